What follows belongs to an exercise in optimizing a design on an open flow for small area, a short achievable clock period and few clock cycles per item; a production flow would make more cautious choices. Where RTL was checked, it was by simulation tests only, not by an equivalence proof against the original. Runs are listed by start time; runs that overlapped did not see each other's results, and the first one shown may already differ from the original design. The series may have gaps, and a smaller design here may also do less where the tests do not look. Function not checked in run 3: the RTL went through the layout flow alone.

$ cat flow/config.mk
export PLATFORM = sky130hd
export DESIGN_NAME = mips_multicycle
export DESIGN_NICKNAME = mips_multicycle
export VERILOG_FILES = /design/flow/design.v
export SDC_FILE = /design/flow/constraint.sdc
export NUM_CORES = 4
export LEC_CHECK = 0
export CAP_MARGIN = 20
export CORE_MARGIN = 2
export CORE_UTILIZATION = 25
export PLACE_DENSITY = 0.35
export SLEW_MARGIN = 20
$ cat flow/constraint.sdc
create_clock -name core_clock -period 7.0 [get_ports {clk}]
set_input_delay 1.4000 -clock core_clock [delete_from_list [all_inputs] [get_ports {clk}]]
set_output_delay 1.4000 -clock core_clock [all_outputs]
set_load 0.01 [all_outputs]
$ cat flow/design.v
module mips_multicycle #(
  parameter logic [31:0] RESET_PC = 32'h0000_0000,
  parameter int          ADDR_W   = 32
) (
  input  logic              clk,
  input  logic              reset,
  output logic              mem_req,
  output logic              mem_we,
  output logic [ADDR_W-1:0] mem_addr,
  output logic [31:0]       mem_wdata,
  input  logic [31:0]       mem_rdata,
  input  logic              mem_ready,
  output logic [31:0]       pc,
  output logic              retire,
  output logic              halted
);
  typedef enum logic [3:0] {
    FETCH, DECODE, MEMADR, MEMRD, MEMWB, MEMWR, EXEC,
    ALUWB, BRANCH, ADDIEX, ADDIWB, JUMP, TRAP
  } state_t;
  state_t      state, dec_next;
  logic [31:0] ir, a, b, alu_out, mdr, imm_ext, alu_r, addr_full;
  logic [31:0] rf [32];
  logic [5:0]  op, funct;
  logic [4:0]  rs, rt, rd, shamt;
  logic        alu_ok, take;
  assign op      = ir[31:26];
  assign rs      = ir[25:21];
  assign rt      = ir[20:16];
  assign rd      = ir[15:11];
  assign shamt   = ir[10:6];
  assign funct   = ir[5:0];
  assign imm_ext = {{16{ir[15]}}, ir[15:0]};
  always_comb begin
    alu_r  = '0;
    alu_ok = 1'b1;
    case (funct)
      6'b100000: alu_r = a + b;
      6'b100010: alu_r = a - b;
      6'b100100: alu_r = a & b;
      6'b100101: alu_r = a | b;
      6'b101010: alu_r = {31'b0, $signed(a) < $signed(b)};
      6'b000000: alu_r = b << shamt;
      6'b000010: alu_r = b >> shamt;
      default:   alu_ok = 1'b0;
    endcase
  end
  always_comb begin
    dec_next = TRAP;
    case (op)
      6'b100011, 6'b101011: dec_next = MEMADR;
      6'b000000:            dec_next = EXEC;
      6'b000100:            dec_next = BRANCH;
      6'b001000:            dec_next = ADDIEX;
      6'b000010:            dec_next = JUMP;
      default:              dec_next = TRAP;
    endcase
  end
  assign take = a == b;
  assign mem_req   = ~reset & (state == FETCH || state == MEMRD || state == MEMWR);
  assign mem_we    = state == MEMWR;
  assign addr_full = (state == FETCH) ? pc : alu_out;
  assign mem_addr  = addr_full[ADDR_W-1:0];
  assign mem_wdata = b;
  assign halted    = state == TRAP;
  assign retire    = state == MEMWB || state == ALUWB || state == BRANCH || state == ADDIWB ||
                     state == JUMP || (state == MEMWR && mem_ready);
  always_ff @(posedge clk or posedge reset) begin
    if (reset) begin
      state   <= FETCH;
      pc      <= RESET_PC;
      ir      <= '0;
      a       <= '0;
      b       <= '0;
      alu_out <= '0;
      mdr     <= '0;
      for (int i = 0; i < 32; i++) rf[i] <= '0;
    end else begin
      case (state)
        FETCH: if (mem_ready) begin
          ir    <= mem_rdata;
          pc    <= pc + 32'd4;
          state <= DECODE;
        end
        DECODE: begin
          a       <= rf[rs];
          b       <= rf[rt];
          alu_out <= pc + (imm_ext << 2);
          state   <= dec_next;
        end
        MEMADR: begin
          alu_out <= a + imm_ext;
          state   <= (op == 6'b101011) ? MEMWR : MEMRD;
        end
        MEMRD: if (mem_ready) begin
          mdr   <= mem_rdata;
          state <= MEMWB;
        end
        MEMWB: begin
          if (rt != 5'd0) rf[rt] <= mdr;
          state <= FETCH;
        end
        MEMWR: if (mem_ready) state <= FETCH;
        EXEC: begin
          alu_out <= alu_r;
          state   <= alu_ok ? ALUWB : TRAP;
        end
        ALUWB: begin
          if (rd != 5'd0) rf[rd] <= alu_out;
          state <= FETCH;
        end
        BRANCH: begin
          if (take) pc <= alu_out;
          state <= FETCH;
        end
        ADDIEX: begin
          alu_out <= a + imm_ext;
          state   <= ADDIWB;
        end
        ADDIWB: begin
          if (rt != 5'd0) rf[rt] <= alu_out;
          state <= FETCH;
        end
        JUMP: begin
          pc    <= {pc[31:28], ir[25:0], 2'b00};
          state <= FETCH;
        end
        default: state <= TRAP;
      endcase
    end
  end
endmodule
$ cat flow/run.sh
#!/bin/bash
# synth_recipe.tcl (not shown) runs the flow's synth.tcl, then flattens the netlist and writes it again
# the make line also repeats each setting of config.mk as NAME=value (left out here)
make -C /OpenROAD-flow-scripts/flow DESIGN_CONFIG=/design/flow/config.mk WORK_HOME=/design/flow/orfs CLKGATE_MAP_FILE= SYNTH_SCRIPT=/design/flow/synth_recipe.tcl finish
==> results.txt, run 1 <==
- Starting density of the core: 0.252
- Worst setup path start: state[1]
- Routed length on met3: 35800 µm
- Worst-case reg-to-reg path depth: 9
- Number of flops mapped to enable cells by yosys: 0
- Worst relative slew slack: 0.161
- Via-to-Cell Ratio: 6.13
- Complex-gate fraction of the synthesized area: 0.288
- Post-synthesis instance total: 7580
- Antenna-violating nets left: 0
- Number of flip-flops and latches in the synthesized netlist: 1220
- Routed wire length: 436000 µm
- Die Height: 529 µm
- Total iterations of the first detailed-routing run: 7
- CP Data Required Time: 5600 ps
- Async set-or-reset flop fraction in the synthesized netlist: 1.00
- Leading cell type in the layout, fill and taps excluded: a21oi_1
- CTS H-Tree Depth: 4
- Cell with the largest stage delay on the worst path: nor4_4
- Total I/O pin count: 135
- Final Hold Fails: 0
- Largest net degree at the start of global routing: 151
- Number of remaining DRC errors: 0
- FF-to-FF setup slack: 2170 ps
- Initial antenna violation count: 25
- Worst-Skew Late Latency: 870 ps
- Number of buffers inserted to repair setup after CTS: 0
- Cell at the root of the clock tree: clkbuf_16
- Mux share of post-synthesis cell area: 0.0467
- Arithmetic-cell share of the synthesized area counting full adders, half adders and majority gates: 0.0315
- Number of warnings issued by yosys: 2
- Cell area after synthesis: 68900 µm²
- Number of DRC markers after the initial detailed-route iteration: 9289
- Global-route wire length before repair: 590000 µm
- Min Tclk post-route: 5100 ps
- Clk pin slew, worst setup/hold paths: 60 ps
- Global placer's final weighted congestion: 0.966
- Core Region: 274000 µm²
- Fmax: 0.196 GHz
- Setup violators final: 0
- Xor and xnor area share after synthesis: 0.00623
- Ratio of cells with drive above 1 in the final layout: 0.120
- Number of unique standard cell types used by synthesis: 96
- Number of resized instances in the post-cts repair step: 0
- Area enclosed by the die boundary: 280000 µm²
- Reported max-cap violation count: 0
- Total routed wire length on the met1 layer: 184000 µm
- Max Slew Vio Count: 0
- Type of the tightest min-delay check: reg2reg
- Routed via count: 68473
- Critical register-to-register path startpoint: ir[7]
- Sink Count: 1220
- Seq/Total Area, Yosys: 0.443
- Most frequent cells in the layout: a21oi_1 (1225), nor2_1 (1216), dfrtp_1 (1215)
- Width of the die: 529 µm
- Highest fanout seen on the critical path: 26
- Actual transition at the worst max-transition pin: 1260 ps
- CP cell instances: nor4_4 -> buf_4 -> mux2_2 -> clkdlybuf4s50_1
- Simple-Gate Fraction of Synth Area: 0.136
- Worst reg2reg endpoint: alu_out[29]
- RSZ-0062 raised after global routing: false
- Combinational family with the most area after synthesis: compound AO/OA/AOI/OAI gates
- Run status: complete, no violations
- Number of nets in the layout: 7667
- Sequential Area: 30500 µm²
- Detailed Place HPWL: 278000 µm
- Tcrit/Tclk final: 0.729
- Cell row count: 192
- Sum of negative setup slack: 0 ps
- Via count of the first global-routing pass: 64919
- Critical path launch point type: flip-flop
- GR Util All Layers: 0.303
- Area occupied by multi-input gates: 36200 µm²
- Number of CTS-inserted buffers: 162
- Crit end category: output port
- Data arrival time of the critical path: 3700 ps
- Worst hold path stage count: 0
- Clock skew: 75.9 ps
- GR Overflow Total: 0
- Hold-fix buffers at CTS: 0
- Clock tree from TritonCTS: built
- Met2 wire len: 191000 µm
- Wire per inst: 39.0 µm
- Area overhead of the layout relative to synthesis: 17.9%
- PortBufs: 134
- Main synth FF type: dfrtp_1
- WHS Endpoint: rf[0][9]
- Critical setup path kind: reg2out
- CP peak stage delay: 820 ps
- Largest buffer count on any clock path: 4
- Average cell area after synthesis: 9.09 µm²
- Hold wc startpoint: rf[0][9]
- Number of inserted filler cells in the final layout: 28630
- Utilization after layout: 0.296
- Top Metal Used: met5
-- worst max-delay path by stage --
stage                         to  slack [ps]  depth (start not counted)
finish              mem_addr[11]        1900                          4
CTS                 mem_addr[11]        1840                          4
global route        mem_addr[17]        1740                          4
global placement      rf[11][12]        2300                          8
floorplan                   a[0]      -11260                          1
detailed placement     rf[28][1]        2250                         11
-- metal layers --
layer  GRT usage  vias to the layer above
li1            -                    28205
met1       0.404                    35112
met2       0.462                     4082
met3      0.0629                     1058
met4       0.153                       16
met5     0.00208                        -
-- synth_stat cells, drive strengths merged (26+ instances only) --
master / n / share of area
a211oi: 41 / 0.0048
a21o: 40 / 0.0044
a21oi: 1231 / 0.090
a221oi: 476 / 0.061
a22o: 403 / 0.051
a22oi: 141 / 0.015
a31oi: 27 / 0.0025
and3: 30 / 0.0027
buf: 168 / 0.012
clkbuf: 546 / 0.030
dfrtp: 1220 / 0.44
ha: 167 / 0.030
inv: 127 / 0.0069
mux2: 112 / 0.018
mux2i: 92 / 0.013
mux4: 46 / 0.015
nand2: 260 / 0.014
nand2b: 28 / 0.0025
nand3: 87 / 0.0063
nand4: 153 / 0.014
nor2: 1279 / 0.070
nor2b: 30 / 0.0027
nor3: 124 / 0.011
o211ai: 26 / 0.0028
o21ai: 264 / 0.019
o221ai: 52 / 0.0066
o22ai: 29 / 0.0026
o32ai: 32 / 0.0041
xnor2: 28 / 0.0036
-- per-stage QoR --
| stage | hold WS (ps) | std cells | setup WS [ps] | instance area [µm²] |
|---|---|---|---|---|
| floorplan | 451 | 7580 | -11260 | 68900 |
| global placement | 388 | 10874 | 2300 | 75500 |
| detailed placement | 393 | 10878 | 2250 | 75700 |
| CTS | 407 | 11157 | 1840 | 81000 |
| global route | 417 | 11166 | 1740 | 81100 |
| finish | 406 | 11179 | 1900 | 81200 |
-- state kept, by name, indices dropped and copies added (netlist names) --
signal   flops
rf        1024
a           32
mdr         32
alu_out     32
b           32
pc          32
state        4
ir          32
-- final cells by class --
type / instances / share of cell area
sequential: 1220 / 0.376
antenna: 14 / 0.000432
multi-input combinational: 5519 / 0.446
tap: 3589 / 0.0553
clock buffer: 229 / 0.0573
inverter: 127 / 0.00592
clock inverter: 50 / 0.00865
timing repair buffer: 431 / 0.0498
-- kinds of logic after synthesis --
logic type	count (synthesis)
fa+ha+maj	171
compound gates	2940
simple gates	2109
buf+inv	841
mux	250
flops	1220
xor+xnor	49
-- critical path, delay by kind of cell, from the launching register on --
family	cells	cell delay, ps
buffers and inverters	2	930
and+or+nand+nor	1	820
DFF	1	740
muxes	1	400
Testbench counts, summed over its fixed seeds: cycles 253,427, instrs 63,884.
Power of run 1 is not shown: the default activity estimate is doubtful for this run.
==> run 2, diff against run 1 <==
==> flow/design.v (replaced) <==
module mips_multicycle #(
  parameter logic [31:0] RESET_PC = 32'h0000_0000,
  parameter int          ADDR_W   = 32
) (
  input  logic              clk,
  input  logic              reset,
  output logic              mem_req,
  output logic              mem_we,
  output logic [ADDR_W-1:0] mem_addr,
  output logic [31:0]       mem_wdata,
  input  logic [31:0]       mem_rdata,
  input  logic              mem_ready,
  output logic [31:0]       pc,
  output logic              retire,
  output logic              halted
);
  logic        go, halt_r, ret_r;
  logic [31:2] fpc;                   
  logic [31:0] rf [32];
  logic [31:1] rv;
  logic        dv;
  logic [31:0] ir;
  logic [31:2] dpc4;
  logic        ev, e_ill, e_br, e_lw, e_sw, e_wen, e_imm, e_sub, e_fa, e_fb;
  logic        e_ssum, e_sand, e_sor, e_sslt, e_ssll, e_ssrl, e_sb;
  logic [4:0]  e_rd;
  logic [15:0] e_i16;
  logic [31:0] ea, eb;
  logic [31:2] e_npc;
  logic        wv, w_lw, w_sw, w_wen;
  logic [4:0]  w_rd;
  logic [31:0] w_res, mar;
  logic port_d, adv, wdone;
  assign port_d    = wv & (w_lw | w_sw);
  assign mem_req   = go & ~halt_r;
  assign mem_we    = port_d & w_sw;
  assign mem_addr  = port_d ? mar[ADDR_W-1:0] : {fpc, 2'b00};
  assign mem_wdata = w_res;
  assign adv       = go & ~halt_r & ~port_d & mem_ready;
  assign wdone     = port_d & mem_ready;
  assign pc        = {fpc, 2'b00};
  assign retire    = ret_r;
  assign halted    = halt_r;
  logic [5:0]  d_op, d_fn;
  logic [4:0]  d_rs, d_rt, d_rd;
  logic        d_rtype, d_fnok, d_addi, d_lw, d_sw, d_beq, d_j, d_ill, d_wen, d_same;
  logic [31:2] d_tgt;
  assign d_op    = ir[31:26];
  assign d_fn    = ir[5:0];
  assign d_rs    = ir[25:21];
  assign d_rt    = ir[20:16];
  assign d_rtype = d_op == 6'h00;
  assign d_fnok  = d_fn == 6'h20 || d_fn == 6'h22 || d_fn == 6'h24 || d_fn == 6'h25 ||
                   d_fn == 6'h2a || d_fn == 6'h00 || d_fn == 6'h02;
  assign d_addi  = d_op == 6'h08;
  assign d_lw    = d_op == 6'h23;
  assign d_sw    = d_op == 6'h2b;
  assign d_beq   = d_op == 6'h04;
  assign d_j     = d_op == 6'h02;
  assign d_ill   = ~((d_rtype & d_fnok) | d_addi | d_lw | d_sw | d_beq | d_j);
  assign d_rd    = d_rtype ? ir[15:11] : d_rt;
  assign d_wen   = ((d_rtype & d_fnok) | d_addi | d_lw) & (d_rd != 5'd0);
  assign d_same  = d_beq & (d_rs == d_rt);
  assign d_tgt   = dpc4 + {{14{ir[15]}}, ir[15:0]};
  logic [31:0] rd_a, rd_b, alu_res, fwd_a, fwd_b;
  logic        fea, feb, fwa, fwb;
  logic [31:0] rvx;
  assign rvx  = {rv, 1'b0};
  assign rd_a = rvx[d_rs] ? rf[d_rs] : 32'd0;
  assign rd_b = rvx[d_rt] ? rf[d_rt] : 32'd0;
  assign fea  = ev & e_wen & (e_rd == d_rs);
  assign feb  = ev & e_wen & (e_rd == d_rt);
  assign fwa  = wv & w_wen & (w_rd == d_rs);
  assign fwb  = wv & w_wen & (w_rd == d_rt);
  assign fwd_a = fea ? alu_res : fwa ? w_res : rd_a;
  assign fwd_b = feb ? alu_res : fwb ? w_res : rd_b;
  logic [31:0] opb, sum, sh_l, sh_r;
  logic [32:0] sum33;
  logic        slt, e_take, e_halt;
  assign opb   = e_imm ? {{16{e_i16[15]}}, e_i16} : (e_sub ? ~eb : eb);
  assign sum33 = {ea, e_sub} + {opb, e_sub};
  assign sum   = sum33[32:1];
  assign slt   = (ea[31] ^ eb[31]) ? ea[31] : sum[31];
  assign sh_l  = eb << e_i16[10:6];
  assign sh_r  = eb >> e_i16[10:6];
  assign alu_res = ({32{e_ssum}} & sum) | ({32{e_sand}} & (ea & eb)) |
                   ({32{e_sor}} & (ea | eb)) | {31'd0, e_sslt & slt} |
                   ({32{e_ssll}} & sh_l) | ({32{e_ssrl}} & sh_r) | ({32{e_sb}} & eb);
  assign e_take = ev & e_br & (ea == eb);
  assign e_halt = ev & e_ill;
  logic [31:2] fpc4;
  logic        f_j;
  assign fpc4 = fpc + 30'd1;
  assign f_j  = mem_rdata[31:26] == 6'h02;
  always_ff @(posedge clk or posedge reset) begin
    if (reset) begin
      go     <= 1'b0;
      halt_r <= 1'b0;
      ret_r  <= 1'b0;
      fpc    <= RESET_PC[31:2];
      dv     <= 1'b0;
      ev     <= 1'b0;
      wv     <= 1'b0;
      rv     <= '0;
    end else begin
      go    <= 1'b1;
      ret_r <= adv & ev & ~e_ill;
      if (wv & w_wen & (~w_lw | mem_ready)) rv[w_rd] <= 1'b1;
      if (adv) begin
        if (e_halt) begin
          halt_r <= 1'b1;
          fpc    <= e_npc;
        end else if (e_take) fpc <= e_npc;
        else if (dv & d_same) fpc <= d_tgt;
        else if (f_j) fpc <= {fpc4[31:28], mem_rdata[25:0]};
        else fpc <= fpc4;
        dv <= ~(e_take | e_halt | (dv & d_same));
        ev <= dv & ~(e_take | e_halt);
        wv <= ev & ~e_ill;
      end else if (wdone) wv <= 1'b0;
    end
  end
  always_ff @(posedge clk) begin
    if (wv & w_wen & (~w_lw | mem_ready)) rf[w_rd] <= w_lw ? mem_rdata : w_res;
    if (adv) begin
      ir     <= mem_rdata;
      dpc4   <= fpc4;
      e_ill  <= d_ill;
      e_br   <= d_beq & ~d_same;
      e_lw   <= d_lw;
      e_sw   <= d_sw;
      e_wen  <= d_wen;
      e_imm  <= d_addi | d_lw | d_sw;
      e_sub  <= d_rtype & (d_fn == 6'h22 || d_fn == 6'h2a);
      e_ssum <= d_addi | (d_rtype & (d_fn == 6'h20 || d_fn == 6'h22));
      e_sand <= d_rtype & d_fn == 6'h24;
      e_sor  <= d_rtype & d_fn == 6'h25;
      e_sslt <= d_rtype & d_fn == 6'h2a;
      e_ssll <= d_rtype & d_fn == 6'h00;
      e_ssrl <= d_rtype & d_fn == 6'h02;
      e_sb   <= d_sw;
      e_rd   <= d_rd;
      e_i16  <= ir[15:0];
      e_npc  <= d_beq ? d_tgt : dpc4;
      e_fa   <= ev & e_lw & e_wen & (e_rd == d_rs);
      e_fb   <= ev & e_lw & e_wen & (e_rd == d_rt);
      ea     <= fwd_a;
      eb     <= fwd_b;
      w_lw   <= e_lw;
      w_sw   <= e_sw;
      w_wen  <= e_wen;
      w_rd   <= e_rd;
      w_res  <= alu_res;
      mar    <= sum;
    end else if (wdone & w_lw) begin
      if (e_fa) ea <= mem_rdata;
      if (e_fb) eb <= mem_rdata;
    end
  end
endmodule
==> results.txt, run 2 <==
- Core Region: 287000 µm² (was 274000 µm²)
- Initial antenna violation count: 16 (was 25)
- Starting density of the core: 0.251 (was 0.252)
- Wire per inst: 33.5 µm (was 39.0 µm)
- Number of resized instances in the post-cts repair step: 0 (unchanged)
- Routed wire length: 294000 µm (was 436000 µm)
- Largest register FFs: 1024 (unchanged)
- Main area contributors after synthesis: edfxtp_1 (54%), mux4_2 (22%), ha_1 (2.4%) (was dfrtp_1 (44%), a21oi_1 (8.9%), nor2_1 (7.0%))
- Area share of the leading cell type in the synthesized netlist: 0.537 (was 0.443)
- Width of the die: 541 µm (was 529 µm)
- Number of DRC markers after the initial detailed-route iteration: 4085 (was 9289)
- Number of CTS-inserted buffers: 169 (was 162)
- CP Data Required Time: 7540 ps (was 5600 ps)
- Tcrit/Tclk final: 0.684 (was 0.729)
- Run status: complete, no violations (unchanged)
- Reg with most FFs: rf (unchanged)
- Critical path launch point type: flip-flop (unchanged)
- Global-route wire length before repair: 404000 µm (was 590000 µm)
- Highest fanout seen on the critical path: 18 (was 26)
- Worst relative slew slack: 0.281 (was 0.161)
- Antenna-violating nets left: 0 (unchanged)
- Number of unique standard cell types used by synthesis: 87 (was 96)
- Sink Count: 1365 (was 1220)
- Data arrival time of the critical path: 5320 ps (was 3700 ps)
- Area overhead of the layout relative to synthesis: 16.9% (was 17.9%)
- RSZ-0062 raised after global routing: false (unchanged)
- Cell area after synthesis: 72000 µm² (was 68900 µm²)
- Total iterations of the first detailed-routing run: 6 (was 7)
- Worst-Skew Late Latency: 830 ps (was 870 ps)
- Final Hold Fails: 0 (unchanged)
- Hold wc startpoint: e_wen (was rf[0][9])
- Critical setup path kind: reg2reg (was reg2out)
- GR Overflow Total: 0 (unchanged)
- FF-to-FF setup slack: 2210 ps (was 2170 ps)
- Largest net degree at the start of global routing: 108 (was 151)
- Die Height: 541 µm (was 529 µm)
- Routed via count: 45624 (was 68473)
- Seq/Total Area, Yosys: 0.563 (was 0.443)
- Detailed Place HPWL: 202000 µm (was 278000 µm)
- Most used standard cell by instance count after synthesis: edfxtp_1 (was nor2_1)
- Number of flops mapped to enable cells by yosys: 1288 (was 0)
- Area after DPL: 78700 µm² (was 75700 µm²)
- Sum of negative setup slack: 0 ps (unchanged)
- PortBufs: 132 (was 134)
- Leading cell type in the layout, fill and taps excluded: edfxtp_1 (was a21oi_1)
- Area enclosed by the die boundary: 292000 µm² (was 280000 µm²)
- Clk pin slew, worst setup/hold paths: 60 ps (about the same)
- Max Slew Vio Count: 0 (unchanged)
- Critical register-to-register path startpoint: e_sub (was ir[7])
- Hold-fix buffers at CTS: 0 (unchanged)
- Number of buffers inserted to repair setup after CTS: 0 (unchanged)
- Total I/O pin count: 135 (unchanged)
- Global placer's final weighted congestion: 0.907 (was 0.966)
- Worst hold path stage count: 0 (unchanged)
- Number of nets in the layout: 4998 (was 7667)
- Setup violators final: 0 (unchanged)
- Min Tclk post-route: 4790 ps (was 5100 ps)
- Main synth FF type: edfxtp_1 (was dfrtp_1)
- Reported max-cap violation count: 0 (unchanged)
- Utilization after layout: 0.293 (was 0.296)
- Cell row count: 197 (was 192)
- WHS Endpoint: w_wen (was rf[0][9])
- Via count of the first global-routing pass: 46411 (was 64919)
- Crit end category: flip-flop (was output port)
- Number of warnings issued by yosys: 1 (was 2)
- Number of remaining DRC errors: 0 (unchanged)
- Via-to-Cell Ratio: 5.21 (was 6.13)
- CTS H-Tree Depth: 4 (unchanged)
- Async set-or-reset flop fraction in the synthesized netlist: 0.0491 (was 1.00)
- Average cell area after synthesis: 15.4 µm² (was 9.09 µm²)
- Actual transition at the worst max-transition pin: 1050 ps (was 1260 ps)
- Clock tree from TritonCTS: built (unchanged)
- Number of flip-flops and latches in the synthesized netlist: 1365 (was 1220)
- GR Util All Layers: 0.198 (was 0.303)
- Area of all placed cells without fillers: 84200 µm² (was 81200 µm²)
- Fmax: 0.209 GHz (was 0.196 GHz)
- Most frequent cells in the layout: edfxtp_1 (1288), mux4_2 (702), nand2_1 (393) (was a21oi_1 (1225), nor2_1 (1216), dfrtp_1 (1215))
- Ratio of cells with drive above 1 in the final layout: 0.257 (was 0.120)
- Cell at the root of the clock tree: clkbuf_16 (unchanged)
- Largest buffer count on any clock path: 3 (was 4)
- Worst reg2reg endpoint: ea[31] (was alu_out[29])
- Worst-case reg-to-reg path depth: 15 (was 9)
- Number of inserted filler cells in the final layout: 28618 (was 28630)
- Post-synthesis instance total: 4684 (was 7580)
- Type of the tightest min-delay check: reg2reg (unchanged)
- Leading post-synthesis cells by instance count: edfxtp_1 (1288), mux4_2 (702), nand2_1 (393) (was nor2_1 (1279), a21oi_1 (1230), dfrtp_1 (1220))
- Clock skew: 88.7 ps (was 75.9 ps)
- Cell accounting for the most synthesized area: edfxtp_1 (was dfrtp_1)
[run 2: final cells by class]
cell class,instances,area (µm²),share of cell area
sequential,1365,40600,0.482
multi-input combinational,2851,29900,0.355
tap,3781,4730,0.0562
clock buffer,209,4430,0.0526
timing repair buffer,316,3030,0.0360
clock inverter,101,1020,0.0121
inverter,121,464,0.00551
antenna,15,37.5,0.000446
[run 2: worst max-delay path by stage]
stage                          from       end  slack, ps  depth (start not counted)
final                         e_sub    ea[31]       2210                         15
after floorplan           mem_ready  dpc4[10]       1730                          4
after global placement       eb[22]    fpc[2]       2210                          8
after CTS                     e_sub    ea[31]       2210                         15
after global routing          e_sub    eb[31]       1810                         15
after detailed placement      e_sub    ea[31]       2200                         15
[run 2: through the flow]
step	hold WS [ps]	worst slack (ps)	std cells
2_1_floorplan	418	1730	4685
3_3_place_gp	432	2210	8434
3_5_place_dp	446	2200	8434
4_1_cts	469	2210	8744
5_1_grt	474	1810	8746
6_report	466	2210	8759
[run 2: routing by layer]
layer  track usage  vias to the layer above  part of all wire
met5             0                        -                 0
met1         0.274                    24750              0.45
met2         0.326                     1379              0.48
met4        0.0519                        0             0.029
met3        0.0260                      321             0.047
li1              -                    19174                 -
[run 2: logic make-up (layout without fill, tap and decap cells)]
| group | after synthesis | after routing | synth area share |
|---|---|---|---|
| buffers and inverters | 469 | 747 | 0.0262 |
| flip-flops | 1365 | 1365 | 0.563 |
| other | 2 | 18 | 0.000104 |
| AND/OR/NAND/NOR | 922 | 922 | 0.0556 |
| AO/OA/AOI/OAI | 752 | 752 | 0.0660 |
| XOR/XNOR | 145 | 145 | 0.0176 |
| adder cells (fa/ha/maj) | 139 | 139 | 0.0244 |
| multiplexers | 890 | 890 | 0.247 |
[run 2: worst max-delay path: stages (launching register included)]
cell	delay (ps)
edfxtp_1	1010
buf_4	330
xor2_1	170
nor2_1	60
nor2_1	120
ha_1	350
a21oi_1	380
o21ai_0	160
a31oi_1	240
o22ai_1	140
nor2_1	320
o21ai_0	160
a21oi_1	200
xnor2_1	130
a221oi_1	560
a211oi_1	150
Testbench counts for the RTL of run 2, summed over its fixed seeds: cycles 85,212, instrs 63,884.
Power of run 2 is not shown: the default activity estimate is doubtful for this run.
==> run 3, diff against run 2 <==
--- a/flow/design.v
+++ b/flow/design.v
@@ -18,3 +18,3 @@
   logic [31:2] fpc;                   
-  logic [31:0] rf [32];
+  logic [31:0] rf [1:31];
   logic [31:1] rv;
@@ -66,6 +66,13 @@
   logic        fea, feb, fwa, fwb;
-  logic [31:0] rvx;
-  assign rvx  = {rv, 1'b0};
-  assign rd_a = rvx[d_rs] ? rf[d_rs] : 32'd0;
-  assign rd_b = rvx[d_rt] ? rf[d_rt] : 32'd0;
+  logic [31:1] sel_a, sel_b;
+  always_comb begin
+    rd_a = '0;
+    rd_b = '0;
+    for (int i = 1; i < 32; i++) begin
+      sel_a[i] = rv[i] & (d_rs == 5'(i));
+      sel_b[i] = rv[i] & (d_rt == 5'(i));
+      rd_a = rd_a | (rf[i] & {32{sel_a[i]}});
+      rd_b = rd_b | (rf[i] & {32{sel_b[i]}});
+    end
+  end
   assign fea  = ev & e_wen & (e_rd == d_rs);
@@ -107,3 +114,3 @@
       ret_r <= adv & ev & ~e_ill;
-      if (wv & w_wen & (~w_lw | mem_ready)) rv[w_rd] <= 1'b1;
+      if (rf_we) rv[w_rd] <= 1'b1;
       if (adv) begin
@@ -122,4 +129,12 @@
   end
+  logic        rf_we;
+  logic [31:0] rf_wd;
+  assign rf_we = wv & w_wen & (~w_lw | mem_ready);
+  assign rf_wd = w_lw ? mem_rdata : w_res;
+  for (genvar i = 1; i < 32; i++) begin : g_rf
+    logic we_i;
+    assign we_i = rf_we & (w_rd == 5'(i));
+    always_ff @(posedge clk) rf[i] <= (rf_wd & {32{we_i}}) | (rf[i] & ~{32{we_i}});
+  end
   always_ff @(posedge clk) begin
-    if (wv & w_wen & (~w_lw | mem_ready)) rf[w_rd] <= w_lw ? mem_rdata : w_res;
     if (adv) begin
--- a/flow/config.mk
+++ b/flow/config.mk
@@ -11,2 +11,3 @@
 export PLACE_DENSITY = 0.35
+export SETUP_SLACK_MARGIN = 3
 export SLEW_MARGIN = 20
==> results.txt, run 3 <==
- FF-to-FF setup slack: 2820 ps (was 2210 ps)
- Hold wc startpoint: ir[8] (was e_wen)
- Number of unique standard cell types used by synthesis: 80 (was 87)
- Seq/Total Area, Yosys: 0.601 (was 0.563)
- Buf+Inv Stages, Crit Path: 1 (unchanged)
- Core Region: 260000 µm² (was 287000 µm²)
- Total I/O pin count: 135 (unchanged)
- Global-route wire length before repair: 522000 µm (was 404000 µm)
- RSZ-0062 raised after global routing: true (was false)
- Data arrival time of the critical path: 4880 ps (was 5320 ps)
- WHS Endpoint: e_i16[8] (was w_wen)
- Run status: complete, no violations (unchanged)
- Average cell area after synthesis: 12.6 µm² (was 15.4 µm²)
- Critical setup path kind: reg2reg (unchanged)
- GR Util All Layers: 0.293 (was 0.198)
- Worst path depth: 10 (was 15)
- Clock tree from TritonCTS: built (unchanged)
- Via-to-Cell Ratio: 6.20 (was 5.21)
- Area of all placed cells without fillers: 78800 µm² (was 84200 µm²)
- Clk pin slew, worst setup/hold paths: 60 ps (about the same)
- Actual transition at the worst max-transition pin: 1100 ps (was 1050 ps)
- Cell at the root of the clock tree: clkbuf_16 (unchanged)
- Number of inserted filler cells in the final layout: 26374 (was 28618)
- CP peak stage delay: 690 ps (was 1010 ps)
- Worst relative slew slack: 0.269 (was 0.281)
- Fmax: 0.239 GHz (was 0.209 GHz)
- Via count of the first global-routing pass: 53211 (was 46411)
- Max Slew Vio Count: 0 (unchanged)
- Leading cell type in the layout, fill and taps excluded: edfxtp_1 (unchanged)
- Simple-Gate Fraction of Synth Area: 0.0869 (was 0.0556)
- Critical register-to-register path startpoint: ir[25] (was e_sub)
- Crit end category: flip-flop (unchanged)
- CTS H-Tree Depth: 4 (unchanged)
- Area share of the leading cell type in the synthesized netlist: 0.576 (was 0.537)
- Area overhead of the layout relative to synthesis: 20.2% (was 16.9%)
- Worst reg2reg endpoint: ea[15] (was ea[31])
- Worst-Skew Late Latency: 840 ps (was 830 ps)
- Sink Count: 1323 (was 1365)
- Leading post-synthesis cells by instance count: edfxtp_1 (1256), a22oi_1 (496), clkbuf_1 (374) (was edfxtp_1 (1288), mux4_2 (702), nand2_1 (393))
- Mux share of post-synthesis cell area: 0.0469 (was 0.247)
- CP Data Required Time: 7700 ps (was 7540 ps)
- Cell with the largest stage delay on the worst path: and3_4 (was edfxtp_1)
- Final Hold Fails: 0 (unchanged)
- Number of flops mapped to enable cells by yosys: 1256 (was 1288)
- Sum of negative setup slack: 0 ps (unchanged)
- Worst-case reg-to-reg path depth: 10 (was 15)
- Number of CTS-inserted buffers: 161 (was 169)
- PortBufs: 132 (unchanged)
- Min Tclk post-route: 4180 ps (was 4790 ps)
- Number of flip-flops and latches in the synthesized netlist: 1323 (was 1365)
- Post-synthesis instance total: 5193 (was 4684)
- Routed via count: 55939 (was 45624)
- Number of DRC markers after the initial detailed-route iteration: 9525 (was 4085)
- Die Height: 516 µm (was 541 µm)
- Starting density of the core: 0.252 (was 0.251)
- Combinational family with the most area after synthesis: compound AO/OA/AOI/OAI gates (was multiplexers)
- Xor and xnor area share after synthesis: 0.0198 (was 0.0176)
- Total iterations of the first detailed-routing run: 13 (was 6)
- Complex-gate fraction of the synthesized area: 0.184 (was 0.0660)
- Main area contributors after synthesis: edfxtp_1 (58%), a22oi_1 (5.7%), a221oi_1 (2.8%) (was edfxtp_1 (54%), mux4_2 (22%), ha_1 (2.4%))
- Arithmetic-cell share of the synthesized area counting full adders, half adders and majority gates: 0.0268 (was 0.0244)
- Largest buffer count on any clock path: 3 (unchanged)
- Most frequent cells in the layout: edfxtp_1 (1256), a22oi_1 (496), nand2_1 (288) (was edfxtp_1 (1288), mux4_2 (702), nand2_1 (393))
- Main synth FF type: edfxtp_1 (unchanged)
- Area after DPL: 72100 µm² (was 78700 µm²)
- Tcrit/Tclk final: 0.597 (was 0.684)
- Hold-fix buffers at CTS: 0 (unchanged)
- Largest net degree at the start of global routing: 94 (was 108)
- Cell row count: 187 (was 197)
- Clock skew: 56.7 ps (was 88.7 ps)
- Highest fanout seen on the critical path: 18 (unchanged)
- Tightest hold margin: 477 ps (was 466 ps)
- Antenna-violating nets left: 0 (unchanged)
- GR Overflow Total: 0 (unchanged)
- Cell accounting for the most synthesized area: edfxtp_1 (unchanged)
- Ratio of cells with drive above 1 in the final layout: 0.163 (was 0.257)
- Setup violators final: 0 (unchanged)
- Kind of cell adding the most delay to the critical path: simple AND/OR/NAND/NOR gates (was compound AO/OA/AOI/OAI gates)
- Initial antenna violation count: 29 (was 16)
- Type of the tightest min-delay check: reg2reg (unchanged)
- Number of nets in the layout: 5548 (was 4998)
- Number of remaining DRC errors: 0 (unchanged)
- Width of the die: 516 µm (was 541 µm)
- Worst hold path stage count: 0 (unchanged)
- Critical path launch point type: flip-flop (unchanged)
- Global placer's final weighted congestion: 0.942 (was 0.907)
- Async set-or-reset flop fraction in the synthesized netlist: 0.0506 (was 0.0491)
- Most used standard cell by instance count after synthesis: edfxtp_1 (unchanged)
- Wire per inst: 44.6 µm (was 33.5 µm)
- Routed wire length: 402000 µm (was 294000 µm)
- Number of warnings issued by yosys: 2 (was 1)
- CP cell instances: nor2b_1 -> nor2b_1 -> and3_4 -> buf_4 -> a221oi_1 -> nand3_1 -> nor4_1 -> nand2_1 -> o211ai_1 -> a31oi_1 (was buf_4 -> xor2_1 -> nor2_1 -> nor2_1 -> ha_1 -> a21oi_1 -> o21ai_0 -> a31oi_1 -> o22ai_1 -> nor2_1 -> o21ai_0 -> a21oi_1 -> xnor2_1 -> a221oi_1 -> a211oi_1)
- Reported max-cap violation count: 0 (unchanged)
- Detailed Place HPWL: 263000 µm (was 202000 µm)
- Area enclosed by the die boundary: 266000 µm² (was 292000 µm²)
- Most frequent cell on the critical path: nor2b_1 (was nor2_1)
- Cell area after synthesis: 65500 µm² (was 72000 µm²)
run 3: cell count changes in the layout (fill, tap and decap cells not counted), moves of 88 or more:
cell      before  now
nand2_1      393  288
a221oi_1      16  210
a22o_1         0  201
buf_4        158  268
a222oi_1       7   95
a22oi_1       12  496
mux4_2       702   52
nand4_1       22  131
o21ai_0      261  122
nand3_1       57  164
run 3: cells by family after synthesis:
family	Yosys count
AO/OA/AOI/OAI	1585
XOR/XNOR	148
adder cells (fa/ha/maj)	139
buffers and inverters	593
flip-flops	1323
multiplexers	231
other	2
AND/OR/NAND/NOR	1172
run 3: worst max-delay path by stage:
stage / slack (ps) / startpoint / end
finish: 2820 / ir[25] / ea[15]
global route: 2860 / w_rd[1] / rv[27]
CTS: 2890 / ir[22] / ea[0]
detailed placement: 1830 / mem_ready / flip-flop
global placement: 1640 / mem_ready / flip-flop
floorplan: 3000 / e_i16[9] / ea[0]
run 3: layer usage:
layer	routed length [µm]	global-route usage	vias to the layer above
li1	-	-	21343
met1	155000	0.365	28853
met2	178000	0.458	4421
met3	40700	0.0835	1294
met4	27600	0.161	28
met5	363	0.00306	-
run 3: layout make-up:
cell class / instances / area, µm² / area share
Antenna cell: 13 / 32.5 / 0.000413
Tap cell: 3496 / 4370 / 0.0555
Sequential cell: 1323 / 39400 / 0.500
Inverter: 148 / 569 / 0.00723
Timing Repair Buffer: 462 / 4410 / 0.0560
Clock buffer: 196 / 4210 / 0.0535
Multi-Input combinational cell: 3278 / 24700 / 0.313
Clock inverter: 106 / 1100 / 0.0139
run 3: metrics by stage:
step | util | instances | setup slack [ps]
4_1_cts | 0.300 | 8972 | 2890
5_1_grt | 0.303 | 9010 | 2860
3_3_place_gp | 0.276 | 8608 | 1640
3_5_place_dp | 0.277 | 8614 | 1830
6_report | 0.303 | 9022 | 2820
2_1_floorplan | - | 5194 | 3000
run 3: what timing repair did:
action,4_1_cts,5_1_grt
gates resized for setup,74,86
pin swaps,25,29
setup buffers,56,34
gates cloned,0,1
endpoints found under the setup margin,358,217
Power of run 3 is not shown: the default activity estimate is doubtful for this run.
==> run 4, diff against run 3 <==
==> flow/design.v (replaced) <==
module mips_multicycle #(
  parameter logic [31:0] RESET_PC = 32'h0000_0000,
  parameter int          ADDR_W   = 32
) (
  input  logic              clk,
  input  logic              reset,
  output logic              mem_req,
  output logic              mem_we,
  output logic [ADDR_W-1:0] mem_addr,
  output logic [31:0]       mem_wdata,
  input  logic [31:0]       mem_rdata,
  input  logic              mem_ready,
  output logic [31:0]       pc,
  output logic              retire,
  output logic              halted
);
  logic        req_r, we_r, halt_r, ret_r, clr_r;
  logic [31:2] fpc;                   
  logic [31:0] areg;                  
  logic [31:0] rf [1:31];
  logic        dv, d_fr;               
  logic [31:0] ir;
  logic [31:1] psa, psb;              
  logic        ev, e_br, e_lw, e_sw, e_wen, e_sub, e_fa, e_fb, e_fbi, e_fsd;
  logic        e_ssum, e_sand, e_sor, e_sslt, e_sb;
  logic [3:0]  e_l0, e_l1, e_r0, e_r1;
  logic        e_l2, e_r2;
  logic [4:0]  e_rd;
  logic [31:0] ea, eb, e_sd;           
  logic [31:2] e_npc;
  logic        wv, w_lw, w_sw, w_wen;
  logic [4:0]  w_rd;
  logic [31:0] w_res;
  logic [31:1] w_sel;                 
  logic port_d, adv, wdone;
  assign port_d    = wv & (w_lw | w_sw);
  assign mem_req   = req_r;
  assign mem_we    = we_r;
  assign mem_addr  = areg[ADDR_W-1:0];
  assign mem_wdata = w_res;
  assign adv       = req_r & ~port_d & mem_ready;
  assign wdone     = port_d & mem_ready;
  assign pc        = {fpc, 2'b00};
  assign retire    = ret_r;
  assign halted    = halt_r;
  logic [5:0]  d_op, d_fn;
  logic [4:0]  d_rs, d_rt, d_rd;
  logic        d_rtype, d_fnok, d_addi, d_lw, d_sw, d_beq, d_j, d_ill, d_wen, d_same;
  logic [31:2] d_tgt;
  assign d_op    = ir[31:26];
  assign d_fn    = ir[5:0];
  assign d_rs    = ir[25:21];
  assign d_rt    = ir[20:16];
  assign d_rtype = d_op == 6'h00;
  assign d_fnok  = d_fn == 6'h20 || d_fn == 6'h22 || d_fn == 6'h24 || d_fn == 6'h25 ||
                   d_fn == 6'h2a || d_fn == 6'h00 || d_fn == 6'h02;
  assign d_addi  = d_op == 6'h08;
  assign d_lw    = d_op == 6'h23;
  assign d_sw    = d_op == 6'h2b;
  assign d_beq   = d_op == 6'h04;
  assign d_j     = d_op == 6'h02;
  assign d_ill   = ~((d_rtype & d_fnok) | d_addi | d_lw | d_sw | d_beq | d_j);
  assign d_rd    = d_rtype ? ir[15:11] : d_rt;
  assign d_wen   = ((d_rtype & d_fnok) | d_addi | d_lw) & (d_rd != 5'd0);
  assign d_same  = d_beq & (d_rs == d_rt);
  assign d_tgt   = fpc + {{14{ir[15]}}, ir[15:0]};
  logic [31:0] rd_a, rd_b, alu_res, fwd_a, fwd_b;
  logic        fea, feb, fwa, fwb;
  always_comb begin
    rd_a = '0;
    rd_b = '0;
    for (int i = 1; i < 32; i++) begin
      rd_a = rd_a | (rf[i] & {32{psa[i]}});
      rd_b = rd_b | (rf[i] & {32{psb[i]}});
    end
  end
  assign fea  = ev & e_wen & (e_rd == d_rs);
  assign feb  = ev & e_wen & (e_rd == d_rt);
  assign fwa  = wv & w_wen & (w_rd == d_rs);
  assign fwb  = wv & w_wen & (w_rd == d_rt);
  assign fwd_a = fea ? alu_res : fwa ? w_res : rd_a;
  assign fwd_b = feb ? alu_res : fwb ? w_res : rd_b;
  logic        d_imm, d_inv;
  logic [31:0] eb_d;
  assign d_imm = d_addi | d_lw | d_sw;
  assign d_inv = d_rtype & (d_fn == 6'h22 || d_fn == 6'h2a);
  assign eb_d  = d_imm ? {{16{ir[15]}}, ir[15:0]} : (fwd_b ^ {32{d_inv}});
  logic [31:0] opb, sum, sh_l, sh_r, kg [6], kp [6];
  logic        slt, e_take, d_stop;
  assign opb   = eb;
  always_comb begin
    kg[0]    = ea & opb;
    kp[0]    = ea ^ opb;
    kg[0][0] = (ea[0] & opb[0]) | (e_sub & (ea[0] ^ opb[0]));
    for (int l = 0; l < 5; l++) begin
      for (int i = 0; i < 32; i++) begin
        if (i >= (1 << l)) begin
          kg[l+1][i] = kg[l][i] | (kp[l][i] & kg[l][i - (1 << l)]);
          kp[l+1][i] = kp[l][i] & kp[l][i - (1 << l)];
        end else begin
          kg[l+1][i] = kg[l][i];
          kp[l+1][i] = kp[l][i];
        end
      end
    end
  end
  assign sum = (ea ^ opb) ^ {kg[5][30:0], e_sub};
  assign slt   = ea[31] ^ eb[31] ^ kg[5][31];
  logic [31:0] l1, l2, r1, r2;
  assign l1   = ({32{e_l0[0]}} & eb) | ({32{e_l0[1]}} & (eb << 1)) |
                ({32{e_l0[2]}} & (eb << 2)) | ({32{e_l0[3]}} & (eb << 3));
  assign l2   = ({32{e_l1[0]}} & l1) | ({32{e_l1[1]}} & (l1 << 4)) |
                ({32{e_l1[2]}} & (l1 << 8)) | ({32{e_l1[3]}} & (l1 << 12));
  assign sh_l = e_l2 ? (l2 << 16) : l2;
  assign r1   = ({32{e_r0[0]}} & eb) | ({32{e_r0[1]}} & (eb >> 1)) |
                ({32{e_r0[2]}} & (eb >> 2)) | ({32{e_r0[3]}} & (eb >> 3));
  assign r2   = ({32{e_r1[0]}} & r1) | ({32{e_r1[1]}} & (r1 >> 4)) |
                ({32{e_r1[2]}} & (r1 >> 8)) | ({32{e_r1[3]}} & (r1 >> 12));
  assign sh_r = e_r2 ? (r2 >> 16) : r2;
  assign alu_res = ({32{e_ssum}} & sum) | ({32{e_sand}} & (ea & eb)) |
                   ({32{e_sor}} & (ea | eb)) | {31'd0, e_sslt & slt} |
                   sh_l | sh_r | ({32{e_sb}} & e_sd);
  assign e_take = ev & e_br & (ea == eb);
  assign d_stop = dv & d_ill;
  logic [31:2] fpc4, f_tgt;
  logic [31:6] hi_inc;
  logic [4:0]  lo5;
  logic        f_j, f_b;
  assign fpc4   = fpc + 30'd1;
  assign f_j    = mem_rdata[31:26] == 6'h02;
  assign f_b    = mem_rdata[31:26] == 6'h04 && mem_rdata[25:21] == mem_rdata[20:16] &&
                  mem_rdata[15:4] == 12'd0;
  assign hi_inc = fpc[31:6] + 26'd1;
  assign lo5    = {1'b0, fpc[5:2]} + {1'b0, mem_rdata[3:0]} + 5'd1;
  assign f_tgt  = {({26{lo5[4]}} & hi_inc) | ({26{~lo5[4]}} & fpc[31:6]), lo5[3:0]};
  logic [31:2] fpc_n;
  logic        halt_set;
  always_comb begin
    if (e_take) fpc_n = e_npc;
    else if (d_stop) fpc_n = fpc;
    else if (dv & d_same & ~d_fr) fpc_n = d_tgt;
    else if (f_j) fpc_n = {fpc4[31:28], mem_rdata[25:0]};
    else if (f_b) fpc_n = f_tgt;
    else fpc_n = fpc4;
  end
  assign halt_set = req_r & d_stop & ~ev & mem_ready;
  always_ff @(posedge clk or posedge reset) begin
    if (reset) begin
      req_r  <= 1'b0;
      clr_r  <= 1'b1;
      w_sel  <= '0;
      w_lw   <= 1'b0;
      w_res  <= '0;
      we_r   <= 1'b0;
      areg   <= RESET_PC;
      halt_r <= 1'b0;
      ret_r  <= 1'b0;
      fpc    <= RESET_PC[31:2];
      dv     <= 1'b0;
      ev     <= 1'b0;
      wv     <= 1'b0;
    end else begin
      req_r <= ~halt_r & ~halt_set;
      clr_r <= 1'b0;
      if (adv) begin
        w_lw  <= e_lw;
        w_res <= alu_res;
      end
      ret_r <= adv & ev;
      if (halt_set) begin
        halt_r <= 1'b1;
        wv     <= 1'b0;
      end
      if (halt_set | (~adv & wdone)) w_sel <= '0;
      else if (adv)
        for (int i = 1; i < 32; i++) w_sel[i] <= ev & e_wen & (e_rd == 5'(i));
      if (adv) begin
        fpc  <= fpc_n;
        areg <= (ev & (e_lw | e_sw)) ? sum : {fpc_n, 2'b00};
        we_r <= ev & e_sw;
        dv <= ~(e_take | (dv & d_same & ~d_fr));
        ev <= dv & ~e_take & ~d_stop;
        wv <= ev;
      end else if (wdone) begin
        wv   <= 1'b0;
        we_r <= 1'b0;
        areg <= {fpc, 2'b00};
      end
    end
  end
  logic        rf_we, rf_clr;
  logic [31:0] rf_wd;
  assign rf_clr = clr_r;
  assign rf_we  = wv & w_wen;
  assign rf_wd  = w_lw ? mem_rdata : w_res;
  for (genvar i = 1; i < 32; i++) begin : g_rf
    logic we_i;
    assign we_i = rf_clr | w_sel[i];
    always_ff @(posedge clk) rf[i] <= (rf_wd & {32{we_i}}) | (rf[i] & ~{32{we_i}});
  end
  always_ff @(posedge clk) begin
    if (adv) begin
      if (~d_stop) begin
        ir   <= mem_rdata;
        d_fr <= f_b;
        for (int i = 1; i < 32; i++) begin
          psa[i] <= mem_rdata[25:21] == 5'(i);
          psb[i] <= mem_rdata[20:16] == 5'(i);
        end
      end
      e_br   <= d_beq & ~d_same;
      e_lw   <= d_lw;
      e_sw   <= d_sw;
      e_wen  <= d_wen;
      e_sub  <= d_inv;
      e_ssum <= d_addi | (d_rtype & (d_fn == 6'h20 || d_fn == 6'h22));
      e_sand <= d_rtype & d_fn == 6'h24;
      e_sor  <= d_rtype & d_fn == 6'h25;
      e_sslt <= d_rtype & d_fn == 6'h2a;
      for (int i = 0; i < 4; i++) begin
        e_l0[i] <= d_rtype & d_fn == 6'h00 & ir[7:6] == 2'(i);
        e_l1[i] <= d_rtype & d_fn == 6'h00 & ir[9:8] == 2'(i);
        e_r0[i] <= d_rtype & d_fn == 6'h02 & ir[7:6] == 2'(i);
        e_r1[i] <= d_rtype & d_fn == 6'h02 & ir[9:8] == 2'(i);
      end
      e_l2   <= d_rtype & d_fn == 6'h00 & ir[10];
      e_r2   <= d_rtype & d_fn == 6'h02 & ir[10];
      e_sb   <= d_sw;
      e_rd   <= d_rd;
      e_npc  <= d_tgt;
      e_fa   <= ev & e_lw & e_wen & (e_rd == d_rs);
      e_fb   <= ev & e_lw & e_wen & (e_rd == d_rt) & ~d_imm;
      e_fbi  <= d_inv;
      e_fsd  <= ev & e_lw & e_wen & (e_rd == d_rt);
      ea     <= fwd_a;
      eb     <= eb_d;
      e_sd   <= fwd_b;
      w_sw   <= e_sw;
      w_wen  <= e_wen;
      w_rd   <= e_rd;
    end else if (wdone & w_lw) begin
      if (e_fa) ea <= mem_rdata;
      if (e_fb) eb <= mem_rdata ^ {32{e_fbi}};
      if (e_fsd) e_sd <= mem_rdata;
    end
  end
endmodule
==> flow/flow/run.sh (new file) <==
#!/bin/bash
# The standard layout (standard.sh: standard synthesis, then ORFS to finish), with one
# change: the buffers placed on the input and output ports are sky130 buf_4 cells instead of
# the clkdlybuf4s50_1 delay cells that buffer_ports picks by default.
# make's output goes to standard.log here; ORFS writes each step's log under orfs/logs/.
set -uo pipefail
export BUFFER_PORTS_ARGS="-buffer_cell sky130_fd_sc_hd__buf_4"
bash standard.sh > standard.log 2>&1
==> flow/standard.sh (new file) <==
#!/bin/bash
# synth_recipe.tcl (not shown) runs the flow's synth.tcl, then flattens the netlist and writes it again
# the make line also repeats each setting of config.mk as NAME=value (left out here)
make -C /OpenROAD-flow-scripts/flow DESIGN_CONFIG=/design/flow/config.mk WORK_HOME=/design/flow/orfs CLKGATE_MAP_FILE= SYNTH_SCRIPT=/design/flow/synth_recipe.tcl "${@:-finish}"
--- a/flow/config.mk
+++ b/flow/config.mk
@@ -11,3 +11,4 @@
 export PLACE_DENSITY = 0.35
-export SETUP_SLACK_MARGIN = 3
+export SETUP_SLACK_MARGIN = 3.5
 export SLEW_MARGIN = 20
+export TNS_END_PERCENT = 25
removed: flow/run.sh
==> results.txt, run 4 <==
- Run status: complete, no violations (unchanged)
- Combinational family with the most area after synthesis: compound AO/OA/AOI/OAI gates (unchanged)
- Critical register-to-register path startpoint: psa[18] (was ir[25])
- Complex-gate fraction of the synthesized area: 0.227 (was 0.184)
- Number of DRC markers after the initial detailed-route iteration: 9946 (was 9525)
- Cell at the root of the clock tree: clkbuf_16 (unchanged)
- Clock tree from TritonCTS: built (unchanged)
- Global placer's final weighted congestion: 0.907 (was 0.942)
- Number of inserted filler cells in the final layout: 27772 (was 26374)
- Number of CTS-inserted buffers: 168 (was 161)
- Sum of negative setup slack: 0 ps (unchanged)
- RSZ-0062 raised after global routing: true (unchanged)
- Critical setup path kind: reg2reg (unchanged)
- Worst relative slew slack: 0.165 (was 0.269)
- Largest net degree at the start of global routing: 83 (was 94)
- Number of remaining DRC errors: 0 (unchanged)
- Ratio of cells with drive above 1 in the final layout: 0.176 (was 0.163)
- Sequential Area: 41000 µm² (was 39400 µm²)
- Die Height: 527 µm (was 516 µm)
- Main synth FF type: edfxtp_1 (unchanged)
- Most frequent cell on the critical path: buf_4 (was nor2b_1)
- Number of warnings issued by yosys: 4 (was 2)
- Initial antenna violation count: 33 (was 29)
- Starting density of the core: 0.251 (was 0.252)
- Data arrival time of the critical path: 4420 ps (was 4880 ps)
- Critical path launch point type: flip-flop (unchanged)
- Max Slew Vio Count: 0 (unchanged)
- GR Overflow Total: 0 (unchanged)
- Detailed Place HPWL: 258000 µm (was 263000 µm)
- Area share of the leading cell type in the synthesized netlist: 0.551 (was 0.576)
- Worst-case reg-to-reg path depth: 9 (was 10)
- Via count of the first global-routing pass: 56699 (was 53211)
- Met3 track demand over resource: 0.0593 (was 0.0835)
- Fmax: 0.259 GHz (was 0.239 GHz)
- Seq/Total Area, Yosys: 0.600 (was 0.601)
- Leading post-synthesis cells by instance count: edfxtp_1 (1255), a22oi_1 (483), nand2_1 (389) (was edfxtp_1 (1256), a22oi_1 (496), clkbuf_1 (374))
- CP peak stage delay: 840 ps (was 690 ps)
- Layer carrying the most global-route usage: met2 (unchanged)
- Via-to-Cell Ratio: 6.28 (was 6.20)
- Worst setup path start: psa[18] (was ir[25])
- Leading cell type in the layout, fill and taps excluded: edfxtp_1 (unchanged)
- Crit end category: flip-flop (unchanged)
- Met2 Resource Use GR: 0.463 (was 0.458)
- Routed wire length: 422000 µm (was 402000 µm)
- Final Hold Fails: 0 (unchanged)
- Arithmetic-cell share of the synthesized area counting full adders, half adders and majority gates: 0.0193 (was 0.0268)
- PortBufs: 132 (unchanged)
- Actual transition at the worst max-transition pin: 1250 ps (was 1100 ps)
- Cell accounting for the most synthesized area: edfxtp_1 (unchanged)
- Highest fanout seen on the critical path: 19 (was 18)
- Sink Count: 1389 (was 1323)
- FF-to-FF setup slack: 3130 ps (was 2820 ps)
- Global-route wire length before repair: 551000 µm (was 522000 µm)
- Setup violators final: 0 (unchanged)
- Antenna-violating nets left: 0 (unchanged)
- Number of flip-flops and latches in the synthesized netlist: 1389 (was 1323)
- Total iterations of the first detailed-routing run: 10 (was 13)
- Largest buffer count on any clock path: 3 (unchanged)
- Clk pin slew, worst setup/hold paths: 60 ps (about the same)
- Wire per inst: 44.0 µm (was 44.6 µm)
- Async set-or-reset flop fraction in the synthesized netlist: 0.0965 (was 0.0506)
- Clock skew: 51.8 ps (was 56.7 ps)
- Area occupied by multi-input gates: 26400 µm² (was 24700 µm²)
- Core Region: 273000 µm² (was 260000 µm²)
- Worst reg2reg endpoint: ea[0] (was ea[15])
- Xor and xnor area share after synthesis: 0.0199 (was 0.0198)
- Width of the die: 527 µm (was 516 µm)
- Number of unique standard cell types used by synthesis: 103 (was 80)
- Area enclosed by the die boundary: 278000 µm² (was 266000 µm²)
- Post-synthesis instance total: 5608 (was 5193)
- Simple-Gate Fraction of Synth Area: 0.0929 (was 0.0869)
- Type of the tightest min-delay check: in2async (was reg2reg)
- Number of flops mapped to enable cells by yosys: 1255 (was 1256)
- Cell with the largest stage delay on the worst path: nor3_1 (was and3_4)
- GR Util All Layers: 0.293 (about the same)
- Cell area after synthesis: 68400 µm² (was 65500 µm²)
- Total I/O pin count: 135 (unchanged)
- CTS H-Tree Depth: 4 (unchanged)
- Reported max-cap violation count: 0 (unchanged)
- Mux share of post-synthesis cell area: 0.00915 (was 0.0469)
- Met1 usage in global routing: 0.375 (was 0.365)
- Main area contributors after synthesis: edfxtp_1 (55%), a22oi_1 (5.3%), dfrtp_1 (4.9%) (was edfxtp_1 (58%), a22oi_1 (5.7%), a221oi_1 (2.8%))
- Area overhead of the layout relative to synthesis: 19.9% (was 20.2%)
- CP Data Required Time: 7550 ps (was 7700 ps)
- Worst-Skew Late Latency: 870 ps (was 840 ps)
- Most frequent cells in the layout: edfxtp_1 (1255), buf_4 (492), a22oi_1 (483) (was edfxtp_1 (1256), a22oi_1 (496), nand2_1 (288))
- Cell row count: 192 (was 187)
- CP cell instances: buf_4 -> buf_4 -> a22o_1 -> a221oi_1 -> nand4_1 -> nor3_1 -> a21oi_1 -> mux2i_1 -> o21ai_0 (was nor2b_1 -> nor2b_1 -> and3_4 -> buf_4 -> a221oi_1 -> nand3_1 -> nor4_1 -> nand2_1 -> o211ai_1 -> a31oi_1)
- Tcrit/Tclk final: 0.552 (was 0.597)
- Most used standard cell by instance count after synthesis: edfxtp_1 (unchanged)
- Average cell area after synthesis: 12.2 µm² (was 12.6 µm²)
- Worst setup path endpoint: ea[0] (was ea[15])
- Routed via count: 60229 (was 55939)
- Min Tclk post-route: 3870 ps (was 4180 ps)
- Number of nets in the layout: 5986 (was 5548)
==> run 4: worst max-delay path, delay by kind of cell, from the launching register on <==
kind,cells,cell delay (ps)
AO/OA/AOI/OAI,4,1110
buffers and inverters,2,760
flip-flops,1,370
multiplexers,1,260
AND/OR/NAND/NOR,2,1040
==> run 4: how the worst min path moves through the flow <==
stage | slack, ps | cells past startpoint | from | to
floorplan | 420 | 0 | e_sw | w_sw
global placement | 470 | 1 | halt_r | halt_r
detailed placement | 470 | 1 | halt_r | halt_r
CTS | 380 | 2 | reset | w_sel[5]
global route | 420 | 2 | reset | w_sel[6]
finish | 430 | 2 | reset | w_sel[6]
==> run 4: logic make-up (layout without fill, tap and decap cells) <==
family	count (synthesis)	count (layout)
compound gates	2029	2029
flops	1389	1389
simple gates	1312	1313
buf+inv	562	940
xor+xnor	155	155
fa+ha+maj	103	103
mux	57	57
other cells	1	12
==> run 4: timing repair <==
action                                  4_1_cts  5_1_grt
endpoints found under the setup margin      237      168
setup buffers                               138       11
hold endpoints to repair                      0        0
cloned                                        0        1
pin swaps                                    64       13
hold buffers                                  0        0
resized for setup                           197       32
==> run 4: per-layer routing <==
| metal | share of wire | vias up | wire length, µm |
|---|---|---|---|
| met3 | 0.089 | 1112 | 37500 |
| met2 | 0.45 | 4300 | 190000 |
| met5 | 0.00028 | - | 118 |
| li1 | - | 23322 | - |
| met1 | 0.40 | 31485 | 167000 |
| met4 | 0.064 | 10 | 27200 |
==> run 4: layout make-up <==
type | instances | area share
Tap cell | 3589 | 0.0548
Sequential cell | 1389 | 0.501
Timing Repair Buffer | 523 | 0.0508
Multi-Input combinational cell | 3660 | 0.322
Clock inverter | 96 | 0.0118
Inverter | 106 | 0.00501
Clock buffer | 215 | 0.0546
Antenna cell | 9 | 0.000275
==> run 4: through the flow <==
| step | setup WS [ps] | cell area [µm²] | utilization | hold WS (ps) | cells |
|---|---|---|---|---|---|
| floorplan | 2190 | 68500 | - | 424 | 5610 |
| global placement | 2070 | 74200 | 0.272 | 468 | 9115 |
| detailed placement | 2290 | 74200 | 0.272 | 474 | 9116 |
| CTS | 3230 | 81700 | 0.299 | 385 | 9565 |
| global route | 3220 | 82000 | 0.300 | 419 | 9579 |
| finish | 3130 | 82000 | 0.300 | 430 | 9587 |
Testbench counts for the RTL of run 4, summed over its fixed seeds: cycles 83,469, instrs 63,884.
Power of run 4 is not shown: the default activity estimate is doubtful for this run.
==> run 5, diff against run 4 <==
--- a/flow/config.mk
+++ b/flow/config.mk
@@ -10,5 +10,7 @@
 export CORE_UTILIZATION = 25
+export CTS_CLUSTER_DIAMETER = 80
+export CTS_CLUSTER_SIZE = 20
 export PLACE_DENSITY = 0.35
-export SETUP_SLACK_MARGIN = 3.5
+export SETUP_SLACK_MARGIN = 4
 export SLEW_MARGIN = 20
-export TNS_END_PERCENT = 25
+export TNS_END_PERCENT = 100
==> results.txt, run 5 <==
- Routed length on met3: 40600 µm (was 37500 µm)
- Critical setup path kind: reg2reg (unchanged)
- Arithmetic-cell share of the synthesized area counting full adders, half adders and majority gates: 0.0193 (unchanged)
- Main area contributors after synthesis: edfxtp_1 (55%), a22oi_1 (5.3%), dfrtp_1 (4.9%) (unchanged)
- Total I/O pin count: 135 (unchanged)
- Number of warnings issued by yosys: 4 (unchanged)
- Critical path launch point type: flip-flop (unchanged)
- Cell accounting for the most synthesized area: edfxtp_1 (unchanged)
- Sink Count: 1389 (unchanged)
- Antenna-violating nets left: 0 (unchanged)
- Wire per inst: 44.7 µm (was 44.0 µm)
- Routed wire length: 436000 µm (was 422000 µm)
- Type of the tightest min-delay check: reg2reg (was in2async)
- Main synth FF type: edfxtp_1 (unchanged)
- Top Metal Used: met5 (unchanged)
- PortBufs: 132 (unchanged)
- Hold-fix buffers at CTS: 0 (unchanged)
- Min Tclk post-route: 3730 ps (was 3870 ps)
- Highest fanout seen on the critical path: 4 (was 19)
- Fmax: 0.268 GHz (was 0.259 GHz)
- Data arrival time of the critical path: 4350 ps (was 4420 ps)
- Async set-or-reset flop fraction in the synthesized netlist: 0.0965 (unchanged)
- Number of flip-flops and latches in the synthesized netlist: 1389 (unchanged)
- GR Util All Layers: 0.301 (was 0.293)
- Worst relative slew slack: 0.200 (was 0.165)
- Number of CTS-inserted buffers: 114 (was 168)
- RSZ-0062 raised after global routing: true (unchanged)
- Sum of negative setup slack: 0 ps (unchanged)
- Max Slew Vio Count: 0 (unchanged)
- Total iterations of the first detailed-routing run: 8 (was 10)
- Global-route wire length before repair: 567000 µm (was 551000 µm)
- Area share of the leading cell type in the synthesized netlist: 0.551 (unchanged)
- Number of remaining DRC errors: 0 (unchanged)
- Clk pin slew, worst setup/hold paths: 70 ps (was 60 ps)
- CP Data Required Time: 7630 ps (was 7550 ps)
- Cell at the root of the clock tree: clkbuf_16 (unchanged)
- CTS H-Tree Depth: 3 (was 4)
- Largest buffer count on any clock path: 3 (unchanged)
- Leading post-synthesis cells by instance count: edfxtp_1 (1255), a22oi_1 (483), nand2_1 (389) (unchanged)
- Global placer's final weighted congestion: 0.920 (was 0.907)
- Leading cell type in the layout, fill and taps excluded: edfxtp_1 (unchanged)
- Ratio of cells with drive above 1 in the final layout: 0.270 (was 0.176)
- Width of the die: 527 µm (unchanged)
- Die Height: 527 µm (unchanged)
- Most used standard cell by instance count after synthesis: edfxtp_1 (unchanged)
- Via count of the first global-routing pass: 58196 (was 56699)
- Xor and xnor area share after synthesis: 0.0199 (unchanged)
- Complex-gate fraction of the synthesized area: 0.227 (unchanged)
- Area enclosed by the die boundary: 278000 µm² (unchanged)
- Detailed Place HPWL: 262000 µm (was 258000 µm)
- Post-synthesis instance total: 5608 (unchanged)
- Total routed wire length on the met1 layer: 173000 µm (was 167000 µm)
- Clock tree from TritonCTS: built (unchanged)
- Average cell area after synthesis: 12.2 µm² (unchanged)
- Core Region: 273000 µm² (unchanged)
- Worst-Skew Late Latency: 830 ps (was 870 ps)
- Tcrit/Tclk final: 0.533 (was 0.552)
- Seq/Total Area, Yosys: 0.600 (unchanged)
- Number of unique standard cell types used by synthesis: 103 (unchanged)
- Cell area after synthesis: 68400 µm² (unchanged)
- Via-to-Cell Ratio: 6.31 (was 6.28)
- Number of flops mapped to enable cells by yosys: 1255 (unchanged)
- Reported max-cap violation count: 0 (unchanged)
- Initial antenna violation count: 37 (was 33)
- Cell row count: 192 (unchanged)
- Most frequent cells in the layout: edfxtp_1 (1255), buf_4 (584), a22oi_1 (474) (was edfxtp_1 (1255), buf_4 (492), a22oi_1 (483))
- Simple-Gate Fraction of Synth Area: 0.0929 (unchanged)
- Routed via count: 61651 (was 60229)
- Number of DRC markers after the initial detailed-route iteration: 10530 (was 9946)
- Clock skew: 49.9 ps (was 51.8 ps)
- Crit end category: flip-flop (unchanged)
- Final Hold Fails: 0 (unchanged)
- Actual transition at the worst max-transition pin: 1200 ps (was 1250 ps)
- Area overhead of the layout relative to synthesis: 26.4% (was 19.9%)
- Mux share of post-synthesis cell area: 0.00915 (unchanged)
- GR Overflow Total: 0 (unchanged)
- Starting density of the core: 0.251 (unchanged)
- Largest net degree at the start of global routing: 103 (was 83)
- Setup violators final: 0 (unchanged)
- Number of nets in the layout: 6208 (was 5986)
- Number of inserted filler cells in the final layout: 27499 (was 27772)
- Combinational family with the most area after synthesis: compound AO/OA/AOI/OAI gates (unchanged)
- Met2 wire len: 194000 µm (was 190000 µm)
- Run status: complete, no violations (unchanged)
[run 5: worst max-delay path: stages, from the launching register on]
cell	delay [ps]
edfxtp_1	480
inv_2	70
ha_4	300
nand3_4	80
or4_4	570
buf_6	140
buf_6	100
buf_6	100
buf_6	110
a31oi_4	150
buf_6	130
o21bai_4	60
and2_4	170
a211oi_4	240
buf_12	160
o21ai_4	60
xnor2_1	140
a211o_1	360
o21ai_4	110
[run 5: final cells by class]
cell class	instances	area [µm²]	area share
flip-flops and latches	1389	41100	0.476
multi-input cells	3660	28900	0.334
repair buffers	799	7410	0.0858
well taps	3589	4490	0.0520
clock buffers	123	2940	0.0340
clock inverters	89	1110	0.0128
inverters	106	445	0.00515
diodes	9	22.5	0.000261
[run 5: repair_timing]
item                                    4_1_cts  5_1_grt
resized for setup                           605      333
cloned                                        8        3
endpoints found under the setup margin      463      263
pin swaps                                   169      198
setup buffers                               289      120
[run 5: kinds of logic (layout without fill, tap and decap cells)]
kind of cell,Yosys count,in the layout
flops,1389,1389
fa+ha+maj,103,103
other cells,1,12
buf+inv,562,1117
mux,57,57
compound gates,2029,2029
xor+xnor,155,155
simple gates,1312,1313
[run 5: through the flow]
stage	utilization	std cells	instance area (µm²)	hold WS, ps	worst slack [ps]
after floorplan	-	5610	68900	424	3100
after global placement	0.273	9121	74600	475	1940
after detailed placement	0.273	9123	74600	487	2260
after CTS	0.307	9632	83900	505	3290
after global routing	0.317	9757	86400	526	3230
final	0.317	9764	86400	495	3270
[run 5: routing by layer]
metal	vias to the layer above	track usage
li1	23713	-
met1	32422	0.389
met2	4390	0.467
met3	1112	0.0665
met4	14	0.164
met5	-	0.00139
[run 5: worst paths after layout]
kind,startpoint,end,slack [ps],depth (start not counted)
worst min-delay path,halt_r,halt_r,500,1
max in group asynchronous,reset,w_res[3],4930,3
worst max register to register,ea[6],eb[13],3270,18
worst max-delay path,ea[6],eb[13],3270,18
worst min register to register,halt_r,halt_r,500,1
min in group asynchronous,reset,w_sel[17],730,2
Power of run 5 is not shown: the default activity estimate is doubtful for this run.
==> run 6, diff against run 5 <==
--- a/flow/config.mk
+++ b/flow/config.mk
@@ -10,7 +10,5 @@
 export CORE_UTILIZATION = 25
-export CTS_CLUSTER_DIAMETER = 80
-export CTS_CLUSTER_SIZE = 20
 export PLACE_DENSITY = 0.35
-export SETUP_SLACK_MARGIN = 4
+export SETUP_SLACK_MARGIN = 3.5
 export SLEW_MARGIN = 20
-export TNS_END_PERCENT = 100
+export TNS_END_PERCENT = 5
==> results.txt, run 6 <==
- Critical path launch point type: flip-flop (unchanged)
- Async set-or-reset flop fraction in the synthesized netlist: 0.0965 (unchanged)
- Sink Count: 1389 (unchanged)
- Number of CTS-inserted buffers: 168 (was 114)
- Max Slew Vio Count: 0 (unchanged)
- Number of remaining DRC errors: 0 (unchanged)
- CTS H-Tree Depth: 4 (was 3)
- Clock tree from TritonCTS: built (unchanged)
- Core Region: 273000 µm² (unchanged)
- Fmax: 0.252 GHz (was 0.268 GHz)
- Die Height: 527 µm (unchanged)
- Simple-Gate Fraction of Synth Area: 0.0929 (unchanged)
- Cell row count: 192 (unchanged)
- Actual transition at the worst max-transition pin: 1360 ps (was 1200 ps)
- Cell accounting for the most synthesized area: edfxtp_1 (unchanged)
- Complex-gate fraction of the synthesized area: 0.227 (unchanged)
- Largest buffer count on any clock path: 3 (unchanged)
- Detailed Place HPWL: 258000 µm (was 262000 µm)
- Number of flops mapped to enable cells by yosys: 1255 (unchanged)
- Highest fanout seen on the critical path: 14 (was 4)
- Routed wire length: 422000 µm (was 436000 µm)
- Main synth FF type: edfxtp_1 (unchanged)
- Worst-Skew Late Latency: 870 ps (was 830 ps)
- Crit end category: flip-flop (unchanged)
- Tcrit/Tclk final: 0.567 (was 0.533)
- Largest net degree at the start of global routing: 83 (was 103)
- Starting density of the core: 0.251 (unchanged)
- Via-to-Cell Ratio: 6.28 (was 6.31)
- Leading cell type in the layout, fill and taps excluded: edfxtp_1 (unchanged)
- Antenna-violating nets left: 0 (unchanged)
- Sum of negative setup slack: 0 ps (unchanged)
- Xor and xnor area share after synthesis: 0.0199 (unchanged)
- Global placer's final weighted congestion: 0.907 (was 0.920)
- Initial antenna violation count: 32 (was 37)
- Combinational family with the most area after synthesis: compound AO/OA/AOI/OAI gates (unchanged)
- Average cell area after synthesis: 12.2 µm² (unchanged)
- CP peak stage delay: 1100 ps (was 570 ps)
- Global-route wire length before repair: 551000 µm (was 567000 µm)
- Total iterations of the first detailed-routing run: 7 (was 8)
- Arithmetic-cell share of the synthesized area counting full adders, half adders and majority gates: 0.0193 (unchanged)
- Number of nets in the layout: 5977 (was 6208)
- Area share of the leading cell type in the synthesized netlist: 0.551 (unchanged)
- Mux share of post-synthesis cell area: 0.00915 (unchanged)
- Total I/O pin count: 135 (unchanged)
- RSZ-0062 raised after global routing: true (unchanged)
- Most frequent cells in the layout: edfxtp_1 (1255), a22oi_1 (483), buf_4 (478) (was edfxtp_1 (1255), buf_4 (584), a22oi_1 (474))
- Routed via count: 60154 (was 61651)
- CP cell instances: buf_4 -> buf_4 -> a221oi_1 -> nand4_1 -> nor3_1 -> a21oi_1 -> a211oi_1 -> nor2_1 (was inv_2 -> ha_4 -> nand3_4 -> or4_4 -> buf_6 -> buf_6 -> buf_6 -> buf_6 -> a31oi_4 -> buf_6 -> o21bai_4 -> and2_4 -> a211oi_4 -> buf_12 -> o21ai_4 -> xnor2_1 -> a211o_1 -> o21ai_4)
- Post-synthesis instance total: 5608 (unchanged)
- Setup violators final: 0 (unchanged)
- Cell at the root of the clock tree: clkbuf_16 (unchanged)
- Reported max-cap violation count: 0 (unchanged)
- Ratio of cells with drive above 1 in the final layout: 0.174 (was 0.270)
- Wire per inst: 44.0 µm (was 44.7 µm)
- Tightest hold margin: 437 ps (was 495 ps)
- CP Data Required Time: 7570 ps (was 7630 ps)
- Leading post-synthesis cells by instance count: edfxtp_1 (1255), a22oi_1 (483), nand2_1 (389) (unchanged)
- Worst relative slew slack: 0.0849 (was 0.200)
- Most frequent cell on the critical path: buf_4 (was buf_6)
- Number of flip-flops and latches in the synthesized netlist: 1389 (unchanged)
- Area enclosed by the die boundary: 278000 µm² (unchanged)
- Clk pin slew, worst setup/hold paths: 60 ps (was 70 ps)
- Critical setup path kind: reg2reg (unchanged)
- Type of the tightest min-delay check: in2async (was reg2reg)
- Via count of the first global-routing pass: 56511 (was 58196)
- Main area contributors after synthesis: edfxtp_1 (55%), a22oi_1 (5.3%), dfrtp_1 (4.9%) (unchanged)
- Min Tclk post-route: 3970 ps (was 3730 ps)
- GR Overflow Total: 0 (unchanged)
- Cell area after synthesis: 68400 µm² (unchanged)
- Run status: complete, no violations (unchanged)
- Number of unique standard cell types used by synthesis: 103 (unchanged)
- Number of warnings issued by yosys: 4 (unchanged)
- Width of the die: 527 µm (unchanged)
- Number of DRC markers after the initial detailed-route iteration: 10048 (was 10530)
- GR Util All Layers: 0.293 (was 0.301)
- Seq/Total Area, Yosys: 0.600 (unchanged)
- PortBufs: 132 (unchanged)
- Final Hold Fails: 0 (unchanged)
- Cell with the largest stage delay on the worst path: nor3_1 (was or4_4)
- Data arrival time of the critical path: 4540 ps (was 4350 ps)
- Area overhead of the layout relative to synthesis: 19.9% (was 26.4%)
- Clock skew: 50.9 ps (was 49.9 ps)
- Most used standard cell by instance count after synthesis: edfxtp_1 (unchanged)
## run 6: cell families after synthesis
logic type | Yosys count
buf+inv | 562
fa+ha+maj | 103
simple gates | 1312
xor+xnor | 155
compound gates | 2029
flops | 1389
mux | 57
other cells | 1
## run 6: worst paths after layout
path / from / to / slack, ps / cells after the start
setup / recovery: psa[16] / ea[12] / 3030 / 8
hold / removal: reset / w_sel[6] / 440 / 2
setup reg to reg: psa[16] / ea[12] / 3030 / 8
hold reg to reg: halt_r / halt_r / 480 / 1
max in group asynchronous: reset / fpc[3] / 4860 / 4
min in group core_clock: halt_r / halt_r / 480 / 1
## run 6: stage by stage
stage                     utilization  std cells  setup WS (ps)  area (µm²)
final                           0.300       9582           3030       82000
after global routing            0.300       9570           3040       82000
after CTS                       0.297       9535           3220       81100
after detailed placement        0.272       9116           2290       74200
after global placement          0.272       9115           2070       74200
after floorplan                     -       5610           2190       68500
## run 6: per-layer routing
layer | GRT usage | vias to the layer above | share of wire
li1 | - | 23299 | -
met1 | 0.374 | 31538 | 0.40
met2 | 0.462 | 4209 | 0.45
met3 | 0.0609 | 1096 | 0.089
met4 | 0.158 | 12 | 0.063
met5 | 0.00156 | - | 0.00024
## run 6: critical path, delay by kind of cell, from the launching register on
kind,cells,cell delay (ps)
simple gates,3,1310
compound gates,3,830
buf+inv,2,780
flops,1,740
## run 6: timing repair
action | in CTS | in global routing
setup buffers | 108 | 32
hold endpoints to repair | 0 | 0
pin swaps | 44 | 41
resized for setup | 114 | 114
hold buffers | 0 | 0
cloned | 0 | 1
endpoints found under the setup margin | 237 | 232
## run 6: area by class of cell
cell class / count / area [µm²]
timing repair buffer: 514 / 4120
multi-input combinational: 3660 / 26400
sequential: 1389 / 41000
clock inverter: 96 / 971
clock buffer: 215 / 4470
antenna: 13 / 32.5
fill: 27748 / 191000
inverter: 106 / 410
tap: 3589 / 4490
Power of run 6 is not shown: the default activity estimate is doubtful for this run.
==> run 7, diff against run 6 <==
--- a/flow/config.mk
+++ b/flow/config.mk
@@ -11,4 +11,4 @@
 export PLACE_DENSITY = 0.35
-export SETUP_SLACK_MARGIN = 3.5
+export SETUP_SLACK_MARGIN = 4
 export SLEW_MARGIN = 20
-export TNS_END_PERCENT = 5
+export TNS_END_PERCENT = 100
==> results.txt, run 7 <==
- Run status: complete, no violations (unchanged)
- Clock tree from TritonCTS: built (unchanged)
- Type of the tightest min-delay check: reg2reg (was in2async)
- Cell at the root of the clock tree: clkbuf_16 (unchanged)
- Post-synthesis instance total: 5608 (unchanged)
- Via count of the first global-routing pass: 58852 (was 56511)
- Number of DRC markers after the initial detailed-route iteration: 10241 (was 10048)
- Largest buffer count on any clock path: 3 (unchanged)
- Main area contributors after synthesis: edfxtp_1 (55%), a22oi_1 (5.3%), dfrtp_1 (4.9%) (unchanged)
- Clock skew: 38.6 ps (was 50.9 ps)
- Reported max-cap violation count: 0 (unchanged)
- RSZ-0062 raised after global routing: true (unchanged)
- Critical setup path kind: reg2reg (unchanged)
- Largest net degree at the start of global routing: 103 (was 83)
- Average cell area after synthesis: 12.2 µm² (unchanged)
- Critical path launch point type: flip-flop (unchanged)
- Sink Count: 1389 (unchanged)
- Area enclosed by the die boundary: 278000 µm² (unchanged)
- Number of unique standard cell types used by synthesis: 103 (unchanged)
- Global placer's final weighted congestion: 0.920 (was 0.907)
- Number of flops mapped to enable cells by yosys: 1255 (unchanged)
- CP Data Required Time: 7660 ps (was 7570 ps)
- Core Region: 273000 µm² (unchanged)
- Antenna-violating nets left: 0 (unchanged)
- Final Hold Fails: 0 (unchanged)
- Number of CTS-inserted buffers: 168 (unchanged)
- Highest fanout seen on the critical path: 4 (was 14)
- GR Overflow Total: 0 (unchanged)
- Crit end category: flip-flop (unchanged)
- Worst-case reg-to-reg path depth: 18 (was 8)
- Area overhead of the layout relative to synthesis: 29.6% (was 19.9%)
- Worst-Skew Late Latency: 860 ps (was 870 ps)
- Starting density of the core: 0.251 (unchanged)
- Detailed Place HPWL: 262000 µm (was 258000 µm)
- Number of nets in the layout: 6302 (was 5977)
- Leading cell type in the layout, fill and taps excluded: edfxtp_1 (unchanged)
- Cell row count: 192 (unchanged)
- Most used standard cell by instance count after synthesis: edfxtp_1 (unchanged)
- Number of warnings issued by yosys: 4 (unchanged)
- Seq/Total Area, Yosys: 0.600 (unchanged)
- Fmax: 0.266 GHz (was 0.252 GHz)
- Cell area after synthesis: 68400 µm² (unchanged)
- Routed wire length: 439000 µm (was 422000 µm)
- FF-to-FF setup slack: 3240 ps (was 3030 ps)
- Ratio of cells with drive above 1 in the final layout: 0.277 (was 0.174)
- Via-to-Cell Ratio: 6.29 (was 6.28)
- Min Tclk post-route: 3760 ps (was 3970 ps)
- Wire per inst: 44.3 µm (was 44.0 µm)
- Number of inserted filler cells in the final layout: 27322 (was 27748)
- Most frequent cells in the layout: edfxtp_1 (1255), buf_4 (607), a22oi_1 (474) (was edfxtp_1 (1255), a22oi_1 (483), buf_4 (478))
- Async set-or-reset flop fraction in the synthesized netlist: 0.0965 (unchanged)
- Total I/O pin count: 135 (unchanged)
- Number of remaining DRC errors: 0 (unchanged)
- GR Util All Layers: 0.304 (was 0.293)
- Data arrival time of the critical path: 4420 ps (was 4540 ps)
- Tcrit/Tclk final: 0.537 (was 0.567)
- Actual transition at the worst max-transition pin: 1200 ps (was 1360 ps)
- Number of flip-flops and latches in the synthesized netlist: 1389 (unchanged)
- Setup violators final: 0 (unchanged)
- Sum of negative setup slack: 0 ps (unchanged)
- Total iterations of the first detailed-routing run: 9 (was 7)
- Worst relative slew slack: 0.199 (was 0.0849)
- Clk pin slew, worst setup/hold paths: 70 ps (was 60 ps)
- Main synth FF type: edfxtp_1 (unchanged)
- Leading post-synthesis cells by instance count: edfxtp_1 (1255), a22oi_1 (483), nand2_1 (389) (unchanged)
- Max Slew Vio Count: 0 (unchanged)
- CTS H-Tree Depth: 4 (unchanged)
- Area share of the leading cell type in the synthesized netlist: 0.551 (unchanged)
- Worst hold path stage count: 1
- PortBufs: 132 (unchanged)
- Die Height: 527 µm (unchanged)
- Initial antenna violation count: 34 (was 32)
- Routed via count: 62342 (was 60154)
- Global-route wire length before repair: 572000 µm (was 551000 µm)
- Width of the die: 527 µm (unchanged)
- Cell accounting for the most synthesized area: edfxtp_1 (unchanged)
## run 7: routing by layer
layer / vias to the layer above / share of wire / GRT usage
met3: 1157 / 0.095 / 0.0700
met1: 32622 / 0.40 / 0.392
met5: - / 0.00036 / 0.00277
li1: 23969 / - / -
met4: 14 / 0.068 / 0.172
met2: 4580 / 0.44 / 0.467
## run 7: kinds of logic (layout without fill, tap and decap cells)
group,after synthesis,after routing,synth area share
buffers and inverters,562,1256,0.0316
xor gates and xnor gates,155,155,0.0199
AOI/OAI and AO/OA,2029,2029,0.227
and+or+nand+nor,1312,1313,0.0929
other,1,17,0.0000548
adders and majority gates,103,103,0.0193
muxes,57,57,0.00915
DFF,1389,1389,0.600
## run 7: metrics by stage
step / hold WS (ps) / utilization / cells / area [µm²] / setup slack [ps]
floorplan: 424 / - / 5610 / 68900 / 3100
global placement: 475 / 0.273 / 9121 / 74600 / 1940
detailed placement: 487 / 0.273 / 9123 / 74600 / 2260
CTS: 499 / 0.315 / 9766 / 86100 / 3290
global route: 520 / 0.325 / 9897 / 88600 / 3200
finish: 489 / 0.325 / 9908 / 88600 / 3240
## run 7: layout make-up
type | count | area (µm²) | area share
diodes | 14 | 35.0 | 0.000395
repair buffers | 839 | 7950 | 0.0897
clock buffers | 224 | 4540 | 0.0512
inverters | 106 | 435 | 0.00491
multi-input cells | 3660 | 29000 | 0.327
flip-flops and latches | 1389 | 41100 | 0.464
well taps | 3589 | 4490 | 0.0507
clock inverters | 87 | 1040 | 0.0117
## run 7: worst paths after layout
kind,start,endpoint
worst max register to register,ea[6],eb[13]
max in group asynchronous,reset,w_res[24]
min in group asynchronous,reset,w_sel[27]
worst min register to register,halt_r,halt_r
worst min-delay path,halt_r,halt_r
worst max-delay path,ea[6],eb[13]
## run 7: timing repair
item	in CTS	in global routing
setup buffers	319	122
cloned	13	6
resized for setup	668	303
hold buffers	0	0
pin swaps	195	212
setup endpoints to repair	468	285
## run 7: critical path, cell delays in order (launching register included)
cell and delay (ps):
edfxtp_1 500, inv_2 80, ha_4 310, nand3_4 70, or4_4 570, buf_6 140, buf_6 100, buf_6 100
buf_6 110, a31oi_4 140, buf_6 120, o21bai_4 60, and2_4 180, a211oi_4 250, buf_12 160, o21ai_4 60
xnor2_1 140, a211o_1 360, o21ai_4 110
Power of run 7 is not shown: the default activity estimate is doubtful for this run.

re-timing with driven ports:
The results above use ideal ports. As a check the final layouts listed here were re-extracted and re-timed, cells and wires unchanged. Step 1 (the two cells are an assumption about what drives the block):
set clk [get_ports {clk}]
set_driving_cell -lib_cell sky130_fd_sc_hd__clkbuf_16 $clk
set_driving_cell -lib_cell sky130_fd_sc_hd__buf_2 [delete_from_list [all_inputs] $clk]
Step 2 moves the port delays by t, midway between the first and last clock arrival at a register: inputs arrive t later, outputs are due t later. That takes back most of the time a late clock gives input paths. Slacks: ideal ports / drivers / drivers and shift; pairs: ideal ports / drivers.
run	t (ns)	setup WS [ns]	worst hold slack (ns)	worst setup path after step 2	worst slew at a driven data input, ns
run 1	0.929	1.900 / 1.805 / 2.169	0.406 / 0.406 / 0.406	register to register	0.09
run 2	0.877	2.213 / 2.213 / 2.213	0.466 / 0.466 / 0.466	register to register	0.11
run 3	0.929	2.818 / 2.818 / 2.107	0.477 / 0.477 / 0.477	input to register	0.07
run 4	0.950	3.133 / 3.133 / 2.582	0.430 / 0.349 / 0.479	input to register	0.13
run 5	0.897	3.272 / 3.272 / 2.738	0.495 / 0.495 / 0.495	input to register	0.17
run 6	0.950	3.033 / 3.033 / 2.587	0.437 / 0.355 / 0.479	input to register	0.15
run 7	0.941	3.239 / 3.239 / 2.755	0.489 / 0.489 / 0.489	input to register	0.17
After both steps every run listed still meets setup and hold. For run 3, which loses most, drivers alone change the setup slack by 0.000 ns; drivers and shift together by -0.711 ns.
